Background: an optimization exercise with open tools, aiming at small area. Do not read the settings as production practice.
Function was checked by simulation only, so behaviour that the tests miss may differ from the original.
The runs stand in the order in which they began. Some may have run side by side, so a run need not build on the results above it, and the first need not be the original design.
Some runs may be left out. An edit can pass the tests and still lose a function that they never use.
Power is estimated from default activity; no workload was simulated.

--- design/flow/config.mk ---
export PLATFORM = sky130hd
export DESIGN_NAME = thick_line_rasterizer_top
export DESIGN_NICKNAME = thick_line_rasterizer_top
export VERILOG_FILES = /design/flow/design.v
export SDC_FILE = /design/flow/constraint.sdc
export NUM_CORES = 4
export LEC_CHECK = 0
export CAP_MARGIN = 20
export CORE_MARGIN = 2
export CORE_UTILIZATION = 40
export PLACE_DENSITY = 0.6
export SLEW_MARGIN = 20
--- design/flow/constraint.sdc ---
create_clock -name core_clock -period 8.0 [get_ports {i_clk}]
set_input_delay 1.6000 -clock core_clock [delete_from_list [all_inputs] [get_ports {i_clk}]]
set_output_delay 1.6000 -clock core_clock [all_outputs]
set_load 0.01 [all_outputs]
--- design/flow/design.v ---
package tlr_pkg;
    localparam int COORD_BITS = 9;
    localparam int THICK_BITS = 8;
    localparam int COLOR_BITS = 16;
    localparam int WIN_BITS   = 10;
    localparam int COUNT_BITS = 17;
    localparam int DEC_BITS   = COORD_BITS + 4;
    localparam int IN_BITS    = 4 * COORD_BITS + THICK_BITS + COLOR_BITS;
    localparam int IN_BYTES   = (IN_BITS + 7) / 8;
    localparam int OUT_BITS   = 4 * WIN_BITS + COUNT_BITS + COLOR_BITS;
    localparam int OUT_BYTES  = (OUT_BITS + 7) / 8;
    localparam logic ACT_LOAD = 1'b0;
    localparam logic ACT_STEP = 1'b1;
    typedef logic [COORD_BITS-1:0] t_coord;
    typedef logic [WIN_BITS-1:0]   t_win_coord;
    typedef struct packed {
        t_win_coord col_first;
        t_win_coord row_first;
        t_win_coord col_last;
        t_win_coord row_last;
    } t_window;
    typedef struct packed {
        logic                        straight;
        logic                        major_is_y;
        t_coord                      cur_major;
        t_coord                      cur_minor;
        t_coord                      major_end;
        logic                        minor_neg;
        t_coord                      d_major;
        t_coord                      d_minor;
        logic signed [DEC_BITS-1:0]  decision;
        t_window                     span;
    } t_line;
    typedef struct packed {
        t_window                 win;
        logic [COUNT_BITS-1:0]   count;
        logic                    last;
    } t_result;
endpackage
module tlr_line_setup
(
    input  tlr_pkg::t_coord                i_x0,
    input  tlr_pkg::t_coord                i_y0,
    input  tlr_pkg::t_coord                i_x1,
    input  tlr_pkg::t_coord                i_y1,
    input  logic [tlr_pkg::THICK_BITS-1:0] i_thick,
    output tlr_pkg::t_line                 o_line
);
    tlr_pkg::t_coord     adx;
    tlr_pkg::t_coord     ady;
    tlr_pkg::t_coord     lo;
    tlr_pkg::t_coord     hi;
    tlr_pkg::t_coord     sx0;
    tlr_pkg::t_coord     sy0;
    tlr_pkg::t_coord     sx1;
    tlr_pkg::t_coord     sy1;
    logic       y_major;
    tlr_pkg::t_win_coord w_minus1;
    always_comb begin
        adx      = (i_x0 > i_x1) ? (i_x0 - i_x1) : (i_x1 - i_x0);
        ady      = (i_y0 > i_y1) ? (i_y0 - i_y1) : (i_y1 - i_y0);
        y_major  = (ady >= adx);
        w_minus1 = tlr_pkg::WIN_BITS'(i_thick) - tlr_pkg::WIN_BITS'(1);
        o_line          = '0;
        o_line.straight = (i_x0 == i_x1) || (i_y0 == i_y1);
        if (i_x0 == i_x1) begin
            lo = (i_y0 < i_y1) ? i_y0 : i_y1;
            hi = (i_y0 < i_y1) ? i_y1 : i_y0;
            o_line.span.col_first = tlr_pkg::WIN_BITS'(i_x0);
            o_line.span.row_first = tlr_pkg::WIN_BITS'(lo);
            o_line.span.col_last  = tlr_pkg::WIN_BITS'(i_x0) + w_minus1;
            o_line.span.row_last  = tlr_pkg::WIN_BITS'(hi);
        end else begin
            lo = (i_x0 < i_x1) ? i_x0 : i_x1;
            hi = (i_x0 < i_x1) ? i_x1 : i_x0;
            o_line.span.col_first = tlr_pkg::WIN_BITS'(lo);
            o_line.span.row_first = tlr_pkg::WIN_BITS'(i_y0);
            o_line.span.col_last  = tlr_pkg::WIN_BITS'(hi);
            o_line.span.row_last  = tlr_pkg::WIN_BITS'(i_y0) + w_minus1;
        end
        if ((y_major && (i_y0 > i_y1)) || (!y_major && (i_x0 > i_x1))) begin
            sx0 = i_x1; sy0 = i_y1; sx1 = i_x0; sy1 = i_y0;
        end else begin
            sx0 = i_x0; sy0 = i_y0; sx1 = i_x1; sy1 = i_y1;
        end
        o_line.major_is_y = (i_x0 == i_x1) ? 1'b1 : ((i_y0 == i_y1) ? 1'b0 : y_major);
        if (y_major) begin
            o_line.cur_major = sy0;
            o_line.major_end = sy1;
            o_line.cur_minor = sx0;
            o_line.minor_neg = (sx1 < sx0);
            o_line.d_major   = sy1 - sy0;
            o_line.d_minor   = adx;
        end else begin
            o_line.cur_major = sx0;
            o_line.major_end = sx1;
            o_line.cur_minor = sy0;
            o_line.minor_neg = (sy1 < sy0);
            o_line.d_major   = sx1 - sx0;
            o_line.d_minor   = ady;
        end
        o_line.decision = $signed(tlr_pkg::DEC_BITS'({o_line.d_minor, 1'b0}))
                        - $signed(tlr_pkg::DEC_BITS'(o_line.d_major));
    end
endmodule
module tlr_step_unit
(
    input  tlr_pkg::t_line                 i_line,
    input  logic [tlr_pkg::THICK_BITS-1:0] i_thick,
    output tlr_pkg::t_result               o_result,
    output tlr_pkg::t_line                 o_next,
    output logic                  o_done
);
    tlr_pkg::t_coord                         col;
    tlr_pkg::t_coord                         row;
    logic                           at_end;
    tlr_pkg::t_win_coord                     span_len;
    tlr_pkg::t_win_coord                     mul_b;
    tlr_pkg::t_win_coord                     w_minus1;
    logic [tlr_pkg::THICK_BITS+tlr_pkg::WIN_BITS-1:0] product;
    logic signed [tlr_pkg::DEC_BITS-1:0]     two_dmin;
    logic signed [tlr_pkg::DEC_BITS-1:0]     two_dmaj;
    always_comb begin
        col      = i_line.major_is_y ? i_line.cur_minor : i_line.cur_major;
        row      = i_line.major_is_y ? i_line.cur_major : i_line.cur_minor;
        at_end   = (i_line.cur_major == i_line.major_end);
        w_minus1 = tlr_pkg::WIN_BITS'(i_thick) - tlr_pkg::WIN_BITS'(1);
        span_len = i_line.major_is_y
                 ? (i_line.span.row_last - i_line.span.row_first + tlr_pkg::WIN_BITS'(1))
                 : (i_line.span.col_last - i_line.span.col_first + tlr_pkg::WIN_BITS'(1));
        mul_b   = i_line.straight ? span_len : tlr_pkg::WIN_BITS'(i_thick);
        product = (tlr_pkg::THICK_BITS+tlr_pkg::WIN_BITS)'(i_thick) * (tlr_pkg::THICK_BITS+tlr_pkg::WIN_BITS)'(mul_b);
        o_result.count = product[tlr_pkg::COUNT_BITS-1:0];
        if (i_line.straight) begin
            o_result.win  = i_line.span;
            o_result.last = 1'b1;
        end else begin
            o_result.win.col_first = tlr_pkg::WIN_BITS'(col);
            o_result.win.row_first = tlr_pkg::WIN_BITS'(row);
            o_result.win.col_last  = tlr_pkg::WIN_BITS'(col) + w_minus1;
            o_result.win.row_last  = tlr_pkg::WIN_BITS'(row) + w_minus1;
            o_result.last          = at_end;
        end
        o_done = i_line.straight || at_end;
        two_dmin = $signed(tlr_pkg::DEC_BITS'({i_line.d_minor, 1'b0}));
        two_dmaj = $signed(tlr_pkg::DEC_BITS'({i_line.d_major, 1'b0}));
        o_next          = i_line;
        o_next.straight = 1'b0;
        if (!o_done) begin
            if (i_line.decision > 0) begin
                o_next.cur_minor = i_line.minor_neg ? (i_line.cur_minor - 1'b1)
                                                    : (i_line.cur_minor + 1'b1);
                o_next.decision  = i_line.decision - two_dmaj + two_dmin;
            end else begin
                o_next.decision  = i_line.decision + two_dmin;
            end
            o_next.cur_major = i_line.cur_major + 1'b1;
        end
    end
endmodule
module thick_line_rasterizer_top
(
    input  logic                   i_clk,
    input  logic                   i_rst_n,
    input  logic                   s_axis_tvalid,
    output logic                   s_axis_tready,
    input  logic [8*tlr_pkg::IN_BYTES-1:0]  s_axis_tdata,
    input  logic                   s_axis_tuser,
    output logic                   m_axis_tvalid,
    input  logic                   m_axis_tready,
    output logic [8*tlr_pkg::OUT_BYTES-1:0] m_axis_tdata,
    output logic                   m_axis_tlast
);
    logic                    r_in_valid;
    logic                    r_in_action;
    logic [tlr_pkg::IN_BITS-1:0]      r_in_data;
    logic                    r_busy;
    tlr_pkg::t_line                   r_line;
    logic [tlr_pkg::THICK_BITS-1:0]   r_thick;
    logic [tlr_pkg::COLOR_BITS-1:0]   r_color;
    logic                    r_out_valid;
    logic [8*tlr_pkg::OUT_BYTES-1:0]  r_out_data;
    logic                    r_out_last;
    tlr_pkg::t_line   setup_line;
    tlr_pkg::t_line   step_next;
    tlr_pkg::t_result step_res;
    logic    step_done;
    logic    produce;
    logic    advance;
    tlr_line_setup u_setup (
        .i_x0    (r_in_data[tlr_pkg::COORD_BITS-1:0]),
        .i_y0    (r_in_data[2*tlr_pkg::COORD_BITS-1:tlr_pkg::COORD_BITS]),
        .i_x1    (r_in_data[3*tlr_pkg::COORD_BITS-1:2*tlr_pkg::COORD_BITS]),
        .i_y1    (r_in_data[4*tlr_pkg::COORD_BITS-1:3*tlr_pkg::COORD_BITS]),
        .i_thick (r_in_data[4*tlr_pkg::COORD_BITS+tlr_pkg::THICK_BITS-1:4*tlr_pkg::COORD_BITS]),
        .o_line  (setup_line)
    );
    tlr_step_unit u_step (
        .i_line   (r_line),
        .i_thick  (r_thick),
        .o_result (step_res),
        .o_next   (step_next),
        .o_done   (step_done)
    );
    assign produce       = (r_in_action == tlr_pkg::ACT_STEP) && r_busy;
    assign advance       = r_in_valid && (!produce || !r_out_valid || m_axis_tready);
    assign s_axis_tready = !r_in_valid || advance;
    assign m_axis_tvalid = r_out_valid;
    assign m_axis_tdata  = r_out_data;
    assign m_axis_tlast  = r_out_last;
    always_ff @(posedge i_clk) begin
        if (!i_rst_n) begin
            r_in_valid  <= 1'b0;
            r_busy      <= 1'b0;
            r_out_valid <= 1'b0;
            r_line      <= '0;
            r_thick     <= tlr_pkg::THICK_BITS'(1);
            r_color     <= '0;
        end else begin
            if (s_axis_tready) begin
                r_in_valid <= s_axis_tvalid;
            end
            if (advance) begin
                if (r_in_action == tlr_pkg::ACT_LOAD) begin
                    r_busy  <= 1'b1;
                    r_line  <= setup_line;
                    r_thick <= r_in_data[4*tlr_pkg::COORD_BITS+tlr_pkg::THICK_BITS-1:4*tlr_pkg::COORD_BITS];
                    r_color <= r_in_data[tlr_pkg::IN_BITS-1:4*tlr_pkg::COORD_BITS+tlr_pkg::THICK_BITS];
                end else if (r_busy) begin
                    r_line <= step_next;
                    r_busy <= !step_done;
                end
            end
            if (advance && produce) begin
                r_out_valid <= 1'b1;
            end else if (m_axis_tready) begin
                r_out_valid <= 1'b0;
            end
        end
    end
    always_ff @(posedge i_clk) begin
        if (s_axis_tvalid && s_axis_tready) begin
            r_in_action <= s_axis_tuser;
            r_in_data   <= s_axis_tdata[tlr_pkg::IN_BITS-1:0];
        end
        if (advance && produce) begin
            r_out_data <= {(8*tlr_pkg::OUT_BYTES-tlr_pkg::OUT_BITS)'(0), r_color, step_res.count,
                           step_res.win.row_last, step_res.win.col_last,
                           step_res.win.row_first, step_res.win.col_first};
            r_out_last <= step_res.last;
        end
    end
endmodule
--- design/flow/run.sh ---
#!/bin/bash
# synth_recipe.tcl (not shown) runs the flow's synth.tcl, then flattens the netlist and writes it again
# the make line also repeats each setting of config.mk as NAME=value (left out here)
make -C /OpenROAD-flow-scripts/flow DESIGN_CONFIG=/design/flow/config.mk WORK_HOME=/design/flow/orfs CLKGATE_MAP_FILE= SYNTH_SCRIPT=/design/flow/synth_recipe.tcl finish
==> metrics.csv, run 1 <==
metric,value,unit
vdd_ir_drop_max,0.000197,V
antenna_violations_before_repair,1,
floorplan.io_pins,152,
critPathMaxStageDelay,0.59,ns
first_global_vias,16600,
critical_path_peak_fanout,10,
clock_tree.htree_level_count,1,
hp-class,flip-flop to flip-flop,
ys_async_sr_fraction,0,%
outcome,timing/DRC/antenna clean,
row_count,82,
placed_cells,3115,
die_height,230,µm
layout_setup_ws,0.446,ns
grt_start_max_net_pins,92,
fillers,4820,
netlist-cell-type-count,76,
ant_nets,0,
netlist_area,20500,µm²
period_share,94.4,%
synthesis.area_per_instance,8.79,µm²
layout.nets,2820,
place_area,23000,µm²
worstSetupStartpointType,flip-flop,
end_kind,flip-flop,
drt_drc_violations_left,0,
clkLatencyLatePin,0.58,ns
insertedDiodeCount,0,
critPathRequiredTime,8.51,ns
finalSetupViolCount,0,
clk_path_buf_depth,3,
drv_cap,0,
clkSinkCount,259,
first_pass_grt_wire_length,95.5,mm
drt_pass1_iterations,6,
wirelength,62.3,mm
worst-endpoint-arrival,8.06,ns
cp_slowest_cell,edfxtp_1,
ys_ff_latch,259,
synth.yosys.seq_area_share,31.8,%
core-area,50400,µm²
worstSetupPathType,flip-flop to flip-flop,
layout-drive-gt1-share,8.99,%
tightest_slew,1.07,ns
synth_top_area_cell,edfxtp_1,
top_library_cells_by_usage_in_the_layout_fill_and_taps_aside,"nand2_1 (322), inv_1 (216), ha_1 (185)",
gp_routability_congestion,0.961,
initial_core_util,40.6,%
die_area,53000,µm²
fin_hold_ws,0.429,ns
power-per-cell-area,235,nW/µm²
cellLeakagePower,10.5,nW
area_growth_syn_to_layout,17.9,%
layout_commonest_cell,nand2_1,
num_vias,17300,
synth.area.top_cells,"edfxtp_1 (20%), dfxtp_1 (12%), ha_1 (12%)",
number_of_synthesized_flops_with_an_enable_pin,133,
clk_transition_reported_paths,0.07,ns
report.final.hold_viol_count,0,
vias_per_cell,5.43,
post_synth_inst_count,2330,
period_needed,7.55,ns
aggregate_global_route_resource_usage,23.1,%
final-instance-count-excl-fill,3187,
stdcell_area,24100,µm²
fmax,132,MHz
final_max_slew_viol_count,0,
yosys_warnings,3,
fp.dieW,230,µm
post-synth-top-area-fraction,19.5,%
place_ws,0.304,ns
yosys_most_used_dff,edfxtp_1,
timing.slew.headroom,28.5,%
cts_root_buf,clkbuf_16,
globalRoute.totalOverflow,0,
average_wire_per_cell_in_the_routed_design,19.6,µm
fin_skew,0.0173,ns
cts_tree,built,
numPortBuffers,138,
half_perimeter_wire_length_of_the_detailed_placement_result,48.1,mm
cts_hold_buf,0,
detailedRoute.firstIterationViolations,1237,
cts_made_buffers,30,
power by group:
| group | internal (W) | switching (W) |
|---|---|---|
| registers | 0.00147 | 0.0000800 |
| clock network | 0.000803 | 0.000572 |
| logic | 0.00118 | 0.00156 |
through the flow:
stage / util [%] / power (W) / setup TNS (ns)
after floorplan: - / 0.00331 / 0
after global placement: 45.6 / 0.00421 / 0
after detailed placement: 45.6 / 0.00425 / 0
after CTS: 47.6 / 0.00564 / 0
after global routing: 47.9 / 0.00602 / -0.0481
final: 47.9 / 0.00567 / 0
area by class of cell:
type	count	area [µm²]	area share (%)
Multi-Input combinational cell	1731	12700	52.7
Clock buffer	40	840	3.48
Clock inverter	16	153	0.632
Tap cell	672	841	3.48
Inverter	218	818	3.39
Sequential cell	259	6520	27.0
Timing Repair Buffer	251	2240	9.28
Yosys cell counts (9+ instances only):
cell type / instances
buf_1: 10
inv_1: 217
o211a_1: 23
and3_1: 19
fa_1: 70
mux2i_1: 49
nor2b_1: 32
nand2b_1: 10
nor3_1: 33
nand2_1: 323
o311a_1: 13
edfxtp_1: 133
o21ai_0: 116
buf_4: 10
xnor2_1: 86
a31oi_1: 16
clkbuf_1: 90
o21a_1: 21
a21oi_1: 146
a21o_1: 28
buf_2: 20
dfxtp_1: 126
and2_1: 41
o22ai_1: 9
o21bai_1: 27
nand3_1: 31
xor2_1: 43
a21boi_0: 57
o211ai_1: 44
mux2_2: 26
ha_1: 190
a211oi_1: 19
nor2_1: 154
flip-flops by register name, summed over array words and instances, names as in the netlist:
| signal | cells |
|---|---|
| r_thick | 8 |
| r_in_data | 60 |
| r_busy | 1 |
| r_in_valid | 1 |
| r_in_action | 1 |
| m_axis_tdata | 71 |
| r_color | 16 |
| r_out_last | 1 |
| r_out_valid | 1 |
| r_line | 99 |
metal layers:
metal	track usage, %	share of wire, %	vias to the layer above
met3	2.72	5.5	107
met4	8.19	4.0	2
met1	32.8	46	8292
met5	0	0.019	-
li1	-	-	8378
met2	36.1	44	513
final timing paths:
check	slack (ns)	depth (start not counted)	start	end
max	0.45	33	r_in_data[33]	r_line[49]
min	0.43	0	r_color[6]	m_axis_tdata[63]
max reg2reg	0.45	33	r_in_data[33]	r_line[49]
min reg2reg	0.43	0	r_color[6]	m_axis_tdata[63]
worst max-delay path, delay by kind of cell, from the launching register on:
| family | cells | cell delay, ns |
|---|---|---|
| AOI/OAI and AO/OA | 15 | 2.82 |
| xor gates and xnor gates | 2 | 0.53 |
| adders and majority gates | 4 | 1.38 |
| buffers and inverters | 4 | 0.66 |
| DFF | 1 | 0.59 |
| muxes | 2 | 0.41 |
| and+or+nand+nor | 6 | 1.08 |
logic make-up after synthesis:
kind of cell | Yosys count | share of synthesized area (%)
XOR/XNOR | 129 | 5.52
flip-flops | 259 | 31.8
multiplexers | 75 | 3.83
AND/OR/NAND/NOR | 672 | 14.6
AO/OA/AOI/OAI | 586 | 19.1
other | 1 | 0.0183
buffers and inverters | 348 | 6.69
adder cells (fa/ha/maj) | 260 | 18.5
timing repair:
item,4_1_cts,5_1_grt
gates resized for setup,0,18
endpoints found under the setup margin,0,8
setup buffers,0,16
==> run 2, diff against run 1 <==
==> design/flow/design.v (replaced) <==
package tlr_pkg;
    localparam int COORD_BITS = 9;
    localparam int THICK_BITS = 8;
    localparam int COLOR_BITS = 16;
    localparam int WIN_BITS   = 10;
    localparam int COUNT_BITS = 17;
    localparam int ERR_BITS   = COORD_BITS + 1;
    localparam int IN_BITS    = 4 * COORD_BITS + THICK_BITS + COLOR_BITS;
    localparam int IN_BYTES   = (IN_BITS + 7) / 8;
    localparam int OUT_BITS   = 4 * WIN_BITS + COUNT_BITS + COLOR_BITS;
    localparam int OUT_BYTES  = (OUT_BITS + 7) / 8;
    localparam logic ACT_LOAD = 1'b0;
    localparam logic ACT_STEP = 1'b1;
    typedef logic [COORD_BITS-1:0] t_coord;
endpackage
module tlr_line_setup
(
    input  tlr_pkg::t_coord                 i_x0,
    input  tlr_pkg::t_coord                 i_y0,
    input  tlr_pkg::t_coord                 i_x1,
    input  tlr_pkg::t_coord                 i_y1,
    output tlr_pkg::t_coord                 o_x,       
    output tlr_pkg::t_coord                 o_y,
    output tlr_pkg::t_coord                 o_dmaj,    
    output tlr_pkg::t_coord                 o_dmin,    
    output tlr_pkg::t_coord                 o_ddif,    
    output logic [tlr_pkg::ERR_BITS-1:0]    o_err,     
    output logic                            o_ymaj,
    output logic                            o_mneg     
);
    logic [tlr_pkg::COORD_BITS:0] dx;
    logic [tlr_pkg::COORD_BITS:0] dy;
    logic [tlr_pkg::COORD_BITS:0] e;
    tlr_pkg::t_coord              adx;
    tlr_pkg::t_coord              ady;
    logic                         sx;
    logic                         sy;
    logic                         swap;
    always_comb begin
        dx   = {1'b0, i_x1} - {1'b0, i_x0};
        dy   = {1'b0, i_y1} - {1'b0, i_y0};
        sx   = dx[tlr_pkg::COORD_BITS];
        sy   = dy[tlr_pkg::COORD_BITS];
        adx  = sx ? tlr_pkg::COORD_BITS'(-dx) : dx[tlr_pkg::COORD_BITS-1:0];
        ady  = sy ? tlr_pkg::COORD_BITS'(-dy) : dy[tlr_pkg::COORD_BITS-1:0];
        e    = {1'b0, ady} - {1'b0, adx};
        o_ymaj = !e[tlr_pkg::COORD_BITS];
        o_dmaj = o_ymaj ? ady : adx;
        o_dmin = o_ymaj ? adx : ady;
        o_ddif = o_ymaj ? e[tlr_pkg::COORD_BITS-1:0] : tlr_pkg::COORD_BITS'(-e);
        o_err  = {1'b0, o_dmin} + {2'b11, ~o_dmaj[tlr_pkg::COORD_BITS-1:1]};
        o_mneg = sx ^ sy;
        swap   = o_ymaj ? sy : sx;
        o_x    = swap ? i_x1 : i_x0;
        o_y    = swap ? i_y1 : i_y0;
    end
endmodule
module tlr_step_unit
(
    input  tlr_pkg::t_coord                 i_x,
    input  tlr_pkg::t_coord                 i_y,
    input  tlr_pkg::t_coord                 i_rem,
    input  logic [tlr_pkg::ERR_BITS-1:0]    i_err,
    input  tlr_pkg::t_coord                 i_dmin,
    input  tlr_pkg::t_coord                 i_ddif,
    input  logic                            i_ymaj,
    input  logic                            i_mneg,
    output tlr_pkg::t_coord                 o_x,
    output tlr_pkg::t_coord                 o_y,
    output tlr_pkg::t_coord                 o_rem,
    output logic [tlr_pkg::ERR_BITS-1:0]    o_err,
    output logic                            o_straight,
    output logic                            o_done
);
    logic pos;
    logic xmove;
    logic ymove;
    always_comb begin
        o_straight = (i_dmin == '0);
        o_done     = o_straight || (i_rem == '0);
        pos        = !i_err[tlr_pkg::ERR_BITS-1];
        xmove      = !i_ymaj || pos;
        ymove      = i_ymaj || pos;
        o_x   = !xmove ? i_x : ((i_ymaj && i_mneg) ? i_x - 1'b1 : i_x + 1'b1);
        o_y   = !ymove ? i_y : ((!i_ymaj && i_mneg) ? i_y - 1'b1 : i_y + 1'b1);
        o_rem = i_rem - 1'b1;
        o_err = pos ? i_err - {1'b0, i_ddif} : i_err + {1'b0, i_dmin};
    end
endmodule
module thick_line_rasterizer_top
(
    input  logic                   i_clk,
    input  logic                   i_rst_n,
    input  logic                   s_axis_tvalid,
    output logic                   s_axis_tready,
    input  logic [8*tlr_pkg::IN_BYTES-1:0]  s_axis_tdata,
    input  logic                   s_axis_tuser,
    output logic                   m_axis_tvalid,
    input  logic                   m_axis_tready,
    output logic [8*tlr_pkg::OUT_BYTES-1:0] m_axis_tdata,
    output logic                   m_axis_tlast
);
    localparam int CB = tlr_pkg::COORD_BITS;
    localparam int TB = tlr_pkg::THICK_BITS;
    localparam int WB = tlr_pkg::WIN_BITS;
    logic                          r_pend;
    logic                          r_busy;
    tlr_pkg::t_coord               r_x;
    tlr_pkg::t_coord               r_y;
    tlr_pkg::t_coord               r_rem;
    logic [tlr_pkg::ERR_BITS-1:0]  r_err;
    tlr_pkg::t_coord               r_dmin;
    tlr_pkg::t_coord               r_ddif;
    logic                          r_ymaj;
    logic                          r_mneg;
    logic [TB-1:0]                 r_thick;
    logic [tlr_pkg::COLOR_BITS-1:0] r_color;
    logic                          r_out_valid;
    tlr_pkg::t_coord               r_out_col;
    tlr_pkg::t_coord               r_out_row;
    tlr_pkg::t_coord               r_out_len;
    logic                          r_out_hspan;
    logic                          r_out_vspan;
    logic [TB-1:0]                 r_out_thick;
    logic [tlr_pkg::COLOR_BITS-1:0] r_out_color;
    logic                          r_out_last;
    tlr_pkg::t_coord               set_x, set_y, set_dmaj, set_dmin, set_ddif;
    logic [tlr_pkg::ERR_BITS-1:0]  set_err;
    logic                          set_ymaj, set_mneg;
    tlr_pkg::t_coord               nxt_x, nxt_y, nxt_rem;
    logic [tlr_pkg::ERR_BITS-1:0]  nxt_err;
    logic                          straight;
    logic                          done;
    logic                          accept;
    logic                          load;
    logic                          step;
    logic                          busy_next;
    tlr_line_setup u_setup (
        .i_x0   (s_axis_tdata[CB-1:0]),
        .i_y0   (s_axis_tdata[2*CB-1:CB]),
        .i_x1   (s_axis_tdata[3*CB-1:2*CB]),
        .i_y1   (s_axis_tdata[4*CB-1:3*CB]),
        .o_x    (set_x),
        .o_y    (set_y),
        .o_dmaj (set_dmaj),
        .o_dmin (set_dmin),
        .o_ddif (set_ddif),
        .o_err  (set_err),
        .o_ymaj (set_ymaj),
        .o_mneg (set_mneg)
    );
    tlr_step_unit u_step (
        .i_x        (r_x),
        .i_y        (r_y),
        .i_rem      (r_rem),
        .i_err      (r_err),
        .i_dmin     (r_dmin),
        .i_ddif     (r_ddif),
        .i_ymaj     (r_ymaj),
        .i_mneg     (r_mneg),
        .o_x        (nxt_x),
        .o_y        (nxt_y),
        .o_rem      (nxt_rem),
        .o_err      (nxt_err),
        .o_straight (straight),
        .o_done     (done)
    );
    assign s_axis_tready = !r_pend || !r_out_valid || m_axis_tready;
    assign accept        = s_axis_tvalid && s_axis_tready && i_rst_n;
    assign load          = accept && (s_axis_tuser == tlr_pkg::ACT_LOAD);
    assign step          = r_pend && (!r_out_valid || m_axis_tready);
    assign busy_next     = load || (step ? !done : r_busy);
    always_ff @(posedge i_clk) begin
        if (!i_rst_n) begin
            r_pend      <= 1'b0;
            r_busy      <= 1'b0;
            r_out_valid <= 1'b0;
        end else begin
            if (s_axis_tready) begin
                r_pend <= s_axis_tvalid && (s_axis_tuser == tlr_pkg::ACT_STEP) && busy_next;
            end
            r_busy <= busy_next;
            if (step) begin
                r_out_valid <= 1'b1;
            end else if (m_axis_tready) begin
                r_out_valid <= 1'b0;
            end
        end
    end
    always_ff @(posedge i_clk) begin
        if (load) begin
            r_x     <= set_x;
            r_y     <= set_y;
            r_rem   <= set_dmaj;
            r_err   <= set_err;
            r_dmin  <= set_dmin;
            r_ddif  <= set_ddif;
            r_ymaj  <= set_ymaj;
            r_mneg  <= set_mneg;
            r_thick <= s_axis_tdata[4*CB+TB-1:4*CB];
            r_color <= s_axis_tdata[tlr_pkg::IN_BITS-1:4*CB+TB];
        end else if (step) begin
            r_x     <= nxt_x;
            r_y     <= nxt_y;
            r_rem   <= nxt_rem;
            r_err   <= nxt_err;
        end
        if (step) begin
            r_out_col   <= r_x;
            r_out_row   <= r_y;
            r_out_len   <= r_rem;
            r_out_hspan <= straight && !r_ymaj;
            r_out_vspan <= straight && r_ymaj;
            r_out_thick <= r_thick;
            r_out_color <= r_color;
            r_out_last  <= done;
        end
    end
    logic [WB-1:0]                 w_minus1;
    logic [WB-1:0]                 col_ext;
    logic [WB-1:0]                 row_ext;
    logic [CB-1:0]                 mul_b;
    logic [WB-1:0]                 col_last;
    logic [WB-1:0]                 row_last;
    logic [tlr_pkg::COUNT_BITS-1:0] count;
    always_comb begin
        w_minus1 = WB'(r_out_thick) - WB'(1);
        col_ext  = r_out_hspan ? WB'(r_out_len) : w_minus1;
        row_ext  = r_out_vspan ? WB'(r_out_len) : w_minus1;
        col_last = WB'(r_out_col) + col_ext;
        row_last = WB'(r_out_row) + row_ext;
        mul_b    = (r_out_hspan || r_out_vspan) ? r_out_len : w_minus1[CB-1:0];
        count    = tlr_pkg::COUNT_BITS'(r_out_thick) * tlr_pkg::COUNT_BITS'(mul_b)
                 + tlr_pkg::COUNT_BITS'(r_out_thick);
    end
    assign m_axis_tvalid = r_out_valid;
    assign m_axis_tlast  = r_out_last;
    assign m_axis_tdata  = {(8*tlr_pkg::OUT_BYTES-tlr_pkg::OUT_BITS)'(0), r_out_color, count,
                            row_last, col_last, WB'(r_out_row), WB'(r_out_col)};
endmodule
==> metrics.csv, run 2 <==
metric,value,unit,change
top_library_cells_by_usage_in_the_layout_fill_and_taps_aside,"inv_1 (152), buf_4 (142), edfxtp_1 (135)",,
layout.nets,1729,,-39%
cts_root_buf,clkbuf_16,,
whs_path_depth,0,,unchanged
worst-endpoint-arrival,7.84,ns,-0.22 ns
rr_worst_depth,14,,-58%
ys_ff_latch,138,,-47%
vias_per_cell,4.96,,-8.6%
clk_transition_reported_paths,0.07,ns,about the same
period_share,96.2,%,+1.8 points
die_height,177,µm,-23%
netlist-cell-type-count,70,,-7.9%
worstHoldStart,r_color[7],,
initial_core_util,40.5,%,-0.12 points
clkLatencyLatePin,0.42,ns,-0.16 ns
numPortBuffers,138,,unchanged
power-per-cell-area,243,nW/µm²,+3.6%
yosys_warnings,3,,unchanged
grt_start_max_net_pins,56,,-39%
fillers,2698,,-44%
area_growth_syn_to_layout,29.7,%,
drt_pass1_iterations,6,,unchanged
fin_skew,0.0160,ns,-0.00128 ns
gr-usage-met2,32.9,%,-3.2 points
drv_cap,0,,unchanged
drt_drc_violations_left,0,,unchanged
clkSinkCount,138,,-47%
critical_path_peak_fanout,5,,-5
average_wire_per_cell_in_the_routed_design,15.5,µm,-21%
place_ws,-0.215,ns,-0.519 ns
final-instance-count-excl-fill,1890,,-41%
total_power,0.00378,W,-33%
critical_path.n_buffers_inverters,8,,+4
path_common_cell,buf_4,,
most_common_library_cells_after_synthesis,"inv_1 (153), edfxtp_1 (135), nand2_1 (133)",,
fmax,130,MHz,-1.8%
floorplan.io_pins,152,,unchanged
globalRoute.busiestLayer,met2,,
final_max_slew_viol_count,0,,unchanged
ant_nets,0,,unchanged
worstSetupStartpointType,input pin,,
vdd_ir_drop_max,0.000158,V,-20%
synth.yosys.seq_area_share,34.4,%,+2.5 points
critPathRequiredTime,8.14,ns,-0.37 ns
placed_cells,1847,,-41%
first_global_vias,9425,,-43%
finalSetupViolCount,0,,unchanged
gp_routability_congestion,0.895,,-6.9%
worstSetupPathType,input pin to flip-flop,,
global_route.usage.met3,2.77,%,+0.055 points
layout_commonest_cell,inv_1,,
cp-startpoint,s_axis_tdata[9],,
clk_path_buf_depth,2,,-1
globalRoute.totalOverflow,0,,unchanged
period_needed,7.70,ns,+0.142 ns
core-area,29600,µm²,-41%
end_kind,flip-flop,,
timing.slew.headroom,40.6,%,+12 points
post-synth-top-area-fraction,33.9,%,+14 points
die_area,31300,µm²,-41%
first_pass_grt_wire_length,46.9,mm,-51%
tightest_slew,0.889,ns,-0.183 ns
yosys_most_used_dff,edfxtp_1,,
cts_tree,built,,
clock_tree.htree_level_count,4,,+3
number_of_synthesized_flops_with_an_enable_pin,135,,+1.5%
synthesis.area_per_instance,9.84,µm²,+12%
fp.dieW,177,µm,-23%
outcome,timing/DRC/antenna clean,,
wirelength,29.3,mm,-53%
report.final.hold_viol_count,0,,unchanged
synth_top_area_cell,edfxtp_1,,
half_perimeter_wire_length_of_the_detailed_placement_result,23.8,mm,-51%
aggregate_global_route_resource_usage,19.1,%,-4.0 points
cp_slowest_cell,clkdlybuf4s50_1,,
layout.area.seq,4110,µm²,-37%
layout-drive-gt1-share,16.4,%,+7.4 points
detailedRoute.firstIterationViolations,427,,-65%
netlist_area,12000,µm²,-41%
antenna_violations_before_repair,0,,-1
post-synth-top-count-cell,inv_1,,
post_synth_inst_count,1217,,-48%
multi_input_comb_area,7300,µm²,-43%
critPathMaxStageDelay,0.52,ns,-0.07 ns
met1_usage,24.6,%,-8.2 points
cts_made_buffers,17,,-43%
layout_setup_ws,0.304,ns,-0.142 ns
row_count,63,,-23%
num_vias,9375,,-46%
ys_async_sr_fraction,0,%,unchanged
hp-class,flip-flop to flip-flop,,
worstReg2RegStart,r_err[9],,
insertedDiodeCount,0,,unchanged
cp_top_family,adder cells,,
timing.critical_path.depth,30,,-9.1%
cellLeakagePower,6.87,nW,-35%
synth.area.top_cells,"edfxtp_1 (34%), ha_1 (12%), fa_1 (9.9%)",,
==> run 2: final cells by class <==
class | instances | share of cell area, %
Clock inverter | 15 | 1.14
Sequential cell | 138 | 26.5
Multi-Input combinational cell | 894 | 47.0
Timing Repair Buffer | 280 | 15.7
Clock buffer | 17 | 2.74
Inverter | 156 | 3.77
Tap cell | 390 | 3.14
==> run 2: path summary, 6_finish.rpt <==
path	endpoint	slack [ns]
worst max-delay path	r_err[6]	0.30
worst min-delay path	r_out_color[7]	0.41
worst max register to register	r_err[9]	4.56
worst min register to register	r_out_color[7]	0.41
==> run 2: cells by family (layout without fill, tap and decap cells) <==
| kind of cell | Yosys count | after routing | share of synthesized area, % |
|---|---|---|---|
| and+or+nand+nor | 308 | 308 | 11.8 |
| AOI/OAI and AO/OA | 237 | 238 | 12.5 |
| buffers and inverters | 194 | 468 | 6.61 |
| adders and majority gates | 179 | 179 | 22.3 |
| DFF | 138 | 138 | 34.4 |
| xor gates and xnor gates | 112 | 112 | 8.19 |
| muxes | 48 | 48 | 4.21 |
| other | 1 | 9 | 0.0313 |
==> run 2: timing repair <==
| action | CTS | global route |
|---|---|---|
| pin swaps | 5 | 13 |
| setup buffers | 7 | 3 |
| endpoints found under the setup margin | 4 | 9 |
| gates resized for setup | 17 | 39 |
| cloned | 0 | 1 |
| hold buffers | 0 | 0 |
==> run 2: report_power, final <==
part / switching [W] / total, W / leakage (nW) / internal (W)
Clock: 0.000354 / 0.000776 / 0.288 / 0.000422
Sequential: 0.0000372 / 0.000948 / 1.25 / 0.000911
Combinational: 0.00104 / 0.00205 / 5.33 / 0.00101
==> run 2: routing by layer <==
metal  up-vias  share of wire, %
met3        34               3.3
met5         -                 0
met1      4459                46
met2       188                49
met4         0               2.2
li1       4694                 -
==> run 2: per-stage QoR <==
step	hold slack, ns	instance area [µm²]	util (%)	TNS (ns)
after floorplan	0.400	12000	-	0
after global placement	0.401	14700	49.6	-0.458
after detailed placement	0.405	14700	49.6	-0.833
after CTS	0.414	15400	52.0	0
after global routing	0.411	15500	52.6	-0.0198
final	0.411	15500	52.6	0
==> run 3, diff against run 2 <==
--- a/design/flow/design.v
+++ b/design/flow/design.v
@@ -48,7 +48,7 @@
         o_dmaj = o_ymaj ? ady : adx;
         o_dmin = o_ymaj ? adx : ady;
         o_ddif = o_ymaj ? e[tlr_pkg::COORD_BITS-1:0] : tlr_pkg::COORD_BITS'(-e);
-        o_err  = {1'b0, o_dmin} + {2'b11, ~o_dmaj[tlr_pkg::COORD_BITS-1:1]};
+        o_err  = {2'b11, ~o_dmaj[tlr_pkg::COORD_BITS-1:1]};
         o_mneg = sx ^ sy;
         swap   = o_ymaj ? sy : sx;
         o_x    = swap ? i_x1 : i_x0;
@@ -65,6 +65,7 @@
     input  tlr_pkg::t_coord                 i_ddif,
     input  logic                            i_ymaj,
     input  logic                            i_mneg,
+    input  logic                            i_fresh,   
     output tlr_pkg::t_coord                 o_x,
     output tlr_pkg::t_coord                 o_y,
     output tlr_pkg::t_coord                 o_rem,
@@ -84,9 +85,229 @@
         o_x   = !xmove ? i_x : ((i_ymaj && i_mneg) ? i_x - 1'b1 : i_x + 1'b1);
         o_y   = !ymove ? i_y : ((!i_ymaj && i_mneg) ? i_y - 1'b1 : i_y + 1'b1);
         o_rem = i_rem - 1'b1;
-        o_err = pos ? i_err - {1'b0, i_ddif} : i_err + {1'b0, i_dmin};
+        o_err = (pos && !i_fresh) ? i_err - {1'b0, i_ddif} : i_err + {1'b0, i_dmin};
     end
 endmodule
+module tlr_count_mul(input [7:0] a, input [8:0] b, output [16:0] p);
+    wire pp_0_0, pp_0_1, pp_0_2, pp_0_3, pp_0_4, pp_0_5, pp_0_6, pp_0_7, pp_0_8, pp_1_0, pp_1_1, pp_1_2, pp_1_3, pp_1_4, pp_1_5, pp_1_6, pp_1_7, pp_1_8, pp_2_0, pp_2_1, pp_2_2, pp_2_3, pp_2_4, pp_2_5, pp_2_6, pp_2_7, pp_2_8, pp_3_0, pp_3_1, pp_3_2, pp_3_3, pp_3_4, pp_3_5, pp_3_6, pp_3_7, pp_3_8, pp_4_0, pp_4_1, pp_4_2, pp_4_3, pp_4_4, pp_4_5, pp_4_6, pp_4_7, pp_4_8, pp_5_0, pp_5_1, pp_5_2, pp_5_3, pp_5_4, pp_5_5, pp_5_6, pp_5_7, pp_5_8, pp_6_0, pp_6_1, pp_6_2, pp_6_3, pp_6_4, pp_6_5, pp_6_6, pp_6_7, pp_6_8, pp_7_0, pp_7_1, pp_7_2, pp_7_3, pp_7_4, pp_7_5, pp_7_6, pp_7_7, pp_7_8, hs1, hc1, fs2, fc2, hs3, hc3, fs4, fc4, fs5, fc5, hs6, hc6, fs7, fc7, fs8, fc8, hs9, hc9, fs10, fc10, fs11, fc11, fs12, fc12, hs13, hc13, fs14, fc14, hs15, hc15, fs16, fc16, fs17, fc17, fs18, fc18, fs19, fc19, fs20, fc20, fs21, fc21, fs22, fc22, fs23, fc23, fs24, fc24, fs25, fc25, fs26, fc26, fs27, fc27, fs28, fc28, fs29, fc29, fs30, fc30, hs31, hc31, fs32, fc32, fs33, fc33, fs34, fc34, fs35, fc35, fs36, fc36, fs37, fc37, fs38, fc38, fs39, fc39, fs40, fc40, fs41, fc41, fs42, fc42, hs43, hc43, fs44, fc44, fs45, fc45, fs46, fc46, fs47, fc47, fs48, fc48, fs49, fc49, fs50, fc50, fs51, fc51, fs52, fc52, fs53, fc53, fs54, fc54, fs55, fc55, fs56, fc56, hs57, hc57, fs58, fc58, fs59, fc59, fs60, fc60, fs61, fc61, fs62, fc62, fs63, fc63, fs64, fc64, fs65, fc65, fs66, fc66, fs67, fc67, fs68, fc68, fs69, fc69, fs70, fc70, fs71, fc71, fs72, fc72;
+    assign pp_0_0 = a[0] & b[0];
+    assign pp_0_1 = a[0] & b[1];
+    assign pp_0_2 = a[0] & b[2];
+    assign pp_0_3 = a[0] & b[3];
+    assign pp_0_4 = a[0] & b[4];
+    assign pp_0_5 = a[0] & b[5];
+    assign pp_0_6 = a[0] & b[6];
+    assign pp_0_7 = a[0] & b[7];
+    assign pp_0_8 = a[0] & b[8];
+    assign pp_1_0 = a[1] & b[0];
+    assign pp_1_1 = a[1] & b[1];
+    assign pp_1_2 = a[1] & b[2];
+    assign pp_1_3 = a[1] & b[3];
+    assign pp_1_4 = a[1] & b[4];
+    assign pp_1_5 = a[1] & b[5];
+    assign pp_1_6 = a[1] & b[6];
+    assign pp_1_7 = a[1] & b[7];
+    assign pp_1_8 = a[1] & b[8];
+    assign pp_2_0 = a[2] & b[0];
+    assign pp_2_1 = a[2] & b[1];
+    assign pp_2_2 = a[2] & b[2];
+    assign pp_2_3 = a[2] & b[3];
+    assign pp_2_4 = a[2] & b[4];
+    assign pp_2_5 = a[2] & b[5];
+    assign pp_2_6 = a[2] & b[6];
+    assign pp_2_7 = a[2] & b[7];
+    assign pp_2_8 = a[2] & b[8];
+    assign pp_3_0 = a[3] & b[0];
+    assign pp_3_1 = a[3] & b[1];
+    assign pp_3_2 = a[3] & b[2];
+    assign pp_3_3 = a[3] & b[3];
+    assign pp_3_4 = a[3] & b[4];
+    assign pp_3_5 = a[3] & b[5];
+    assign pp_3_6 = a[3] & b[6];
+    assign pp_3_7 = a[3] & b[7];
+    assign pp_3_8 = a[3] & b[8];
+    assign pp_4_0 = a[4] & b[0];
+    assign pp_4_1 = a[4] & b[1];
+    assign pp_4_2 = a[4] & b[2];
+    assign pp_4_3 = a[4] & b[3];
+    assign pp_4_4 = a[4] & b[4];
+    assign pp_4_5 = a[4] & b[5];
+    assign pp_4_6 = a[4] & b[6];
+    assign pp_4_7 = a[4] & b[7];
+    assign pp_4_8 = a[4] & b[8];
+    assign pp_5_0 = a[5] & b[0];
+    assign pp_5_1 = a[5] & b[1];
+    assign pp_5_2 = a[5] & b[2];
+    assign pp_5_3 = a[5] & b[3];
+    assign pp_5_4 = a[5] & b[4];
+    assign pp_5_5 = a[5] & b[5];
+    assign pp_5_6 = a[5] & b[6];
+    assign pp_5_7 = a[5] & b[7];
+    assign pp_5_8 = a[5] & b[8];
+    assign pp_6_0 = a[6] & b[0];
+    assign pp_6_1 = a[6] & b[1];
+    assign pp_6_2 = a[6] & b[2];
+    assign pp_6_3 = a[6] & b[3];
+    assign pp_6_4 = a[6] & b[4];
+    assign pp_6_5 = a[6] & b[5];
+    assign pp_6_6 = a[6] & b[6];
+    assign pp_6_7 = a[6] & b[7];
+    assign pp_6_8 = a[6] & b[8];
+    assign pp_7_0 = a[7] & b[0];
+    assign pp_7_1 = a[7] & b[1];
+    assign pp_7_2 = a[7] & b[2];
+    assign pp_7_3 = a[7] & b[3];
+    assign pp_7_4 = a[7] & b[4];
+    assign pp_7_5 = a[7] & b[5];
+    assign pp_7_6 = a[7] & b[6];
+    assign pp_7_7 = a[7] & b[7];
+    assign pp_7_8 = a[7] & b[8];
+    assign hs1 = pp_0_5 ^ pp_1_4;
+    assign hc1 = pp_0_5 & pp_1_4;
+    assign fs2 = pp_0_6 ^ pp_1_5 ^ pp_2_4;
+    assign fc2 = (pp_0_6 & pp_1_5) | (pp_2_4 & (pp_0_6 ^ pp_1_5));
+    assign hs3 = pp_3_3 ^ pp_4_2;
+    assign hc3 = pp_3_3 & pp_4_2;
+    assign fs4 = pp_0_7 ^ pp_1_6 ^ pp_2_5;
+    assign fc4 = (pp_0_7 & pp_1_6) | (pp_2_5 & (pp_0_7 ^ pp_1_6));
+    assign fs5 = pp_3_4 ^ pp_4_3 ^ pp_5_2;
+    assign fc5 = (pp_3_4 & pp_4_3) | (pp_5_2 & (pp_3_4 ^ pp_4_3));
+    assign hs6 = pp_6_1 ^ pp_7_0;
+    assign hc6 = pp_6_1 & pp_7_0;
+    assign fs7 = pp_0_8 ^ pp_1_7 ^ pp_2_6;
+    assign fc7 = (pp_0_8 & pp_1_7) | (pp_2_6 & (pp_0_8 ^ pp_1_7));
+    assign fs8 = pp_3_5 ^ pp_4_4 ^ pp_5_3;
+    assign fc8 = (pp_3_5 & pp_4_4) | (pp_5_3 & (pp_3_5 ^ pp_4_4));
+    assign hs9 = pp_6_2 ^ pp_7_1;
+    assign hc9 = pp_6_2 & pp_7_1;
+    assign fs10 = pp_1_8 ^ pp_2_7 ^ pp_3_6;
+    assign fc10 = (pp_1_8 & pp_2_7) | (pp_3_6 & (pp_1_8 ^ pp_2_7));
+    assign fs11 = pp_4_5 ^ pp_5_4 ^ pp_6_3;
+    assign fc11 = (pp_4_5 & pp_5_4) | (pp_6_3 & (pp_4_5 ^ pp_5_4));
+    assign fs12 = pp_2_8 ^ pp_3_7 ^ pp_4_6;
+    assign fc12 = (pp_2_8 & pp_3_7) | (pp_4_6 & (pp_2_8 ^ pp_3_7));
+    assign hs13 = pp_0_3 ^ pp_1_2;
+    assign hc13 = pp_0_3 & pp_1_2;
+    assign fs14 = pp_0_4 ^ pp_1_3 ^ pp_2_2;
+    assign fc14 = (pp_0_4 & pp_1_3) | (pp_2_2 & (pp_0_4 ^ pp_1_3));
+    assign hs15 = pp_3_1 ^ pp_4_0;
+    assign hc15 = pp_3_1 & pp_4_0;
+    assign fs16 = hs1 ^ pp_2_3 ^ pp_3_2;
+    assign fc16 = (hs1 & pp_2_3) | (pp_3_2 & (hs1 ^ pp_2_3));
+    assign fs17 = pp_4_1 ^ pp_5_0 ^ a[5];
+    assign fc17 = (pp_4_1 & pp_5_0) | (a[5] & (pp_4_1 ^ pp_5_0));
+    assign fs18 = hc1 ^ fs2 ^ hs3;
+    assign fc18 = (hc1 & fs2) | (hs3 & (hc1 ^ fs2));
+    assign fs19 = pp_5_1 ^ pp_6_0 ^ a[6];
+    assign fc19 = (pp_5_1 & pp_6_0) | (a[6] & (pp_5_1 ^ pp_6_0));
+    assign fs20 = fc2 ^ hc3 ^ fs4;
+    assign fc20 = (fc2 & hc3) | (fs4 & (fc2 ^ hc3));
+    assign fs21 = fs5 ^ hs6 ^ a[7];
+    assign fc21 = (fs5 & hs6) | (a[7] & (fs5 ^ hs6));
+    assign fs22 = fc4 ^ fc5 ^ hc6;
+    assign fc22 = (fc4 & fc5) | (hc6 & (fc4 ^ fc5));
+    assign fs23 = fs7 ^ fs8 ^ hs9;
+    assign fc23 = (fs7 & fs8) | (hs9 & (fs7 ^ fs8));
+    assign fs24 = fc7 ^ fc8 ^ hc9;
+    assign fc24 = (fc7 & fc8) | (hc9 & (fc7 ^ fc8));
+    assign fs25 = fs10 ^ fs11 ^ pp_7_2;
+    assign fc25 = (fs10 & fs11) | (pp_7_2 & (fs10 ^ fs11));
+    assign fs26 = fc10 ^ fc11 ^ fs12;
+    assign fc26 = (fc10 & fc11) | (fs12 & (fc10 ^ fc11));
+    assign fs27 = pp_5_5 ^ pp_6_4 ^ pp_7_3;
+    assign fc27 = (pp_5_5 & pp_6_4) | (pp_7_3 & (pp_5_5 ^ pp_6_4));
+    assign fs28 = fc12 ^ pp_3_8 ^ pp_4_7;
+    assign fc28 = (fc12 & pp_3_8) | (pp_4_7 & (fc12 ^ pp_3_8));
+    assign fs29 = pp_5_6 ^ pp_6_5 ^ pp_7_4;
+    assign fc29 = (pp_5_6 & pp_6_5) | (pp_7_4 & (pp_5_6 ^ pp_6_5));
+    assign fs30 = pp_4_8 ^ pp_5_7 ^ pp_6_6;
+    assign fc30 = (pp_4_8 & pp_5_7) | (pp_6_6 & (pp_4_8 ^ pp_5_7));
+    assign hs31 = pp_0_2 ^ pp_1_1;
+    assign hc31 = pp_0_2 & pp_1_1;
+    assign fs32 = hs13 ^ pp_2_1 ^ pp_3_0;
+    assign fc32 = (hs13 & pp_2_1) | (pp_3_0 & (hs13 ^ pp_2_1));
+    assign fs33 = hc13 ^ fs14 ^ hs15;
+    assign fc33 = (hc13 & fs14) | (hs15 & (hc13 ^ fs14));
+    assign fs34 = fc14 ^ hc15 ^ fs16;
+    assign fc34 = (fc14 & hc15) | (fs16 & (fc14 ^ hc15));
+    assign fs35 = fc16 ^ fc17 ^ fs18;
+    assign fc35 = (fc16 & fc17) | (fs18 & (fc16 ^ fc17));
+    assign fs36 = fc18 ^ fc19 ^ fs20;
+    assign fc36 = (fc18 & fc19) | (fs20 & (fc18 ^ fc19));
+    assign fs37 = fc20 ^ fc21 ^ fs22;
+    assign fc37 = (fc20 & fc21) | (fs22 & (fc20 ^ fc21));
+    assign fs38 = fc22 ^ fc23 ^ fs24;
+    assign fc38 = (fc22 & fc23) | (fs24 & (fc22 ^ fc23));
+    assign fs39 = fc24 ^ fc25 ^ fs26;
+    assign fc39 = (fc24 & fc25) | (fs26 & (fc24 ^ fc25));
+    assign fs40 = fc26 ^ fc27 ^ fs28;
+    assign fc40 = (fc26 & fc27) | (fs28 & (fc26 ^ fc27));
+    assign fs41 = fc28 ^ fc29 ^ fs30;
+    assign fc41 = (fc28 & fc29) | (fs30 & (fc28 ^ fc29));
+    assign fs42 = fc30 ^ pp_5_8 ^ pp_6_7;
+    assign fc42 = (fc30 & pp_5_8) | (pp_6_7 & (fc30 ^ pp_5_8));
+    assign hs43 = pp_0_1 ^ pp_1_0;
+    assign hc43 = pp_0_1 & pp_1_0;
+    assign fs44 = hs31 ^ pp_2_0 ^ a[2];
+    assign fc44 = (hs31 & pp_2_0) | (a[2] & (hs31 ^ pp_2_0));
+    assign fs45 = hc31 ^ fs32 ^ a[3];
+    assign fc45 = (hc31 & fs32) | (a[3] & (hc31 ^ fs32));
+    assign fs46 = fc32 ^ fs33 ^ a[4];
+    assign fc46 = (fc32 & fs33) | (a[4] & (fc32 ^ fs33));
+    assign fs47 = fc33 ^ fs34 ^ fs17;
+    assign fc47 = (fc33 & fs34) | (fs17 & (fc33 ^ fs34));
+    assign fs48 = fc34 ^ fs35 ^ fs19;
+    assign fc48 = (fc34 & fs35) | (fs19 & (fc34 ^ fs35));
+    assign fs49 = fc35 ^ fs36 ^ fs21;
+    assign fc49 = (fc35 & fs36) | (fs21 & (fc35 ^ fs36));
+    assign fs50 = fc36 ^ fs37 ^ fs23;
+    assign fc50 = (fc36 & fs37) | (fs23 & (fc36 ^ fs37));
+    assign fs51 = fc37 ^ fs38 ^ fs25;
+    assign fc51 = (fc37 & fs38) | (fs25 & (fc37 ^ fs38));
+    assign fs52 = fc38 ^ fs39 ^ fs27;
+    assign fc52 = (fc38 & fs39) | (fs27 & (fc38 ^ fs39));
+    assign fs53 = fc39 ^ fs40 ^ fs29;
+    assign fc53 = (fc39 & fs40) | (fs29 & (fc39 ^ fs40));
+    assign fs54 = fc40 ^ fs41 ^ pp_7_5;
+    assign fc54 = (fc40 & fs41) | (pp_7_5 & (fc40 ^ fs41));
+    assign fs55 = fc41 ^ fs42 ^ pp_7_6;
+    assign fc55 = (fc41 & fs42) | (pp_7_6 & (fc41 ^ fs42));
+    assign fs56 = fc42 ^ pp_6_8 ^ pp_7_7;
+    assign fc56 = (fc42 & pp_6_8) | (pp_7_7 & (fc42 ^ pp_6_8));
+    assign hs57 = pp_0_0 ^ a[0];
+    assign hc57 = pp_0_0 & a[0];
+    assign fs58 = hs43 ^ a[1] ^ hc57;
+    assign fc58 = (hs43 & a[1]) | (hc57 & (hs43 ^ a[1]));
+    assign fs59 = hc43 ^ fs44 ^ fc58;
+    assign fc59 = (hc43 & fs44) | (fc58 & (hc43 ^ fs44));
+    assign fs60 = fc44 ^ fs45 ^ fc59;
+    assign fc60 = (fc44 & fs45) | (fc59 & (fc44 ^ fs45));
+    assign fs61 = fc45 ^ fs46 ^ fc60;
+    assign fc61 = (fc45 & fs46) | (fc60 & (fc45 ^ fs46));
+    assign fs62 = fc46 ^ fs47 ^ fc61;
+    assign fc62 = (fc46 & fs47) | (fc61 & (fc46 ^ fs47));
+    assign fs63 = fc47 ^ fs48 ^ fc62;
+    assign fc63 = (fc47 & fs48) | (fc62 & (fc47 ^ fs48));
+    assign fs64 = fc48 ^ fs49 ^ fc63;
+    assign fc64 = (fc48 & fs49) | (fc63 & (fc48 ^ fs49));
+    assign fs65 = fc49 ^ fs50 ^ fc64;
+    assign fc65 = (fc49 & fs50) | (fc64 & (fc49 ^ fs50));
+    assign fs66 = fc50 ^ fs51 ^ fc65;
+    assign fc66 = (fc50 & fs51) | (fc65 & (fc50 ^ fs51));
+    assign fs67 = fc51 ^ fs52 ^ fc66;
+    assign fc67 = (fc51 & fs52) | (fc66 & (fc51 ^ fs52));
+    assign fs68 = fc52 ^ fs53 ^ fc67;
+    assign fc68 = (fc52 & fs53) | (fc67 & (fc52 ^ fs53));
+    assign fs69 = fc53 ^ fs54 ^ fc68;
+    assign fc69 = (fc53 & fs54) | (fc68 & (fc53 ^ fs54));
+    assign fs70 = fc54 ^ fs55 ^ fc69;
+    assign fc70 = (fc54 & fs55) | (fc69 & (fc54 ^ fs55));
+    assign fs71 = fc55 ^ fs56 ^ fc70;
+    assign fc71 = (fc55 & fs56) | (fc70 & (fc55 ^ fs56));
+    assign fs72 = fc56 ^ pp_7_8 ^ fc71;
+    assign fc72 = (fc56 & pp_7_8) | (fc71 & (fc56 ^ pp_7_8));
+    assign p = {fc72, fs72, fs71, fs70, fs69, fs68, fs67, fs66, fs65, fs64, fs63, fs62, fs61, fs60, fs59, fs58, hs57};
+endmodule
 module thick_line_rasterizer_top
 (
     input  logic                   i_clk,
@@ -105,6 +326,7 @@
     localparam int WB = tlr_pkg::WIN_BITS;
     logic                          r_pend;
     logic                          r_busy;
+    logic                          r_fresh;     
     tlr_pkg::t_coord               r_x;
     tlr_pkg::t_coord               r_y;
     tlr_pkg::t_coord               r_rem;
@@ -124,6 +346,7 @@
     logic [TB-1:0]                 r_out_thick;
     logic [tlr_pkg::COLOR_BITS-1:0] r_out_color;
     logic                          r_out_last;
+    logic [tlr_pkg::COUNT_BITS-1:0] r_out_count;
     tlr_pkg::t_coord               set_x, set_y, set_dmaj, set_dmin, set_ddif;
     logic [tlr_pkg::ERR_BITS-1:0]  set_err;
     logic                          set_ymaj, set_mneg;
@@ -158,6 +381,7 @@
         .i_ddif     (r_ddif),
         .i_ymaj     (r_ymaj),
         .i_mneg     (r_mneg),
+        .i_fresh    (r_fresh),
         .o_x        (nxt_x),
         .o_y        (nxt_y),
         .o_rem      (nxt_rem),
@@ -188,6 +412,7 @@
         end
     end
     always_ff @(posedge i_clk) begin
+        r_fresh <= load;
         if (load) begin
             r_x     <= set_x;
             r_y     <= set_y;
@@ -204,6 +429,8 @@
             r_y     <= nxt_y;
             r_rem   <= nxt_rem;
             r_err   <= nxt_err;
+        end else if (r_fresh) begin
+            r_err   <= nxt_err;
         end
         if (step) begin
             r_out_col   <= r_x;
@@ -214,27 +441,33 @@
             r_out_thick <= r_thick;
             r_out_color <= r_color;
             r_out_last  <= done;
+            r_out_count <= count;
         end
     end
+    logic [CB-1:0]                  mul_b;
+    logic [tlr_pkg::COUNT_BITS-1:0] count;
+    always_comb begin
+        mul_b = straight ? r_rem : CB'(r_thick - 1'b1);
+    end
+    tlr_count_mul u_mul (
+        .a (r_thick),
+        .b (mul_b),
+        .p (count)
+    );
     logic [WB-1:0]                 w_minus1;
     logic [WB-1:0]                 col_ext;
     logic [WB-1:0]                 row_ext;
-    logic [CB-1:0]                 mul_b;
     logic [WB-1:0]                 col_last;
     logic [WB-1:0]                 row_last;
-    logic [tlr_pkg::COUNT_BITS-1:0] count;
     always_comb begin
         w_minus1 = WB'(r_out_thick) - WB'(1);
         col_ext  = r_out_hspan ? WB'(r_out_len) : w_minus1;
         row_ext  = r_out_vspan ? WB'(r_out_len) : w_minus1;
         col_last = WB'(r_out_col) + col_ext;
         row_last = WB'(r_out_row) + row_ext;
-        mul_b    = (r_out_hspan || r_out_vspan) ? r_out_len : w_minus1[CB-1:0];
-        count    = tlr_pkg::COUNT_BITS'(r_out_thick) * tlr_pkg::COUNT_BITS'(mul_b)
-                 + tlr_pkg::COUNT_BITS'(r_out_thick);
     end
     assign m_axis_tvalid = r_out_valid;
     assign m_axis_tlast  = r_out_last;
-    assign m_axis_tdata  = {(8*tlr_pkg::OUT_BYTES-tlr_pkg::OUT_BITS)'(0), r_out_color, count,
+    assign m_axis_tdata  = {(8*tlr_pkg::OUT_BYTES-tlr_pkg::OUT_BITS)'(0), r_out_color, r_out_count,
                             row_last, col_last, WB'(r_out_row), WB'(r_out_col)};
 endmodule
==> metrics.csv, run 3 <==
metric,value,unit,change
top_library_cells_by_usage_in_the_layout_fill_and_taps_aside,"edfxtp_1 (150), clkdlybuf4s50_1 (138), inv_1 (121)",,
floorplan.io_pins,152,,unchanged
cp_slowest_cell,fa_1,,
numPortBuffers,138,,unchanged
globalRoute.totalOverflow,0,,unchanged
clock_tree.htree_level_count,4,,unchanged
clk_path_buf_depth,2,,unchanged
final_util,49.5,%,-3.1 points
worstReg2RegStart,r_dmin[0],,
layout.nets,1470,,-15%
worstSetupStartpointType,flip-flop,,
row_count,62,,-1.6%
first_global_vias,8189,,-13%
gp_routability_congestion,0.832,,-7.0%
vias_per_cell,5.01,,+1.0%
grt_start_max_net_pins,74,,+32%
first_pass_grt_wire_length,41.7,mm,-11%
timing.slew.headroom,40.0,%,-0.59 points
clkSinkCount,156,,+13%
setup_repair_after_global_routing_missed_its_margin,false,,
cts_made_buffers,17,,unchanged
die_height,176,µm,-0.79%
drt_pass1_iterations,5,,-1
netlist_area,11800,µm²,-1.6%
tightest_slew,0.900,ns,+0.0111 ns
post-synth-top-area-fraction,38.2,%,+4.4 points
fp.dieW,176,µm,-0.79%
report.final.hold_viol_count,0,,unchanged
layout_setup_ws,0.367,ns,+0.0632 ns
cp-startpoint,r_dmin[0],,
period_share,95.4,%,-0.79 points
wirelength,25.6,mm,-13%
synthesis.area_per_instance,10.7,µm²,+9.2%
post_synth_inst_count,1097,,-9.9%
antenna_violations_before_repair,0,,unchanged
fmax,131,MHz,+0.83%
drv_cap,0,,unchanged
yosys_most_used_dff,edfxtp_1,,
detailedRoute.firstIterationViolations,392,,-8.2%
end_kind,flip-flop,,
path_common_cell,fa_1,,
layout-drive-gt1-share,7.47,%,-8.9 points
worst-endpoint-arrival,7.80,ns,-0.04 ns
insertedDiodeCount,0,,unchanged
most_common_library_cells_after_synthesis,"edfxtp_1 (150), inv_1 (123), ha_1 (85)",,
clk_transition_reported_paths,0.08,ns,about the same
critPathRequiredTime,8.17,ns,+0.03 ns
critPathMaxStageDelay,0.56,ns,+0.04 ns
num_vias,8226,,-12%
core-area,28900,µm²,-2.4%
yosys_warnings,3,,unchanged
area_growth_syn_to_layout,21.2,%,
synth.yosys.seq_area_share,39.2,%,+4.9 points
fin_skew,0.0135,ns,-0.00247 ns
largest_register_ffs,17,,
ys_async_sr_fraction,0,%,unchanged
critical_path_peak_fanout,7,,+2
clkLatencyLatePin,0.43,ns,about the same
cts_hold_buf,0,,unchanged
aggregate_global_route_resource_usage,17.2,%,-1.9 points
synth.area.top_cells,"edfxtp_1 (38%), fa_1 (12%), ha_1 (9.0%)",,
worstSetupPathType,flip-flop to flip-flop,,
post-synth-top-count-cell,edfxtp_1,,
synth_top_area_cell,edfxtp_1,,
drt_drc_violations_left,0,,unchanged
place_ws,-0.0357,ns,+0.179 ns
largest-register,r_out_count,,
place_area,13600,µm²,-7.1%
number_of_synthesized_flops_with_an_enable_pin,150,,+11%
netlist-cell-type-count,60,,-14%
cts_tree,built,,
ys_ff_latch,156,,+13%
vdd_ir_drop_max,0.000123,V,-22%
final_max_slew_viol_count,0,,unchanged
finalSetupViolCount,0,,unchanged
power-per-cell-area,246,nW/µm²,+1.2%
initial_core_util,40.8,%,+0.32 points
worstHoldStart,r_color[11],,
average_wire_per_cell_in_the_routed_design,15.6,µm,+0.56%
outcome,timing/DRC/antenna clean,,
period_needed,7.63,ns,-0.0632 ns
die_area,30800,µm²,-1.6%
half_perimeter_wire_length_of_the_detailed_placement_result,20.3,mm,-15%
ant_nets,0,,unchanged
hp-class,flip-flop to flip-flop,,
stdcell_area,14300,µm²,-8.1%
layout_commonest_cell,edfxtp_1,,
setup-tns-final,0,ns,unchanged
cellLeakagePower,5.84,nW,-15%
cts_root_buf,clkbuf_16,,
[run 3: layout make-up]
cell class	instances	area [µm²]
Fill cell	2640	14600
Multi-Input combinational cell	786	6550
Sequential cell	156	4620
Timing Repair Buffer	161	1550
Tap cell	384	480
Inverter	123	463
Clock buffer	17	425
Clock inverter	15	189
[run 3: cell families after synthesis]
family	share of synthesized area, %
flops	39.2
fa+ha+maj	21.1
xor+xnor	7.80
compound gates	9.95
buf+inv	5.82
simple gates	11.5
other cells	0.0318
mux	4.60
[run 3: timing repair]
action / in CTS / in global routing
setup buffers: 0 / 0
gates resized for setup: 1 / 7
endpoints found under the setup margin: 1 / 3
pin swaps: 0 / 2
[run 3: path summary, 6_finish.rpt]
path / cells past startpoint / slack (ns) / end
max reg2reg: 29 / 0.37 / r_out_count[15]
min reg2reg: 0 / 0.42 / r_out_color[11]
min: 0 / 0.42 / r_out_color[11]
max: 29 / 0.37 / r_out_count[15]
[run 3: routing by layer]
metal	wire [µm]	GRT usage, %	vias to the layer above
li1	-	-	4064
met3	845	2.49	31
met2	12500	29.6	171
met5	0	0	-
met4	618	5.92	0
met1	11600	22.1	3960
[run 3: where the power goes]
| group | internal [W] | switching, W |
|---|---|---|
| clock | 0.000428 | 0.000396 |
| sequential | 0.00108 | 0.0000443 |
| combinational | 0.000709 | 0.000863 |
| total | 0.00221 | 0.00130 |
[run 3: per-stage QoR]
step / std cells / hold slack (ns) / total power (W)
after floorplan: 1105 / 0.400 / 0.00235
after global placement: 1610 / 0.401 / 0.00268
after detailed placement: 1610 / 0.406 / 0.00271
after CTS: 1642 / 0.420 / 0.00355
after global routing: 1642 / 0.420 / 0.00380
final: 1642 / 0.421 / 0.00352
[run 3: critical path, delay by kind of cell, from the launching register on]
| kind | cells | cell delay [ns] |
|---|---|---|
| buffers and inverters | 7 | 0.56 |
| adders and majority gates | 16 | 5.45 |
| DFF | 1 | 0.39 |
| AOI/OAI and AO/OA | 1 | 0.11 |
| and+or+nand+nor | 5 | 0.88 |
==> run 4, diff against run 3 <==
==> design/flow/flow/run.sh (new file) <==
#!/bin/bash
# Own layout flow: the standard synthesis with one change, its ABC mapping script (a deeper,
# area-oriented one, and no separate full-adder extraction), then the standard layout with
# smaller port buffers and no dummy clock loads. Registers come out exactly as in the standard
# synthesis. Each tool's output goes to a log file of its own in this folder.
set -euo pipefail
W=$PWD
F=$W/flow
export MY_ABC_SCRIPT=${MY_ABC_SCRIPT:-$F/abc_area.script}
export MY_NO_FA=${MY_NO_FA:-1}
bash standard.sh SYNTH_SCRIPT=$F/synth.tcl \
    "BUFFER_PORTS_ARGS=-buffer_cell sky130_fd_sc_hd__buf_1" \
    "CTS_ARGS=-sink_clustering_enable -repair_clock_nets -dont_use_dummy_load" \
    finish > $W/flow_make.log 2>&1
==> design/flow/flow/abc_area.script (new file) <==
strash
&get -n
&deepsyn -T 30
&put
dch -f
map -a
topo
==> design/flow/flow/synth.tcl (new file) <==
proc synth {args} { yosys synth -nofsm -noshare {*}$args }
proc abc {args} {
  set i [lsearch $args -script]
  if {$i >= 0} { lset args [expr {$i + 1}] $::env(MY_ABC_SCRIPT) }
  yosys abc {*}$args
}
if {[info exists ::env(MY_NO_FA)] && $::env(MY_NO_FA)} {
  proc extract_fa {args} { }
}
source $::env(SCRIPTS_DIR)/synth.tcl
# left out here: clear keep_hierarchy, flatten, clean up, hide names made inside functions, write 1_2_yosys.v
==> design/flow/standard.sh (new file) <==
#!/bin/bash
# synth_recipe.tcl (not shown) runs the flow's synth.tcl, then flattens the netlist and writes it again
# the make line also repeats each setting of config.mk as NAME=value (left out here)
make -C /OpenROAD-flow-scripts/flow DESIGN_CONFIG=/design/flow/config.mk WORK_HOME=/design/flow/orfs CLKGATE_MAP_FILE= SYNTH_SCRIPT=/design/flow/synth_recipe.tcl "${@:-finish}"
removed: design/flow/run.sh
==> metrics.csv, run 4 <==
metric,value,unit,change
row_count,60,,-3.2%
layout_commonest_cell,nand2_1,,
tightest_slew,0.946,ns,+0.0462 ns
power_frac_clock,22.3,%,-1.1 points
post-synth-top-count-cell,nand2_1,,
first_pass_grt_wire_length,42.6,mm,+2.1%
setup-tns-final,0,ns,unchanged
synth_mux_area_share,0,%,-4.6 points
top_library_cells_by_usage_in_the_layout_fill_and_taps_aside,"nand2_1 (270), nor2_1 (239), clkinv_1 (205)",,
most_common_library_cells_after_synthesis,"nand2_1 (270), nor2_1 (240), clkinv_1 (208)",,
fmax,139,MHz,+5.8%
antenna_violations_before_repair,0,,unchanged
xor_xnor_share_of_the_synthesized_area,12.9,%,+5.1 points
combinational_family_with_the_most_area_after_synthesis,simple AND/OR/NAND/NOR gates,,
report.final.hold_viol_count,0,,unchanged
core-area,27000,µm²,-6.3%
critical_path.n_buffers_inverters,7,,unchanged
place_ws,0.137,ns,+0.173 ns
critPathMaxStageDelay,0.29,ns,-0.27 ns
cp_top_family,compound AO/OA/AOI/OAI gates,,
clock_tree.htree_level_count,4,,unchanged
synth_adder_area_share,1.27,%,-20 points
yosys_warnings,3,,unchanged
reg2reg_to,r_out_count[15],,
die_area,28900,µm²,-6.4%
whs_endpoint,r_out_color[15],,
netlist_area,11000,µm²,-6.5%
vdd_ir_drop_max,0.000144,V,+17%
num_vias,9603,,+17%
average_wire_per_cell_in_the_routed_design,13.4,µm,-14%
vias_per_cell,4.93,,-1.5%
yosys_most_used_dff,edfxtp_1,,
final_max_slew_viol_count,0,,unchanged
area_growth_syn_to_layout,14.5,%,
cts_made_buffers,17,,unchanged
clkSinkCount,156,,unchanged
period_share,90.2,%,-5.2 points
p_sw_share,36.2,%,-0.94 points
cts_root_buf,clkbuf_16,,
final-instance-count-excl-fill,1946,,+19%
insertedDiodeCount,0,,unchanged
worstSetupStartpointType,input pin,,
period_needed,7.21,ns,-0.420 ns
worst-endpoint-arrival,7.36,ns,-0.44 ns
floorplan.io_pins,152,,unchanged
ys_async_sr_fraction,0,%,unchanged
half_perimeter_wire_length_of_the_detailed_placement_result,20.2,mm,-0.40%
rr_worst_depth,40,,+38%
netlist-cell-type-count,38,,-37%
number_of_synthesized_flops_with_an_enable_pin,150,,unchanged
gp_routability_congestion,0.857,,+3.0%
total_power,0.00296,W,-16%
hp-class,flip-flop to flip-flop,,
drt_drc_violations_left,0,,unchanged
ys_ff_latch,156,,unchanged
power.net_switching,0.00107,W,-18%
cts_hold_buf,0,,unchanged
synth_compound_area_share,13.1,%,+3.1 points
aggregate_global_route_resource_usage,18.5,%,+1.3 points
numPortBuffers,138,,unchanged
worstSetupPathType,input pin to flip-flop,,
path_common_cell,nor2_1,,
synth.area.top_cells,"edfxtp_1 (41%), nand2_1 (9.2%), xor2_1 (8.3%)",,
wirelength,26.2,mm,+2.2%
layout-drive-gt1-share,6.92,%,-0.56 points
largest_register_ffs,17,,unchanged
finalSetupViolCount,0,,unchanged
largest-register,r_out_count,,
end_kind,flip-flop,,
power-per-cell-area,234,nW/µm²,-4.8%
drt_pass1_iterations,5,,unchanged
worstReg2RegStart,r_dmin[1],,
die_height,170,µm,-3.2%
fp.dieW,170,µm,-3.2%
simple_logic_cell_fraction_of_the_synthesized_area,23.1,%,+12 points
cts_tree,built,,
cellLeakagePower,4.78,nW,-18%
combPwrFrac,41.0,%,-3.7 points
clk_transition_reported_paths,0.08,ns,about the same
reg2reg_setup_slack,0.79,ns,+0.42 ns
layout.nets,1676,,+14%
power_frac_seq,36.7,%,+4.9 points
drv_cap,0,,unchanged
globalRoute.totalOverflow,0,,unchanged
timing.slew.headroom,36.9,%,-3.1 points
grt_start_max_net_pins,73,,-1.4%
initial_core_util,40.8,%,-0.066 points
outcome,timing/DRC/antenna clean,,
cp_slowest_cell,xor2_1,,
cell_internal_power_dissipation,0.00189,W,-15%
ant_nets,0,,unchanged
synthesis.area_per_instance,7.75,µm²,-28%
whs_path_depth,0,,unchanged
synth_top_area_cell,edfxtp_1,,
final_util,46.7,%,-2.8 points
critPathRequiredTime,8.14,ns,-0.03 ns
detailedRoute.firstIterationViolations,468,,+19%
placed_cells,1927,,+20%
clkLatencyLatePin,0.43,ns,about the same
critical_path_peak_fanout,21,,+14
first_global_vias,8935,,+9.1%
fin_skew,0.0309,ns,+0.0174 ns
layout_setup_ws,0.787,ns,+0.420 ns
worstHoldStart,r_color[15],,
post-synth-top-area-fraction,40.9,%,+2.7 points
post_synth_inst_count,1422,,+30%
synth.yosys.seq_area_share,42.0,%,+2.7 points
clk_path_buf_depth,2,,unchanged
==> run 4: per-stage QoR <==
stage	hold slack, ns	cell area (µm²)
floorplan	0.400	11100
global placement	0.400	12100
detailed placement	0.405	12100
CTS	0.407	12600
global route	0.405	12600
finish	0.406	12600
==> run 4: logic make-up after synthesis <==
family          after synthesis
other cells                   1
fa+ha+maj                    14
flops                       156
compound gates              254
xor+xnor                    162
buf+inv                     217
simple gates                618
==> run 4: worst reg2reg max path: cells and delay by family, from the launching register on <==
family | cells | cell delay [ns]
AOI/OAI and AO/OA | 10 | 1.85
xor gates and xnor gates | 2 | 0.40
adders and majority gates | 2 | 0.76
buffers and inverters | 11 | 1.47
DFF | 1 | 0.41
and+or+nand+nor | 15 | 2.05
==> run 4: worst max path at each step <==
| stage | depth (start not counted) | start | to | slack, ns |
|---|---|---|---|---|
| global placement | 45 | s_axis_tdata[0] | r_ddif[8] | 0.24 |
| detailed placement | 46 | s_axis_tdata[9] | r_ddif[8] | 0.14 |
| global route | 46 | s_axis_tdata[0] | r_ddif[8] | -0.11 |
| floorplan | 37 | s_axis_tdata[0] | r_y[2] | 0.03 |
| finish | 46 | s_axis_tdata[9] | r_ddif[8] | 0.79 |
| CTS | 42 | r_dmin[1] | r_out_count[15] | 0.24 |
==> run 4: power by group through the flow <==
| stage | clock network (W) | registers, W | logic [W] |
|---|---|---|---|
| after CTS | 0.000676 | 0.00108 | 0.00120 |
| after global routing | 0.000708 | 0.00109 | 0.00138 |
| after global placement | 0 | 0.00110 | 0.00116 |
| final | 0.000660 | 0.00108 | 0.00121 |
| after floorplan | 0 | 0.00109 | 0.000916 |
| after detailed placement | 0 | 0.00110 | 0.00119 |
==> run 4: routing by layer <==
layer	share of wire [%]	vias up	GRT usage, %
li1	-	5025	-
met5	0	-	0
met3	4.0	32	2.98
met4	1.4	0	5.05
met1	45	4356	23.5
met2	49	190	32.7
==> run 4: what timing repair did <==
item	4_1_cts	5_1_grt
gates resized for setup	0	13
setup buffers	0	2
setup endpoints to repair	0	24
==> run 4: area by class of cell <==
| type | instances | area (µm²) |
|---|---|---|
| Sequential cell | 156 | 4620 |
| Timing Repair Buffer | 167 | 736 |
| Multi-Input combinational cell | 1057 | 5620 |
| Clock buffer | 17 | 425 |
| Fill cell | 2673 | 14400 |
| Inverter | 208 | 782 |
| Tap cell | 341 | 427 |
==> run 5, diff against run 4 <==
--- a/design/flow/design.v
+++ b/design/flow/design.v
@@ -89,7 +89,7 @@
     end
 endmodule
 module tlr_count_mul(input [7:0] a, input [8:0] b, output [16:0] p);
-    wire pp_0_0, pp_0_1, pp_0_2, pp_0_3, pp_0_4, pp_0_5, pp_0_6, pp_0_7, pp_0_8, pp_1_0, pp_1_1, pp_1_2, pp_1_3, pp_1_4, pp_1_5, pp_1_6, pp_1_7, pp_1_8, pp_2_0, pp_2_1, pp_2_2, pp_2_3, pp_2_4, pp_2_5, pp_2_6, pp_2_7, pp_2_8, pp_3_0, pp_3_1, pp_3_2, pp_3_3, pp_3_4, pp_3_5, pp_3_6, pp_3_7, pp_3_8, pp_4_0, pp_4_1, pp_4_2, pp_4_3, pp_4_4, pp_4_5, pp_4_6, pp_4_7, pp_4_8, pp_5_0, pp_5_1, pp_5_2, pp_5_3, pp_5_4, pp_5_5, pp_5_6, pp_5_7, pp_5_8, pp_6_0, pp_6_1, pp_6_2, pp_6_3, pp_6_4, pp_6_5, pp_6_6, pp_6_7, pp_6_8, pp_7_0, pp_7_1, pp_7_2, pp_7_3, pp_7_4, pp_7_5, pp_7_6, pp_7_7, pp_7_8, hs1, hc1, fs2, fc2, hs3, hc3, fs4, fc4, fs5, fc5, hs6, hc6, fs7, fc7, fs8, fc8, hs9, hc9, fs10, fc10, fs11, fc11, fs12, fc12, hs13, hc13, fs14, fc14, hs15, hc15, fs16, fc16, fs17, fc17, fs18, fc18, fs19, fc19, fs20, fc20, fs21, fc21, fs22, fc22, fs23, fc23, fs24, fc24, fs25, fc25, fs26, fc26, fs27, fc27, fs28, fc28, fs29, fc29, fs30, fc30, hs31, hc31, fs32, fc32, fs33, fc33, fs34, fc34, fs35, fc35, fs36, fc36, fs37, fc37, fs38, fc38, fs39, fc39, fs40, fc40, fs41, fc41, fs42, fc42, hs43, hc43, fs44, fc44, fs45, fc45, fs46, fc46, fs47, fc47, fs48, fc48, fs49, fc49, fs50, fc50, fs51, fc51, fs52, fc52, fs53, fc53, fs54, fc54, fs55, fc55, fs56, fc56, hs57, hc57, fs58, fc58, fs59, fc59, fs60, fc60, fs61, fc61, fs62, fc62, fs63, fc63, fs64, fc64, fs65, fc65, fs66, fc66, fs67, fc67, fs68, fc68, fs69, fc69, fs70, fc70, fs71, fc71, fs72, fc72;
+    wire pp_0_0, pp_0_1, pp_0_2, pp_0_3, pp_0_4, pp_0_5, pp_0_6, pp_0_7, pp_0_8, pp_1_0, pp_1_1, pp_1_2, pp_1_3, pp_1_4, pp_1_5, pp_1_6, pp_1_7, pp_1_8, pp_2_0, pp_2_1, pp_2_2, pp_2_3, pp_2_4, pp_2_5, pp_2_6, pp_2_7, pp_2_8, pp_3_0, pp_3_1, pp_3_2, pp_3_3, pp_3_4, pp_3_5, pp_3_6, pp_3_7, pp_3_8, pp_4_0, pp_4_1, pp_4_2, pp_4_3, pp_4_4, pp_4_5, pp_4_6, pp_4_7, pp_4_8, pp_5_0, pp_5_1, pp_5_2, pp_5_3, pp_5_4, pp_5_5, pp_5_6, pp_5_7, pp_5_8, pp_6_0, pp_6_1, pp_6_2, pp_6_3, pp_6_4, pp_6_5, pp_6_6, pp_6_7, pp_6_8, pp_7_0, pp_7_1, pp_7_2, pp_7_3, pp_7_4, pp_7_5, pp_7_6, pp_7_7, pp_7_8, hs1, hc1, fs2, fc2, hs3, hc3, fs4, fc4, fs5, fc5, hs6, hc6, fs7, fc7, fs8, fc8, hs9, hc9, fs10, fc10, fs11, fc11, fs12, fc12, hs13, hc13, fs14, fc14, hs15, hc15, fs16, fc16, fs17, fc17, fs18, fc18, fs19, fc19, fs20, fc20, fs21, fc21, fs22, fc22, fs23, fc23, fs24, fc24, fs25, fc25, fs26, fc26, fs27, fc27, fs28, fc28, fs29, fc29, fs30, fc30, hs31, hc31, fs32, fc32, fs33, fc33, fs34, fc34, fs35, fc35, fs36, fc36, fs37, fc37, fs38, fc38, fs39, fc39, fs40, fc40, fs41, fc41, fs42, fc42, hs43, hc43, fs44, fc44, fs45, fc45, fs46, fc46, fs47, fc47, fs48, fc48, fs49, fc49, fs50, fc50, fs51, fc51, fs52, fc52, fs53, fc53, fs54, fc54, fs55, fc55, fs56, fc56;
     assign pp_0_0 = a[0] & b[0];
     assign pp_0_1 = a[0] & b[1];
     assign pp_0_2 = a[0] & b[2];
@@ -274,39 +274,9 @@
     assign fc55 = (fc41 & fs42) | (pp_7_6 & (fc41 ^ fs42));
     assign fs56 = fc42 ^ pp_6_8 ^ pp_7_7;
     assign fc56 = (fc42 & pp_6_8) | (pp_7_7 & (fc42 ^ pp_6_8));
-    assign hs57 = pp_0_0 ^ a[0];
-    assign hc57 = pp_0_0 & a[0];
-    assign fs58 = hs43 ^ a[1] ^ hc57;
-    assign fc58 = (hs43 & a[1]) | (hc57 & (hs43 ^ a[1]));
-    assign fs59 = hc43 ^ fs44 ^ fc58;
-    assign fc59 = (hc43 & fs44) | (fc58 & (hc43 ^ fs44));
-    assign fs60 = fc44 ^ fs45 ^ fc59;
-    assign fc60 = (fc44 & fs45) | (fc59 & (fc44 ^ fs45));
-    assign fs61 = fc45 ^ fs46 ^ fc60;
-    assign fc61 = (fc45 & fs46) | (fc60 & (fc45 ^ fs46));
-    assign fs62 = fc46 ^ fs47 ^ fc61;
-    assign fc62 = (fc46 & fs47) | (fc61 & (fc46 ^ fs47));
-    assign fs63 = fc47 ^ fs48 ^ fc62;
-    assign fc63 = (fc47 & fs48) | (fc62 & (fc47 ^ fs48));
-    assign fs64 = fc48 ^ fs49 ^ fc63;
-    assign fc64 = (fc48 & fs49) | (fc63 & (fc48 ^ fs49));
-    assign fs65 = fc49 ^ fs50 ^ fc64;
-    assign fc65 = (fc49 & fs50) | (fc64 & (fc49 ^ fs50));
-    assign fs66 = fc50 ^ fs51 ^ fc65;
-    assign fc66 = (fc50 & fs51) | (fc65 & (fc50 ^ fs51));
-    assign fs67 = fc51 ^ fs52 ^ fc66;
-    assign fc67 = (fc51 & fs52) | (fc66 & (fc51 ^ fs52));
-    assign fs68 = fc52 ^ fs53 ^ fc67;
-    assign fc68 = (fc52 & fs53) | (fc67 & (fc52 ^ fs53));
-    assign fs69 = fc53 ^ fs54 ^ fc68;
-    assign fc69 = (fc53 & fs54) | (fc68 & (fc53 ^ fs54));
-    assign fs70 = fc54 ^ fs55 ^ fc69;
-    assign fc70 = (fc54 & fs55) | (fc69 & (fc54 ^ fs55));
-    assign fs71 = fc55 ^ fs56 ^ fc70;
-    assign fc71 = (fc55 & fs56) | (fc70 & (fc55 ^ fs56));
-    assign fs72 = fc56 ^ pp_7_8 ^ fc71;
-    assign fc72 = (fc56 & pp_7_8) | (fc71 & (fc56 ^ pp_7_8));
-    assign p = {fc72, fs72, fs71, fs70, fs69, fs68, fs67, fs66, fs65, fs64, fs63, fs62, fs61, fs60, fs59, fs58, hs57};
+    wire [16:0] r1 = {1'b0, fc56, fc55, fc54, fc53, fc52, fc51, fc50, fc49, fc48, fc47, fc46, fc45, fc44, hc43, hs43, pp_0_0};
+    wire [16:0] r2 = {1'b0, pp_7_8, fs56, fs55, fs54, fs53, fs52, fs51, fs50, fs49, fs48, fs47, fs46, fs45, fs44, a[1], a[0]};
+    assign p = r1 + r2;
 endmodule
 module thick_line_rasterizer_top
 (
@@ -346,7 +316,6 @@
     logic [TB-1:0]                 r_out_thick;
     logic [tlr_pkg::COLOR_BITS-1:0] r_out_color;
     logic                          r_out_last;
-    logic [tlr_pkg::COUNT_BITS-1:0] r_out_count;
     tlr_pkg::t_coord               set_x, set_y, set_dmaj, set_dmin, set_ddif;
     logic [tlr_pkg::ERR_BITS-1:0]  set_err;
     logic                          set_ymaj, set_mneg;
@@ -441,33 +410,30 @@
             r_out_thick <= r_thick;
             r_out_color <= r_color;
             r_out_last  <= done;
-            r_out_count <= count;
         end
     end
+    logic [WB-1:0]                  w_minus1;
+    logic [WB-1:0]                  col_ext;
+    logic [WB-1:0]                  row_ext;
+    logic [WB-1:0]                  col_last;
+    logic [WB-1:0]                  row_last;
     logic [CB-1:0]                  mul_b;
     logic [tlr_pkg::COUNT_BITS-1:0] count;
     always_comb begin
-        mul_b = straight ? r_rem : CB'(r_thick - 1'b1);
-    end
-    tlr_count_mul u_mul (
-        .a (r_thick),
-        .b (mul_b),
-        .p (count)
-    );
-    logic [WB-1:0]                 w_minus1;
-    logic [WB-1:0]                 col_ext;
-    logic [WB-1:0]                 row_ext;
-    logic [WB-1:0]                 col_last;
-    logic [WB-1:0]                 row_last;
-    always_comb begin
         w_minus1 = WB'(r_out_thick) - WB'(1);
         col_ext  = r_out_hspan ? WB'(r_out_len) : w_minus1;
         row_ext  = r_out_vspan ? WB'(r_out_len) : w_minus1;
         col_last = WB'(r_out_col) + col_ext;
         row_last = WB'(r_out_row) + row_ext;
+        mul_b    = (r_out_hspan || r_out_vspan) ? r_out_len : w_minus1[CB-1:0];
     end
+    tlr_count_mul u_mul (
+        .a (r_out_thick),
+        .b (mul_b),
+        .p (count)
+    );
     assign m_axis_tvalid = r_out_valid;
     assign m_axis_tlast  = r_out_last;
-    assign m_axis_tdata  = {(8*tlr_pkg::OUT_BYTES-tlr_pkg::OUT_BITS)'(0), r_out_color, r_out_count,
+    assign m_axis_tdata  = {(8*tlr_pkg::OUT_BYTES-tlr_pkg::OUT_BITS)'(0), r_out_color, count,
                             row_last, col_last, WB'(r_out_row), WB'(r_out_col)};
 endmodule
==> design/flow/flow/abc_area.script (replaced) <==
strash
&get -n
&deepsyn -T 30
&put
dch -f
amap -F 3 -A 8
topo
==> metrics.csv, run 5 <==
metric,value,unit,change
outcome,timing/DRC/antenna clean,,
clkLatencyLatePin,0.42,ns,about the same
clk_path_buf_depth,2,,unchanged
capture_point_of_the_worst_path,m_axis_tdata[55],,
antenna_violations_before_repair,0,,unchanged
first_pass_grt_wire_length,42.1,mm,-1.2%
grt_start_max_net_pins,70,,-4.1%
aggregate_global_route_resource_usage,21.6,%,+3.1 points
die_area,25000,µm²,-13%
wl_met2,13.3,mm,+3.0%
wirelength,26.6,mm,+1.8%
number_of_synthesized_flops_with_an_enable_pin,133,,-11%
drt_pass1_iterations,5,,unchanged
layout.nets,1524,,-9.1%
area_growth_syn_to_layout,20.1,%,
first_global_vias,8378,,-6.2%
final_util,48.8,%,+2.1 points
cts_tree,built,,
fp.dieW,158,µm,-7.0%
clock_tree.htree_level_count,4,,unchanged
globalRoute.totalOverflow,0,,unchanged
power-per-cell-area,190,nW/µm²,-19%
cp_slowest_cell,edfxtp_1,,
setup_repair_after_global_routing_missed_its_margin,true,,
critical_path_peak_fanout,8,,-62%
synthesis.area_per_instance,7.65,µm²,-1.2%
cts_hold_buf,0,,unchanged
most_common_library_cells_after_synthesis,"nor2_1 (248), o21ai_0 (186), nand2_1 (161)",,
worst-endpoint-arrival,5.87,ns,-1.49 ns
detail_route.wirelength.met1,11.8,mm,about the same
yosys_warnings,3,,unchanged
synth.area.top_cells,"edfxtp_1 (42%), o21ai_0 (9.8%), nor2_1 (9.8%)",,
drt_drc_violations_left,0,,unchanged
critPathRequiredTime,6.40,ns,-1.74 ns
cp-startpoint,r_out_thick[0],,
fillers,2390,,-11%
vias_per_cell,5.31,,+7.6%
place_area,10800,µm²,-11%
rr_worst_depth,19,,-53%
cts_made_buffers,17,,unchanged
tightest_slew,1.03,ns,+0.0834 ns
cellLeakagePower,3.96,nW,-17%
num_vias,9408,,-2.0%
dr_wl_met3,1.18,mm,+12%
average_wire_per_cell_in_the_routed_design,15.0,µm,+12%
end_kind,output port,,
gp_routability_congestion,0.878,,+2.4%
final_max_slew_viol_count,0,,unchanged
vdd_ir_drop_max,0.000136,V,-5.9%
insertedDiodeCount,0,,unchanged
top_library_cells_by_usage_in_the_layout_fill_and_taps_aside,"nor2_1 (236), o21ai_0 (166), nand2_1 (161)",,
clk_transition_reported_paths,0.06,ns,-0.02 ns
row_count,56,,-6.7%
hp-class,flip-flop to flip-flop,,
drv_cap,0,,unchanged
ys_async_sr_fraction,0,%,unchanged
post-synth-top-area-fraction,42.0,%,+1.2 points
layout_commonest_cell,nor2_1,,
worstReg2RegStart,r_err[9],,
highest_layer,met4,,
layout-drive-gt1-share,8.40,%,+1.5 points
netlist-cell-type-count,43,,+13%
fin_hold_ws,0.405,ns,-0.000666 ns
worstSetupStartpointType,flip-flop,,
period_needed,7.47,ns,+0.254 ns
detailedRoute.firstIterationViolations,725,,+55%
reg2reg_to,r_err[9],,
floorplan.io_pins,152,,unchanged
numPortBuffers,138,,unchanged
timing.slew.headroom,31.0,%,-5.9 points
worstSetupPathType,flip-flop to output port,,
finalSetupViolCount,0,,unchanged
total_power,0.00217,W,-27%
synth_top_area_cell,edfxtp_1,,
post-synth-top-count-cell,nor2_1,,
stdcell_area,11400,µm²,-9.6%
report.final.hold_viol_count,0,,unchanged
path_common_cell,o22a_1,,
reg2reg_setup_slack,3.45,ns,+2.66 ns
fmax,134,MHz,-3.4%
yosys_most_used_dff,edfxtp_1,,
half_perimeter_wire_length_of_the_detailed_placement_result,21.0,mm,+4.3%
cts_root_buf,clkbuf_16,,
synth.yosys.seq_area_share,43.3,%,+1.3 points
period_share,93.3,%,+3.2 points
critPathMaxStageDelay,0.45,ns,+0.16 ns
core-area,23400,µm²,-13%
clkSinkCount,139,,-11%
ys_ff_latch,139,,-11%
ant_nets,0,,unchanged
netlist_area,9500,µm²,-14%
fin_skew,0.0271,ns,-0.00373 ns
die_height,158,µm,-7.0%
post_synth_inst_count,1241,,-13%
initial_core_util,40.6,%,-0.18 points
-- run 5: cell types whose count changed in the layout (fill, tap and decap cells not counted), sizes merged, moves of 56 or more --
cell,previous run,this run
nand2,270,161
xnor2,58,2
o21ai,113,186
xor2,104,2
o22ai,11,75
clkinv,206,124
-- run 5: cell families after synthesis --
family          after synthesis  synth area share [%]
flops                       139                  43.3
other cells                   1                0.0395
compound gates              509                  31.8
xor+xnor                      4                 0.369
simple gates                451                  18.7
buf+inv                     137                  5.77
-- run 5: metrics by stage --
| stage | cells | TNS [ns] | setup WS, ns |
|---|---|---|---|
| floorplan | 1249 | 0 | 0.0499 |
| global placement | 1745 | 0 | 0.175 |
| detailed placement | 1746 | 0 | 0.0113 |
| CTS | 1763 | 0 | 0.0787 |
| global route | 1772 | -0.169 | -0.105 |
| finish | 1772 | 0 | 0.532 |
-- run 5: critical path, delay by kind of cell (launching register included) --
kind	cells	cell delay, ns
AO/OA/AOI/OAI	18	3.02
buffers and inverters	3	0.45
flip-flops	1	0.45
AND/OR/NAND/NOR	12	1.53
-- run 5: metal layers --
layer	global-route usage, %	up-vias
met5	0	-
met1	27.8	4225
li1	-	4955
met3	3.20	19
met4	5.32	0
met2	38.2	209
-- run 5: layout make-up --
class	count	area, µm²	area share (%)
well taps	319	399	3.50
repair buffers	196	952	8.35
inverters	128	480	4.21
clock buffers	17	425	3.73
multi-input cells	973	5040	44.2
flip-flops and latches	139	4110	36.1
-- run 5: worst min-delay path by stage --
| stage | start | to | slack, ns | depth (start not counted) |
|---|---|---|---|---|
| 2_1_floorplan | r_color[0] | r_out_color[0] | 0.40 | 0 |
| 3_3_place_gp | r_color[9] | r_out_color[9] | 0.40 | 0 |
| 3_5_place_dp | r_thick[4] | r_out_thick[4] | 0.40 | 0 |
| 4_1_cts | r_color[12] | r_out_color[12] | 0.41 | 0 |
| 5_1_grt | r_thick[0] | r_out_thick[0] | 0.42 | 0 |
| 6_report | r_color[12] | r_out_color[12] | 0.41 | 0 |
-- run 5: report_power, final --
group	switching [W]	internal, W	leakage, nW
combinational	0.000398	0.000254	2.48
clock	0.000249	0.000367	0.209
sequential	0.0000265	0.000875	1.27
total	0.000673	0.00150	3.96
-- run 5: timing repair --
item	in CTS	in global routing
pin swaps	0	5
setup endpoints to repair	1	34
setup buffers	0	9
gates cloned	0	0
resized for setup	1	64
==> run 6, diff against run 5 <==
--- a/design/flow/design.v
+++ b/design/flow/design.v
@@ -47,7 +47,7 @@
         o_ymaj = !e[tlr_pkg::COORD_BITS];
         o_dmaj = o_ymaj ? ady : adx;
         o_dmin = o_ymaj ? adx : ady;
-        o_ddif = o_ymaj ? e[tlr_pkg::COORD_BITS-1:0] : tlr_pkg::COORD_BITS'(-e);
+        o_ddif = o_dmaj - o_dmin;
         o_err  = {2'b11, ~o_dmaj[tlr_pkg::COORD_BITS-1:1]};
         o_mneg = sx ^ sy;
         swap   = o_ymaj ? sy : sx;
==> design/flow/flow/run.sh (replaced) <==
#!/bin/bash
# Own layout flow: the standard synthesis with one change, its ABC mapping script (a deeper,
# area-oriented one, and no separate full-adder extraction), then the standard layout with
# smaller port buffers (buf_1) and a clock tree of clkbuf_8 without dummy loads. Registers
# come out exactly as in the standard synthesis. Each tool's output goes to a log file of its own in
# this folder.
set -euo pipefail
W=$PWD
F=$W/flow
export MY_ABC_SCRIPT=${MY_ABC_SCRIPT:-$F/abc_area.script}
export MY_NO_FA=${MY_NO_FA:-1}
bash standard.sh SYNTH_SCRIPT=$F/synth.tcl \
    "BUFFER_PORTS_ARGS=-buffer_cell sky130_fd_sc_hd__buf_1" \
    "CTS_ARGS=-sink_clustering_enable -repair_clock_nets -dont_use_dummy_load -buf_list sky130_fd_sc_hd__clkbuf_8 -root_buf sky130_fd_sc_hd__clkbuf_8" \
    finish > $W/flow_make.log 2>&1
==> metrics.csv, run 6 <==
metric,value,unit,change
placed_cells,1752,,+0.34%
layout_commonest_cell,nor2_1,,
wirelength,26.6,mm,about the same
synth_top_area_cell,edfxtp_1,,
die_height,158,µm,-0.27%
period_share,93.9,%,+0.60 points
netlist-cell-type-count,38,,-12%
fmax,133,MHz,-0.64%
fillers,2333,,-2.4%
average_wire_per_cell_in_the_routed_design,14.9,µm,-0.59%
cellLeakagePower,3.99,nW,+0.81%
fp.dieW,158,µm,-0.27%
final_util,49.3,%,+0.50 points
synthesis.area_per_instance,7.71,µm²,+0.76%
cts_tree,built,,
cp_top_family,compound AO/OA/AOI/OAI gates,,
layout_setup_ws,0.484,ns,-0.0480 ns
drv_cap,0,,unchanged
worstSetupStartpointType,flip-flop,,
half_perimeter_wire_length_of_the_detailed_placement_result,20.8,mm,-0.99%
synth.area.top_cells,"edfxtp_1 (42%), o21ai_0 (9.6%), nor2_1 (9.3%)",,
total_power,0.00200,W,-7.7%
timing.slew.headroom,42.9,%,+12 points
vdd_ir_drop_max,0.0000972,V,-28%
clock_tree.htree_level_count,4,,unchanged
end_kind,output port,,
dr_wl_met3,1.41,mm,+19%
antenna_violations_before_repair,0,,unchanged
critPathMaxStageDelay,0.42,ns,-0.03 ns
numPortBuffers,138,,unchanged
wl_met2,13.0,mm,-2.2%
worstSetupPathType,flip-flop to output port,,
cts_made_buffers,17,,unchanged
synth.yosys.seq_area_share,43.5,%,+0.24 points
detail_route.wirelength.met1,11.7,mm,-0.63%
first_pass_grt_wire_length,41.6,mm,-1.0%
ys_async_sr_fraction,0,%,unchanged
core-area,23300,µm²,-0.30%
cp_slowest_cell,edfxtp_1,,
die_area,24900,µm²,-0.53%
period_needed,7.52,ns,+0.0480 ns
most_common_library_cells_after_synthesis,"nor2_1 (234), o21ai_0 (181), nand2_1 (153)",,
clk_path_buf_depth,2,,unchanged
drt_pass1_iterations,6,,+1
drt_drc_violations_left,0,,unchanged
vias_per_cell,5.34,,+0.51%
insertedDiodeCount,0,,unchanged
finalSetupViolCount,0,,unchanged
tightest_slew,0.856,ns,-0.174 ns
place_area,10900,µm²,+1.1%
clkSinkCount,139,,unchanged
critPathRequiredTime,6.40,ns,about the same
initial_core_util,40.5,%,-0.098 points
worst-endpoint-arrival,5.92,ns,+0.05 ns
fin_skew,0.0354,ns,+0.00821 ns
final_max_slew_viol_count,0,,unchanged
clk_transition_reported_paths,0.08,ns,+0.02 ns
outcome,timing/DRC/antenna clean,,
report.final.hold_viol_count,0,,unchanged
post-synth-top-count-cell,nor2_1,,
num_vias,9504,,+1.0%
floorplan.io_pins,152,,unchanged
cts_hold_buf,0,,unchanged
area_growth_syn_to_layout,21.6,%,
critical_path.n_buffers_inverters,6,,+3
row_count,56,,unchanged
layout-drive-gt1-share,12.6,%,+4.2 points
final-instance-count-excl-fill,1781,,+0.51%
ys_ff_latch,139,,unchanged
number_of_synthesized_flops_with_an_enable_pin,133,,unchanged
globalRoute.totalOverflow,0,,unchanged
gp_routability_congestion,0.877,,-0.16%
place_ws,-0.0734,ns,-0.0847 ns
grt_start_max_net_pins,71,,+1.4%
hp-class,flip-flop to flip-flop,,
top_library_cells_by_usage_in_the_layout_fill_and_taps_aside,"nor2_1 (214), nand2_1 (151), o21ai_0 (141)",,
critical_path_peak_fanout,5,,-3
detailedRoute.firstIterationViolations,665,,-8.3%
yosys_warnings,3,,unchanged
cts_root_buf,clkbuf_8,,
first_global_vias,8479,,+1.2%
post_synth_inst_count,1225,,-1.3%
yosys_most_used_dff,edfxtp_1,,
highest_layer,met4,,
post-synth-top-area-fraction,42.3,%,+0.23 points
power-per-cell-area,174,nW/µm²,-8.4%
ant_nets,0,,unchanged
layout.nets,1533,,+0.59%
clkLatencyLatePin,0.46,ns,+0.04 ns
aggregate_global_route_resource_usage,21.4,%,-0.19 points
stdcell_area,11500,µm²,+0.72%
netlist_area,9450,µm²,-0.54%
[run 6: logic make-up after synthesis]
| logic type | after synthesis | synth area share, % |
|---|---|---|
| compound gates | 503 | 31.8 |
| simple gates | 431 | 18.1 |
| buf+inv | 149 | 6.28 |
| flops | 139 | 43.5 |
| xor+xnor | 2 | 0.185 |
| other cells | 1 | 0.0397 |
[run 6: repair_timing]
item	CTS	global route
setup endpoints to repair	3	21
gates resized for setup	12	107
setup buffers	1	11
pin swaps	2	23
[run 6: per-layer routing]
layer / vias to the layer above / track usage [%]
met5: - / 0
met4: 0 / 5.41
met3: 34 / 3.34
met2: 245 / 37.7
met1: 4275 / 27.5
li1: 4950 / -
[run 6: final cells by class]
type / count / area [µm²] / area share, %
Clock buffer: 17 / 234 / 2.04
Inverter: 140 / 527 / 4.58
Multi-Input combinational cell: 945 / 5070 / 44.2
Sequential cell: 139 / 4110 / 35.8
Tap cell: 319 / 399 / 3.47
Timing Repair Buffer: 221 / 1140 / 9.95
[run 6: metrics by stage]
stage               hold slack (ns)  setup TNS (ns)
finish                        0.420               0
global route                  0.428         -0.0414
CTS                           0.421               0
detailed placement            0.405         -0.0988
global placement              0.401        -0.00713
floorplan                     0.400               0
[run 6: report_power, final]
part | switching (W) | total, W | internal, W
sequential | 0.0000288 | 0.000902 | 0.000873
combinational | 0.000406 | 0.000685 | 0.000279
clock | 0.000228 | 0.000415 | 0.000187
[run 6: final timing paths]
| check | slack, ns | end | from | cells past startpoint |
|---|---|---|---|---|
| setup / recovery | 0.48 | m_axis_tdata[55] | r_out_thick[1] | 39 |
| hold / removal | 0.42 | r_out_thick[6] | r_thick[6] | 0 |
| setup reg to reg | 3.95 | r_err[9] | r_err[9] | 22 |
| hold reg to reg | 0.42 | r_out_thick[6] | r_thick[6] | 0 |
==> run 7, diff against run 6 <==
--- a/design/flow/design.v
+++ b/design/flow/design.v
@@ -23,7 +23,6 @@
     output tlr_pkg::t_coord                 o_y,
     output tlr_pkg::t_coord                 o_dmaj,    
     output tlr_pkg::t_coord                 o_dmin,    
-    output tlr_pkg::t_coord                 o_ddif,    
     output logic [tlr_pkg::ERR_BITS-1:0]    o_err,     
     output logic                            o_ymaj,
     output logic                            o_mneg     
@@ -47,7 +46,6 @@
         o_ymaj = !e[tlr_pkg::COORD_BITS];
         o_dmaj = o_ymaj ? ady : adx;
         o_dmin = o_ymaj ? adx : ady;
-        o_ddif = o_dmaj - o_dmin;
         o_err  = {2'b11, ~o_dmaj[tlr_pkg::COORD_BITS-1:1]};
         o_mneg = sx ^ sy;
         swap   = o_ymaj ? sy : sx;
@@ -70,6 +68,7 @@
     output tlr_pkg::t_coord                 o_y,
     output tlr_pkg::t_coord                 o_rem,
     output logic [tlr_pkg::ERR_BITS-1:0]    o_err,
+    output tlr_pkg::t_coord                 o_ddif,    
     output logic                            o_straight,
     output logic                            o_done
 );
@@ -82,10 +81,11 @@
         pos        = !i_err[tlr_pkg::ERR_BITS-1];
         xmove      = !i_ymaj || pos;
         ymove      = i_ymaj || pos;
-        o_x   = !xmove ? i_x : ((i_ymaj && i_mneg) ? i_x - 1'b1 : i_x + 1'b1);
-        o_y   = !ymove ? i_y : ((!i_ymaj && i_mneg) ? i_y - 1'b1 : i_y + 1'b1);
+        o_x   = i_x + {{(tlr_pkg::COORD_BITS-1){xmove && i_ymaj && i_mneg}}, xmove};
+        o_y   = i_y + {{(tlr_pkg::COORD_BITS-1){ymove && !i_ymaj && i_mneg}}, ymove};
         o_rem = i_rem - 1'b1;
-        o_err = (pos && !i_fresh) ? i_err - {1'b0, i_ddif} : i_err + {1'b0, i_dmin};
+        o_ddif = i_rem - i_dmin;
+        o_err = i_err + ((pos && !i_fresh) ? ~{1'b0, i_ddif} : {1'b0, i_dmin}) + (pos && !i_fresh);
     end
 endmodule
 module tlr_count_mul(input [7:0] a, input [8:0] b, output [16:0] p);
@@ -316,10 +316,10 @@
     logic [TB-1:0]                 r_out_thick;
     logic [tlr_pkg::COLOR_BITS-1:0] r_out_color;
     logic                          r_out_last;
-    tlr_pkg::t_coord               set_x, set_y, set_dmaj, set_dmin, set_ddif;
+    tlr_pkg::t_coord               set_x, set_y, set_dmaj, set_dmin;
     logic [tlr_pkg::ERR_BITS-1:0]  set_err;
     logic                          set_ymaj, set_mneg;
-    tlr_pkg::t_coord               nxt_x, nxt_y, nxt_rem;
+    tlr_pkg::t_coord               nxt_x, nxt_y, nxt_rem, nxt_ddif;
     logic [tlr_pkg::ERR_BITS-1:0]  nxt_err;
     logic                          straight;
     logic                          done;
@@ -336,7 +336,6 @@
         .o_y    (set_y),
         .o_dmaj (set_dmaj),
         .o_dmin (set_dmin),
-        .o_ddif (set_ddif),
         .o_err  (set_err),
         .o_ymaj (set_ymaj),
         .o_mneg (set_mneg)
@@ -355,6 +354,7 @@
         .o_y        (nxt_y),
         .o_rem      (nxt_rem),
         .o_err      (nxt_err),
+        .o_ddif     (nxt_ddif),
         .o_straight (straight),
         .o_done     (done)
     );
@@ -382,13 +382,15 @@
     end
     always_ff @(posedge i_clk) begin
         r_fresh <= load;
+        if (r_fresh) begin
+            r_ddif <= nxt_ddif;
+        end
         if (load) begin
             r_x     <= set_x;
             r_y     <= set_y;
             r_rem   <= set_dmaj;
             r_err   <= set_err;
             r_dmin  <= set_dmin;
-            r_ddif  <= set_ddif;
             r_ymaj  <= set_ymaj;
             r_mneg  <= set_mneg;
             r_thick <= s_axis_tdata[4*CB+TB-1:4*CB];
==> metrics.csv, run 7 <==
metric,value,unit,change
outcome,timing/DRC/antenna clean,,
area_growth_syn_to_layout,18.4,%,
first_global_vias,7777,,-8.3%
average_wire_per_cell_in_the_routed_design,14.2,µm,-4.9%
cts_hold_buf,0,,unchanged
power-per-cell-area,175,nW/µm²,+0.56%
timing.slew.headroom,48.3,%,+5.4 points
report.final.hold_viol_count,0,,unchanged
worstSetupStartpointType,flip-flop,,
multi_input_comb_area,5110,µm²,+0.67%
drv_cap,0,,unchanged
p_sw_share,33.8,%,+0.73 points
drt_drc_violations_left,0,,unchanged
drt_pass1_iterations,5,,-1
synth.yosys.seq_area_share,43.9,%,+0.34 points
number_of_synthesized_flops_with_an_enable_pin,133,,unchanged
top_library_cells_by_usage_in_the_layout_fill_and_taps_aside,"nor2_1 (259), o21ai_0 (148), buf_1 (137)",,
worst-endpoint-arrival,5.85,ns,-0.07 ns
cts_tree,built,,
fin_skew,0.0252,ns,-0.0102 ns
globalRoute.totalOverflow,0,,unchanged
place_ws,0.421,ns,+0.495 ns
hp-class,flip-flop to flip-flop,,
layout_commonest_cell,nor2_1,,
floorplan.io_pins,152,,unchanged
tightest_slew,0.775,ns,-0.0803 ns
cell_internal_power_dissipation,0.00129,W,-4.0%
numPortBuffers,138,,unchanged
power_frac_clock,21.2,%,+0.5 points
row_count,56,,unchanged
die_area,24700,µm²,-0.75%
most_common_library_cells_after_synthesis,"nor2_1 (275), o21ai_0 (178), a21oi_1 (152)",,
finalSetupViolCount,0,,unchanged
ys_ff_latch,139,,unchanged
period_share,93.2,%,-0.78 points
wirelength,24.6,mm,-7.6%
netlist_area,9380,µm²,-0.77%
detailedRoute.firstIterationViolations,511,,-23%
critical_path_peak_fanout,8,,+3
final-instance-count-excl-fill,1730,,-2.9%
combPwrFrac,32.3,%,-1.9 points
power_frac_seq,46.5,%,+1.4 points
stdcell_area,11100,µm²,-3.5%
path_common_cell,nor2_1,,
clock_tree.htree_level_count,4,,unchanged
cellLeakagePower,3.79,nW,-5.0%
gp_routability_congestion,0.844,,-3.7%
cts_root_buf,clkbuf_8,,
fillers,2347,,+0.60%
clk_path_buf_depth,2,,unchanged
die_height,157,µm,-0.37%
power.net_switching,0.000657,W,-0.76%
layout.nets,1482,,-3.3%
synthesis.area_per_instance,7.72,µm²,about the same
critPathRequiredTime,6.40,ns,about the same
end_kind,output port,,
period_needed,7.45,ns,-0.0627 ns
first_pass_grt_wire_length,38.5,mm,-7.6%
fp.dieW,157,µm,-0.37%
initial_core_util,40.3,%,-0.19 points
post-synth-top-area-fraction,42.6,%,+0.33 points
fin_hold_ws,0.405,ns,-0.0150 ns
clkLatencyLatePin,0.44,ns,-0.02 ns
insertedDiodeCount,0,,unchanged
placed_cells,1697,,-3.1%
critPathMaxStageDelay,0.43,ns,about the same
layout.area.seq,4110,µm²,unchanged
synth.area.top_cells,"edfxtp_1 (43%), nor2_1 (11%), o21ai_0 (9.5%)",,
aggregate_global_route_resource_usage,19.9,%,-1.6 points
cts_made_buffers,17,,unchanged
post-synth-top-count-cell,nor2_1,,
netlist-cell-type-count,32,,-16%
fmax,134,MHz,+0.84%
place_area,10500,µm²,-3.8%
vias_per_cell,5.29,,-0.92%
ant_nets,0,,unchanged
clk_transition_reported_paths,0.08,ns,about the same
vdd_ir_drop_max,0.000101,V,+4.2%
yosys_most_used_dff,edfxtp_1,,
layout_setup_ws,0.547,ns,+0.0627 ns
yosys_warnings,3,,unchanged
final_max_slew_viol_count,0,,unchanged
core-area,23300,µm²,-0.30%
worstSetupPathType,flip-flop to output port,,
num_vias,9147,,-3.8%
synth_top_area_cell,edfxtp_1,,
clkSinkCount,139,,unchanged
cp_slowest_cell,edfxtp_1,,
half_perimeter_wire_length_of_the_detailed_placement_result,18.9,mm,-9.3%
grt_start_max_net_pins,65,,-8.5%
antenna_violations_before_repair,0,,unchanged
post_synth_inst_count,1215,,-0.82%
ys_async_sr_fraction,0,%,unchanged
layout-drive-gt1-share,9.21,%,-3.4 points
setup_repair_after_global_routing_missed_its_margin,true,,
run 7: changes by cell type after synthesis, moves of 8 or more:
cell      delta
a21o_1      +18
a21oi_1     +31
a222oi_1     -9
a31oi_1      -8
clkinv_1    -36
nand2_1     -22
nor2_1      +41
nor3_1       -8
o221ai_1    +11
run 7: layout make-up:
cell class | count | area share [%]
multi-input combinational | 971 | 46.0
sequential | 139 | 37.1
timing repair buffer | 180 | 7.56
inverter | 104 | 3.62
tap | 319 | 3.60
clock buffer | 17 | 2.11
run 7: worst max-delay path: cells and delay by family, from the launching register on:
| kind | cells | cell delay [ns] |
|---|---|---|
| buf+inv | 5 | 0.53 |
| simple gates | 24 | 2.46 |
| flops | 1 | 0.43 |
| compound gates | 10 | 1.99 |
run 7: logic make-up (layout without fill, tap and decap cells):
kind of cell | Yosys count | count (layout) | synth area share, %
AO/OA/AOI/OAI | 528 | 528 | 33.2
XOR/XNOR | 1 | 1 | 0.0934
buffers and inverters | 113 | 301 | 4.88
flip-flops | 139 | 139 | 43.9
other | 1 | 9 | 0.0400
AND/OR/NAND/NOR | 433 | 433 | 17.9
run 7: worst paths after layout:
kind / depth (start not counted) / end / from / slack [ns]
worst max-delay path: 39 / m_axis_tdata[55] / r_out_thick[1] / 0.55
worst max register to register: 21 / r_err[9] / r_fresh / 4.54
worst min-delay path: 0 / r_out_thick[3] / r_thick[3] / 0.40
worst min register to register: 0 / r_out_thick[3] / r_thick[3] / 0.40
run 7: power groups by stage:
| stage | Combinational, W | Sequential, W | Clock [W] |
|---|---|---|---|
| after CTS | 0.000615 | 0.000904 | 0.000425 |
| after global routing | 0.000715 | 0.000910 | 0.000448 |
| after global placement | 0.000597 | 0.000918 | 0 |
| final | 0.000628 | 0.000905 | 0.000411 |
| after detailed placement | 0.000610 | 0.000920 | 0 |
| after floorplan | 0.000451 | 0.000910 | 0 |
run 7: stage by stage:
| stage | utilization (%) | TNS [ns] | power, W |
|---|---|---|---|
| global route | 47.7 | -0.0848 | 0.00207 |
| finish | 47.7 | 0 | 0.00194 |
| detailed placement | 45.0 | 0 | 0.00153 |
| CTS | 46.1 | 0 | 0.00194 |
| global placement | 45.0 | 0 | 0.00152 |
| floorplan | - | 0 | 0.00136 |
run 7: what timing repair did:
| action | 4_1_cts | 5_1_grt |
|---|---|---|
| setup buffers | 1 | 15 |
| gates resized for setup | 8 | 96 |
| endpoints found under the setup margin | 1 | 5 |
| cloned | 0 | 0 |
| pin swaps | 1 | 23 |
run 7: per-layer routing:
metal | part of all wire [%] | up-vias | GRT usage, %
li1 | - | 4833 | -
met2 | 49 | 174 | 34.1
met1 | 45 | 4109 | 25.5
met5 | 0 | - | 0
met3 | 4.1 | 31 | 3.00
met4 | 2.4 | 0 | 7.06

-- separate check: timing with driven ports --
Ports are ideal in the flow. The routed layouts listed here were re-timed in OpenROAD.
Step 1 sets driving cells, clkbuf_16 on the clock port and buf_2 on the other inputs (assumed; they add their load-dependent delay and slew).
Step 2, shift: input delay + t, output delay - t, t = (earliest + latest rising clock arrival at the registers) / 2. This alone moves slack from input paths to output paths.
Three values: ideal, step 1, step 2; two values: the first two.
run	t (ns)	setup slack, ns	hold WS [ns]	slew at the worst register clock pin (ns)
run 1	0.624	0.446 / 0.446 / 0.446	0.429 / 0.429 / 0.429	0.07 / 0.07
run 2	0.466	0.304 / 0.330 / -0.136	0.411 / 0.411 / 0.411	0.07 / 0.07
run 3	0.475	0.367 / 0.367 / 0.367	0.421 / 0.421 / 0.421	0.08 / 0.08
run 4	0.455	0.787 / 0.790 / 0.356	0.406 / 0.406 / 0.406	0.08 / 0.08
run 5	0.453	0.532 / 0.488 / 0.435	0.405 / 0.405 / 0.405	0.07 / 0.07
run 6	0.474	0.484 / 0.446 / 0.258	0.420 / 0.420 / 0.420	0.09 / 0.09
run 7	0.469	0.547 / 0.504 / 0.657	0.405 / 0.405 / 0.405	0.08 / 0.08
Met with ideal ports but missed after step 2: setup timing in run 2. For run 2, which loses most, drivers alone change the setup slack by +0.026 ns; drivers and shift together by -0.440 ns.
